This design comes from an exercise in tuning for small area, a short achievable clock period and few clock cycles per item on the open sky130 flow, not from production work.
The RTL was checked by simulation tests, not by an equivalence proof against the original design.
The runs stand in the order in which they began. Some may have run side by side, so a run need not build on the results above it, and the first need not be the original design.
Not every run is shown, and edits may drop behaviour that the tests do not exercise.

===== config.mk =====
export PLATFORM = sky130hd
export DESIGN_NAME = terrain_elevation_color_ramp_top
export DESIGN_NICKNAME = terrain_elevation_color_ramp_top
export VERILOG_FILES = /design/flow/design.v
export SDC_FILE = /design/flow/constraint.sdc
export NUM_CORES = 4
export LEC_CHECK = 0
export CAP_MARGIN = 20
export CORE_MARGIN = 2
export CORE_UTILIZATION = 40
export SLEW_MARGIN = 20

===== constraint.sdc =====
create_clock -name core_clock -period 13.5 [get_ports {aclk}]
set_input_delay 2.7000 -clock core_clock [delete_from_list [all_inputs] [get_ports {aclk}]]
set_output_delay 2.7000 -clock core_clock [all_outputs]
set_load 0.01 [all_outputs]

===== design.v =====
package tecr_pkg;
    localparam int POS_W  = 17;                  
    localparam int SIDE_W = POS_W + 3;           
    localparam int QENT_W = POS_W + 1;           
    localparam int D_W    = 17;                  
    localparam int Q_W    = 17;                  
    localparam int P1_W   = 32;                  
    localparam int P2_W   = P1_W + POS_W;        
    localparam int DROP_W = 10;                  
    localparam int M_W    = P2_W - DROP_W;       
    localparam logic [POS_W-1:0] POS_ONE  = 17'h10000;
    localparam logic [POS_W-1:0] Q14_ONE  = 17'h04000;
    localparam logic REG_SNOW_LINE = 1'b0;
    localparam logic REG_STRENGTH  = 1'b1;
    localparam logic [15:0] SNOW_LINE_RST = 16'd52429;
    localparam logic [15:0] STRENGTH_RST  = 16'd4096;
    typedef struct packed {
        logic             ocean;
        logic             snow_app;
        logic             neg;
        logic [POS_W-1:0] pos;
    } side_t;
    typedef struct packed {
        logic             ocean;
        logic [POS_W-1:0] pos;
    } qent_t;
    typedef struct packed {
        logic [7:0] r;
        logic [7:0] g;
        logic [7:0] b;
    } rgb_t;
    localparam logic [3*24-1:0] OCEAN_COLORS = {
        {8'd10,  8'd25,  8'd80},
        {8'd40,  8'd170, 8'd210},
        {8'd140, 8'd210, 8'd230}
    };
    localparam logic [5*24-1:0] LAND_COLORS = {
        {8'd255, 8'd255, 8'd255},
        {8'd100, 8'd100, 8'd100},
        {8'd160, 8'd140, 8'd80},
        {8'd90,  8'd180, 8'd60},
        {8'd34,  8'd139, 8'd34}
    };
endpackage
module tecr_div (
    input  logic                             aclk,
    input  logic                             aresetn,
    input  logic                             en,
    input  logic                             in_valid,
    input  logic [tecr_pkg::M_W-1:0]         in_m,
    input  logic [tecr_pkg::D_W-1:0]         d,
    input  tecr_pkg::side_t                  in_side,
    output logic                             out_valid,
    output logic [tecr_pkg::Q_W-1:0]         out_q,
    output logic                             out_sat,
    output tecr_pkg::side_t                  out_side
);
    localparam int STEPS = tecr_pkg::Q_W;
    localparam int HI_W  = tecr_pkg::M_W - tecr_pkg::Q_W;
    logic                         valid_reg [0:STEPS];
    logic                         sat_reg   [0:STEPS];
    logic [tecr_pkg::SIDE_W-1:0] side_reg [0:STEPS];
    logic [tecr_pkg::Q_W-1:0]     q_reg     [0:STEPS];
    logic [tecr_pkg::D_W-1:0]     rem_reg   [0:STEPS-1];
    logic [tecr_pkg::Q_W-1:0]     low_reg   [0:STEPS-1];
    logic [HI_W-1:0] m_hi;
    assign m_hi = in_m[tecr_pkg::M_W-1:tecr_pkg::Q_W];
    always_ff @(posedge aclk) begin
        if (!aresetn) begin
            valid_reg[0] <= 1'b0;
        end else if (en) begin
            valid_reg[0] <= in_valid;
        end
    end
    always_ff @(posedge aclk) begin
        if (en) begin
            sat_reg[0]  <= (m_hi >= HI_W'(d));
            rem_reg[0]  <= m_hi[tecr_pkg::D_W-1:0];
            low_reg[0]  <= in_m[tecr_pkg::Q_W-1:0];
            q_reg[0]    <= '0;
            side_reg[0] <= in_side;
        end
    end
    for (genvar k = 1; k <= STEPS; k++) begin : g_step
        logic [tecr_pkg::D_W:0]   trial;
        logic                     ge;
        logic [tecr_pkg::D_W:0]   diff;
        assign trial = {rem_reg[k-1], low_reg[k-1][tecr_pkg::Q_W-1]};
        assign diff  = trial - {1'b0, d};
        assign ge    = !diff[tecr_pkg::D_W];
        always_ff @(posedge aclk) begin
            if (!aresetn) begin
                valid_reg[k] <= 1'b0;
            end else if (en) begin
                valid_reg[k] <= valid_reg[k-1];
            end
        end
        always_ff @(posedge aclk) begin
            if (en) begin
                sat_reg[k]  <= sat_reg[k-1];
                side_reg[k] <= side_reg[k-1];
                q_reg[k]    <= {q_reg[k-1][tecr_pkg::Q_W-2:0], ge};
            end
        end
        if (k < STEPS) begin : g_rem
            always_ff @(posedge aclk) begin
                if (en) begin
                    rem_reg[k] <= ge ? diff[tecr_pkg::D_W-1:0] : trial[tecr_pkg::D_W-1:0];
                    low_reg[k] <= {low_reg[k-1][tecr_pkg::Q_W-2:0], 1'b0};
                end
            end
        end
    end
    assign out_valid = valid_reg[STEPS];
    assign out_q     = q_reg[STEPS];
    assign out_sat   = sat_reg[STEPS];
    assign out_side  = side_reg[STEPS];
endmodule
module tecr_front (
    input  logic                  aclk,
    input  logic                  aresetn,
    input  logic                  s_valid,
    output logic                  s_ready,
    input  logic signed [15:0]    elevation,
    input  logic signed [15:0]    temperature,
    input  logic [15:0]           snow_line,
    input  logic [15:0]           snow_temp_strength,
    input  logic                  q_full,
    output logic                  out_valid,
    output tecr_pkg::qent_t       out_entry
);
    localparam int POS_W = tecr_pkg::POS_W;
    localparam int SUM_W = POS_W + 2;
    logic                    adv;
    logic signed [POS_W-1:0] elev_ext;
    logic [POS_W-1:0]        mag;
    logic [POS_W-1:0]        clip;
    logic [POS_W-1:0]        pos0;
    logic [POS_W-1:0]        snow_ext;
    logic [15:0]             abs_temp;
    logic [tecr_pkg::D_W-1:0] d;
    tecr_pkg::side_t         side0;
    logic                    v1_reg;
    tecr_pkg::side_t         side1_reg;
    logic [15:0]             abs_temp1_reg;
    logic [POS_W-1:0]        diff1_reg;
    logic                    v2_reg;
    tecr_pkg::side_t         side2_reg;
    logic [tecr_pkg::P1_W-1:0] p1_reg;
    logic [POS_W-1:0]        diff2_reg;
    logic                    v3_reg;
    tecr_pkg::side_t         side3_reg;
    logic [tecr_pkg::P2_W-1:0] p2_reg;
    logic                    dv;
    logic [tecr_pkg::Q_W-1:0] dq;
    logic                    dsat;
    tecr_pkg::side_t         dside;
    logic [tecr_pkg::Q_W-1:0] qv;
    logic signed [SUM_W-1:0] t_s;
    logic signed [SUM_W-1:0] q_s;
    logic signed [SUM_W-1:0] sum;
    logic [POS_W-1:0]        t_new;
    logic                    out_valid_reg;
    tecr_pkg::qent_t         entry_reg;
    tecr_pkg::qent_t         entry_next;
    assign adv     = !out_valid_reg || !q_full;
    assign s_ready = adv;
    assign snow_ext = {1'b0, snow_line};
    assign d        = tecr_pkg::POS_ONE - snow_ext;
    always_comb begin
        elev_ext = POS_W'(elevation);
        mag      = elevation[15] ? POS_W'(-elev_ext) : POS_W'(elev_ext);
        clip     = (mag > tecr_pkg::Q14_ONE) ? tecr_pkg::Q14_ONE : mag;
        pos0     = elevation[15] ? clip : POS_W'({clip, 2'b00});
        abs_temp = temperature[15] ? 16'(-temperature) : 16'(temperature);
        side0.ocean    = elevation[15];
        side0.snow_app = !elevation[15] && (pos0 > snow_ext);
        side0.neg      = temperature[15];
        side0.pos      = pos0;
    end
    always_ff @(posedge aclk) begin
        if (!aresetn) begin
            v1_reg <= 1'b0;
            v2_reg <= 1'b0;
            v3_reg <= 1'b0;
        end else if (adv) begin
            v1_reg <= s_valid;
            v2_reg <= v1_reg;
            v3_reg <= v2_reg;
        end
    end
    always_ff @(posedge aclk) begin
        if (adv) begin
            side1_reg     <= side0;
            abs_temp1_reg <= abs_temp;
            diff1_reg     <= pos0 - snow_ext;
            side2_reg     <= side1_reg;
            p1_reg        <= abs_temp1_reg * snow_temp_strength;
            diff2_reg     <= diff1_reg;
            side3_reg     <= side2_reg;
            p2_reg        <= p1_reg * diff2_reg;
        end
    end
    tecr_div u_div (
        .aclk      (aclk),
        .aresetn   (aresetn),
        .en        (adv),
        .in_valid  (v3_reg),
        .in_m      (p2_reg[tecr_pkg::P2_W-1:tecr_pkg::DROP_W]),
        .d         (d),
        .in_side   (side3_reg),
        .out_valid (dv),
        .out_q     (dq),
        .out_sat   (dsat),
        .out_side  (dside)
    );
    always_comb begin
        qv    = dsat ? '1 : dq;
        t_s   = SUM_W'(dside.pos);
        q_s   = SUM_W'(qv);
        sum   = dside.neg ? (t_s + q_s) : (t_s - q_s);
        if (sum < 0) begin
            t_new = '0;
        end else if (sum > SUM_W'(tecr_pkg::POS_ONE)) begin
            t_new = tecr_pkg::POS_ONE;
        end else begin
            t_new = sum[POS_W-1:0];
        end
        entry_next.ocean = dside.ocean;
        entry_next.pos   = dside.snow_app ? t_new : dside.pos;
    end
    always_ff @(posedge aclk) begin
        if (!aresetn) begin
            out_valid_reg <= 1'b0;
        end else if (adv) begin
            out_valid_reg <= dv;
        end
    end
    always_ff @(posedge aclk) begin
        if (adv) begin
            entry_reg <= entry_next;
        end
    end
    assign out_valid = out_valid_reg;
    assign out_entry = entry_reg;
endmodule
module tecr_fifo #(
    parameter int DEPTH = 4
) (
    input  logic             aclk,
    input  logic             aresetn,
    input  logic             push,
    input  tecr_pkg::qent_t  din,
    input  logic             pop,
    output tecr_pkg::qent_t  dout,
    output logic             full,
    output logic             empty
);
    localparam int PTR_W = (DEPTH > 1) ? $clog2(DEPTH) : 1;
    localparam int CNT_W = $clog2(DEPTH + 1);
    logic [tecr_pkg::QENT_W-1:0] slot_reg [DEPTH];
    logic [PTR_W-1:0]  wr_ptr_reg;
    logic [PTR_W-1:0]  rd_ptr_reg;
    logic [CNT_W-1:0]  count_reg;
    logic [PTR_W-1:0]  wr_ptr_next;
    logic [PTR_W-1:0]  rd_ptr_next;
    logic [CNT_W-1:0]  count_next;
    logic              do_push;
    logic              do_pop;
    assign full    = (count_reg == CNT_W'(DEPTH));
    assign empty   = (count_reg == '0);
    assign do_push = push && !full;
    assign do_pop  = pop && !empty;
    assign dout    = slot_reg[rd_ptr_reg];
    always_comb begin
        wr_ptr_next = wr_ptr_reg;
        rd_ptr_next = rd_ptr_reg;
        count_next  = count_reg;
        if (do_push) begin
            wr_ptr_next = (wr_ptr_reg == PTR_W'(DEPTH - 1)) ? '0 : wr_ptr_reg + 1'b1;
        end
        if (do_pop) begin
            rd_ptr_next = (rd_ptr_reg == PTR_W'(DEPTH - 1)) ? '0 : rd_ptr_reg + 1'b1;
        end
        if (do_push && !do_pop) begin
            count_next = count_reg + 1'b1;
        end else if (do_pop && !do_push) begin
            count_next = count_reg - 1'b1;
        end
    end
    always_ff @(posedge aclk) begin
        if (!aresetn) begin
            wr_ptr_reg <= '0;
            rd_ptr_reg <= '0;
            count_reg  <= '0;
        end else begin
            wr_ptr_reg <= wr_ptr_next;
            rd_ptr_reg <= rd_ptr_next;
            count_reg  <= count_next;
        end
    end
    always_ff @(posedge aclk) begin
        if (do_push) begin
            slot_reg[wr_ptr_reg] <= din;
        end
    end
endmodule
module tecr_back (
    input  logic             aclk,
    input  logic             aresetn,
    input  logic             in_valid,
    input  tecr_pkg::qent_t  in_entry,
    output logic             pop,
    output logic             m_valid,
    input  logic             m_ready,
    output tecr_pkg::rgb_t   m_color
);
    localparam int POS_W = tecr_pkg::POS_W;
    logic [POS_W-1:0]  pos;
    logic [POS_W-1:0]  u;
    logic [POS_W-1:0]  tm1;
    logic [1:0]        seg;
    logic [POS_W-1:0]  frac;
    logic              wide;
    tecr_pkg::rgb_t    col_a;
    tecr_pkg::rgb_t    col_b;
    tecr_pkg::rgb_t    color;
    logic              m_valid_reg;
    logic              m_valid_next;
    tecr_pkg::rgb_t    color_reg;
    function automatic logic [7:0] lerp(input logic [7:0] a, input logic [7:0] b,
                                        input logic [POS_W-1:0] f, input logic w);
        logic signed [8:0]  dlt;
        logic signed [26:0] prod;
        logic signed [26:0] sh;
        logic signed [26:0] total;
        dlt   = $signed({1'b0, b}) - $signed({1'b0, a});
        prod  = dlt * $signed({1'b0, f});
        sh    = w ? (prod >>> 16) : (prod >>> 14);
        total = sh + $signed({19'd0, a});
        lerp  = total[7:0];
    endfunction
    always_comb begin
        pos   = in_entry.pos;
        u     = POS_W'({pos, 2'b00}) + pos;
        tm1   = pos - 1'b1;
        seg   = tm1[15:14];
        frac  = '0;
        wide  = 1'b0;
        col_a = tecr_pkg::OCEAN_COLORS[24*0 +: 24];
        col_b = tecr_pkg::OCEAN_COLORS[24*0 +: 24];
        if (in_entry.ocean) begin
            if (u == '0) begin
                col_a = tecr_pkg::OCEAN_COLORS[24*0 +: 24];
                col_b = tecr_pkg::OCEAN_COLORS[24*0 +: 24];
            end else if (u <= tecr_pkg::Q14_ONE) begin
                col_a = tecr_pkg::OCEAN_COLORS[24*0 +: 24];
                col_b = tecr_pkg::OCEAN_COLORS[24*1 +: 24];
                frac  = u;
            end else if (pos >= tecr_pkg::Q14_ONE) begin
                col_a = tecr_pkg::OCEAN_COLORS[24*2 +: 24];
                col_b = tecr_pkg::OCEAN_COLORS[24*2 +: 24];
            end else begin
                col_a = tecr_pkg::OCEAN_COLORS[24*1 +: 24];
                col_b = tecr_pkg::OCEAN_COLORS[24*2 +: 24];
                frac  = u - tecr_pkg::Q14_ONE;
                wide  = 1'b1;
            end
        end else begin
            if (pos == '0) begin
                col_a = tecr_pkg::LAND_COLORS[24*0 +: 24];
                col_b = tecr_pkg::LAND_COLORS[24*0 +: 24];
            end else if (pos >= tecr_pkg::POS_ONE) begin
                col_a = tecr_pkg::LAND_COLORS[24*4 +: 24];
                col_b = tecr_pkg::LAND_COLORS[24*4 +: 24];
            end else begin
                col_a = tecr_pkg::LAND_COLORS[24*seg +: 24];
                col_b = tecr_pkg::LAND_COLORS[24*({1'b0, seg} + 3'd1) +: 24];
                frac  = pos - POS_W'({seg, 14'd0});
            end
        end
        color.r = lerp(col_a.r, col_b.r, frac, wide);
        color.g = lerp(col_a.g, col_b.g, frac, wide);
        color.b = lerp(col_a.b, col_b.b, frac, wide);
    end
    assign pop = in_valid && (!m_valid_reg || m_ready);
    always_comb begin
        m_valid_next = m_valid_reg;
        if (pop) begin
            m_valid_next = 1'b1;
        end else if (m_ready) begin
            m_valid_next = 1'b0;
        end
    end
    always_ff @(posedge aclk) begin
        if (!aresetn) begin
            m_valid_reg <= 1'b0;
        end else begin
            m_valid_reg <= m_valid_next;
        end
    end
    always_ff @(posedge aclk) begin
        if (pop) begin
            color_reg <= color;
        end
    end
    assign m_valid = m_valid_reg;
    assign m_color = color_reg;
endmodule
module terrain_elevation_color_ramp_top #(
    parameter int FIFO_DEPTH = 4
) (
    input  logic        aclk,
    input  logic        aresetn,
    input  logic        s_tvalid,
    output logic        s_tready,
    input  logic [31:0] s_tdata,     
    output logic        m_tvalid,
    input  logic        m_tready,
    output logic [23:0] m_tdata,     
    input  logic        psel,
    input  logic        penable,
    input  logic        pwrite,
    input  logic [2:0]  paddr,
    input  logic [31:0] pwdata,
    output logic [31:0] prdata,
    output logic        pready
);
    logic [15:0]     snow_line_reg;
    logic [15:0]     strength_reg;
    logic            cfg_wr;
    logic            front_valid;
    tecr_pkg::qent_t front_entry;
    logic            q_full;
    logic            q_empty;
    tecr_pkg::qent_t q_head;
    logic            q_pop;
    tecr_pkg::rgb_t  color;
    assign pready = 1'b1;
    assign cfg_wr = psel && penable && pwrite && pready;
    always_ff @(posedge aclk) begin
        if (!aresetn) begin
            snow_line_reg <= tecr_pkg::SNOW_LINE_RST;
            strength_reg  <= tecr_pkg::STRENGTH_RST;
        end else if (cfg_wr) begin
            case (paddr[2])
                tecr_pkg::REG_SNOW_LINE: snow_line_reg <= pwdata[15:0];
                tecr_pkg::REG_STRENGTH:  strength_reg  <= pwdata[15:0];
                default: ;
            endcase
        end
    end
    always_comb begin
        case (paddr[2])
            tecr_pkg::REG_SNOW_LINE: prdata = {16'd0, snow_line_reg};
            tecr_pkg::REG_STRENGTH:  prdata = {16'd0, strength_reg};
            default:                 prdata = '0;
        endcase
    end
    tecr_front u_front (
        .aclk               (aclk),
        .aresetn            (aresetn),
        .s_valid            (s_tvalid),
        .s_ready            (s_tready),
        .elevation          (s_tdata[15:0]),
        .temperature        (s_tdata[31:16]),
        .snow_line          (snow_line_reg),
        .snow_temp_strength (strength_reg),
        .q_full             (q_full),
        .out_valid          (front_valid),
        .out_entry          (front_entry)
    );
    tecr_fifo #(
        .DEPTH (FIFO_DEPTH)
    ) u_fifo (
        .aclk    (aclk),
        .aresetn (aresetn),
        .push    (front_valid),
        .din     (front_entry),
        .pop     (q_pop),
        .dout    (q_head),
        .full    (q_full),
        .empty   (q_empty)
    );
    tecr_back u_back (
        .aclk     (aclk),
        .aresetn  (aresetn),
        .in_valid (!q_empty),
        .in_entry (q_head),
        .pop      (q_pop),
        .m_valid  (m_tvalid),
        .m_ready  (m_tready),
        .m_color  (color)
    );
    assign m_tdata = {color.b, color.g, color.r};
endmodule

===== run.sh =====
#!/bin/bash
# synth_recipe.tcl (not shown) runs the flow's synth.tcl, then flattens the netlist and writes it again
# the make line also repeats each setting of config.mk as NAME=value (left out here)
make -C /OpenROAD-flow-scripts/flow DESIGN_CONFIG=/design/flow/config.mk WORK_HOME=/design/flow/orfs CLKGATE_MAP_FILE= SYNTH_SCRIPT=/design/flow/synth_recipe.tcl finish

==> impl_summary.txt, run 1 <==
----------------------------------------------------
[Run status]
  Result of the run ... complete, no violations

[Timing]
  Final Hold Viols ... 0
  Setup TNS ... 0 ns
  Final worst path period share ... 95.29%
  Worst hold slack after final layout ... 0.3937 ns
  Relative slew slack ... 24.53%
  Setup-failing EPs final ... 0
  Setup Skew ... 0.03661 ns
  Slew at the pin with the worst max-slew slack ... 1.124 ns
  Max Transition Viols Final ... 0
  Post-route minimum period ... 12.86 ns
  Max Freq ... 77.74 MHz

[Synthesis]
  Seq/Total Area, Yosys ... 39.30%
  Mapped Cells ... 9106
  Synth area leaders ... sky130_fd_sc_hd__edfxtp_1 (38%), sky130_fd_sc_hd__fa_1 (20%), sky130_fd_sc_hd__ha_1 (10%)
  Area share of the largest cell type after synthesis ... 38.02%
  Number of synthesized flops with an enable pin ... 1268
  Number of synthesis warnings ... 11
  Cell accounting for the most synthesized area ... sky130_fd_sc_hd__edfxtp_1
  Synth cell types ... 91
  Flip-flop and latch count after synthesis ... 1332
  Post-synthesis average cell area ... 11.00 µm²
  Synth Flop Type ... sky130_fd_sc_hd__edfxtp_1
  Fraction of synthesis flops using an asynchronous set or reset pin ... 0%
  Total standard cell area after synthesis ... 0.1002 mm²

[Critical path]
  Critical path data arrival time ... 13.37 ns
  Required time worst endpoint ... 14.01 ns
  Stage delay of the slowest cell on the critical path ... 0.60 ns
  Depth of the worst register-to-register path ... 54
  Crit Path Max Fanout ... 10
  Slack of the worst reg-to-reg path ... 0.64 ns
  Worst path most repeated cell ... sky130_fd_sc_hd__a21oi_1
  Capturing point of the worst reg2reg path ... u_back.color_reg[23]
  Critical-path cell with the highest stage delay ... sky130_fd_sc_hd__mux4_2
  Category of the critical setup timing path ... reg -> reg
  Crit. End Element ... flop
  Launching element type of the critical path ... flop

[Routing]
  DRT Pass-1 Iters ... 5
  Vias ... 64.54k
  Vias per Instance ... 5.069
  Average routed wire per standard cell ... 17.13 µm
  Antenna-violating nets left ... 0
  Number of remaining DRC errors ... 0
  DRT Wirelength ... 218.1 mm
  First DRT Iteration DRCs ... 3573

[Global route]
  Pin count of the biggest net entering global routing ... 189
  Final global-route overflow total ... 0
  Global-route wire length before repair ... 355.4 mm
  Via count of the first global-routing pass ... 67.35k
  Overall routing resource usage ... 17.21%
  Initial antenna violation count ... 2

[Clocking]
  Clock H-tree levels ... 4
  TritonCTS sink count ... 1332
  Root Driver ... sky130_fd_sc_hd__clkbuf_16
  Number of clock buffers inserted by TritonCTS ... 146
  Clock transition at the registers of the reported paths ... 0.06 ns
  Clock insertion delay at the later pin of the skew report ... 0.80 ns
  Max Buffers Root-to-Sink ... 3
  Hold-fix buffer count after cts ... 0
  CTS tree ... done

[Job]
  Number of maximum-capacitance violations ... 0

[Hold path]
  Type of the tightest min-delay check ... reg -> reg
  Min-Delay Endpoint ... u_front.u_div.low_reg[7][14]
  Cell depth of the worst hold path ... 0
  Hold_sp ... u_front.u_div.low_reg[6][13]

[Layout]
  Area growth from synthesis to layout ... 11.21%
  Number of fill cells in the layout ... 22.96k
  Leading cell type in the layout, fill and taps excluded ... sky130_fd_sc_hd__edfxtp_1
  Multi-input gate area ... 0.05527 mm²
  Core occupancy in the finished layout ... 44.75%
  Flip-flop count of the largest register after layout ... 360
  Commonest non-fill, non-tap cells in the layout ... sky130_fd_sc_hd__edfxtp_1 (1268), sky130_fd_sc_hd__inv_1 (1216), sky130_fd_sc_hd__nand2_1 (1208)
  Number of nets in the layout ... 11.15k
  Share of cells above drive strength 1 ... 7.106%
  Final instance count without filler cells ... 12.73k
  Seq. cell area ... 0.03936 mm²

[Die]
  Top-level I/O count ... 133
  Die outline width ... 504.4 µm
  Effective utilization at floorplan ... 40.24%
  Core region area ... 0.2489 mm²
  Die height ... 504.4 µm
  Floorplan die area ... 0.2544 mm²
  Number of rows in the core area ... 183

[Placed design]
  Weighted congestion reported at the end of routability-driven placement ... 0.8627
  Port Buf Inserts ... 97
  Final HPWL from detailed placement ... 166.6 mm
  Placed Instances ... 12.46k

----------------------------------------------------
[Yosys cell counts (all sizes together) (11+ instances only)]
cell	n
a211o	18
a211oi	27
a21boi	108
a21o	108
a21oi	283
a22o	15
a22oi	18
a31oi	18
a32o	15
a41oi	12
and2	253
and3	33
buf	29
clkbuf	314
dfxtp	64
edfxtp	1268
fa	983
ha	812
inv	1218
mux2	61
mux2i	18
mux4	16
nand2	1208
nand2b	145
nand3	68
nand4	21
nor2	550
nor2b	80
nor3	103
nor4	16
o211a	11
o211ai	25
o21a	67
o21ai	372
o21bai	46
o22ai	15
o311ai	17
o31ai	61
or2	52
or3	39
xnor2	311
xor2	111
[per-layer routing]
layer	share of wire [%]	vias up	global-route usage [%]
li1	-	30735	-
met1	44	32214	22.36
met2	50	1270	29.86
met3	4.3	321	2.647
met4	2.2	0	4.580
met5	0	-	0
[per-stage QoR]
stage / setup WS, ns / instance area [µm²]
2_1_floorplan: 0.7084 / 100200
3_3_place_gp: 0.4133 / 106200
3_5_place_dp: 0.4846 / 106200
4_1_cts: 0.3994 / 111200
5_1_grt: -0.01679 / 111400
6_report: 0.6363 / 111400
[repair_timing]
item | in CTS | in global routing
setup buffers | 0 | 2
resized for setup | 0 | 20
setup endpoints to repair | 0 | 3
[logic make-up (layout without fill, tap and decap cells)]
kind of cell               after synthesis  after routing  synth area share (%)
DFF                                   1332           1332                 39.30
adders and majority gates             1795           1795                 29.79
muxes                                   95             95                 1.226
and+or+nand+nor                       2600           2600                 11.71
xor gates and xnor gates               422            422                 3.690
AOI/OAI and AO/OA                     1298           1298                 8.344
buffers and inverters                 1562           1841                 5.934
other                                    2             19              0.007498
[worst max-delay path by stage]
stage	startpoint	slack, ns	endpoint
after floorplan	flop	0.71	u_back.color_reg[15]
after global placement	flop	0.41	u_back.color_reg[23]
after detailed placement	flop	0.48	u_back.color_reg[23]
after CTS	flop	0.40	u_back.color_reg[23]
after global routing	flop	-0.02	u_back.color_reg[7]
final	flop	0.64	u_back.color_reg[23]
[layout make-up]
cell class | instances | share of cell area (%)
Multi-Input combinational cell | 6227 | 49.62
Sequential cell | 1332 | 35.34
Inverter | 1219 | 4.115
Tap cell | 3330 | 3.741
Clock buffer | 187 | 3.474
Timing Repair Buffer | 355 | 2.717
Clock inverter | 80 | 0.9852
Antenna cell | 2 | 0.004493
[critical path, delay by kind of cell, from the launching register on]
family	cells	cell delay (ns)
AO/OA/AOI/OAI	21	4.06
adder cells (fa/ha/maj)	9	3.60
AND/OR/NAND/NOR	8	2.15
buffers and inverters	10	1.08
multiplexers	2	0.85
XOR/XNOR	4	0.41
flip-flops	1	0.40
Testbench counts, summed over its fixed seeds: cycles 16,576, items 16,384.
Power of run 1 is left out: the tool's default activity adds up to more than one toggle a clock period on the data nets, which glitch-free logic cannot reach.
==> run 2: too many edits to list; what changed since run 1 <==
design.v: 496 -> 4220 lines; modules unchanged: 0
  tecr_mul_a: new, 807 lines, not shown
  tecr_mul_p: new, 1661 lines, shown in part
  tecr_color: new, 1512 lines, not shown
  terrain_elevation_color_ramp_top: edited, 87 -> 236 lines
  removed: tecr_div, tecr_front, tecr_fifo, tecr_back
  code outside the modules changed too, not shown
==> module tecr_mul_p as of run 2, first 94 of 1661 lines <==
module tecr_mul_p (
    input  logic [30:0] a,
    input  logic [16:0] r,
    output logic [36:0] x
);
    logic mp_one0;
    logic mp_two1;
    logic mp_neg2;
    logic mp_pp3;
    logic mp_pp4;
    logic mp_pp5;
    logic mp_pp6;
    logic mp_pp7;
    logic mp_pp8;
    logic mp_pp9;
    logic mp_pp10;
    logic mp_pp11;
    logic mp_pp12;
    logic mp_pp13;
    logic mp_pp14;
    logic mp_pp15;
    logic mp_pp16;
    logic mp_pp17;
    logic mp_pp18;
    logic mp_pp19;
    logic mp_pp20;
    logic mp_pp21;
    logic mp_pp22;
    logic mp_pp23;
    logic mp_pp24;
    logic mp_pp25;
    logic mp_pp26;
    logic mp_pp27;
    logic mp_pp28;
    logic mp_pp29;
    logic mp_pp30;
    logic mp_pp31;
    logic mp_pp32;
    logic mp_pp33;
    logic mp_pp34;
    logic mp_one35;
    logic mp_two36;
    logic mp_neg37;
    logic mp_pp38;
    logic mp_pp39;
    logic mp_pp40;
    logic mp_pp41;
    logic mp_pp42;
    logic mp_pp43;
    logic mp_pp44;
    logic mp_pp45;
    logic mp_pp46;
    logic mp_pp47;
    logic mp_pp48;
    logic mp_pp49;
    logic mp_pp50;
    logic mp_pp51;
    logic mp_pp52;
    logic mp_pp53;
    logic mp_pp54;
    logic mp_pp55;
    logic mp_pp56;
    logic mp_pp57;
    logic mp_pp58;
    logic mp_pp59;
    logic mp_pp60;
    logic mp_pp61;
    logic mp_pp62;
    logic mp_pp63;
    logic mp_pp64;
    logic mp_pp65;
    logic mp_pp66;
    logic mp_pp67;
    logic mp_pp68;
    logic mp_pp69;
    logic mp_one70;
    logic mp_two71;
    logic mp_neg72;
    logic mp_pp73;
    logic mp_pp74;
    logic mp_pp75;
    logic mp_pp76;
    logic mp_pp77;
    logic mp_pp78;
    logic mp_pp79;
    logic mp_pp80;
    logic mp_pp81;
    logic mp_pp82;
    logic mp_pp83;
    logic mp_pp84;
    logic mp_pp85;
    logic mp_pp86;
    logic mp_pp87;
    logic mp_pp88;
==> module terrain_elevation_color_ramp_top as of run 2 <==
module terrain_elevation_color_ramp_top (
    input  logic        aclk,
    input  logic        aresetn,
    input  logic        s_tvalid,
    output logic        s_tready,
    input  logic [31:0] s_tdata,
    output logic        m_tvalid,
    input  logic        m_tready,
    output logic [23:0] m_tdata,
    input  logic        psel,
    input  logic        penable,
    input  logic        pwrite,
    input  logic [2:0]  paddr,
    input  logic [31:0] pwdata,
    output logic [31:0] prdata,
    output logic        pready
);
    localparam int NDS = 8;           
    logic [15:0] snow_reg, str_reg;
    assign pready = 1'b1;
    always_ff @(posedge aclk) begin
        if (!aresetn) begin
            snow_reg <= tecr_pkg::SNOW_LINE_RST;
            str_reg  <= tecr_pkg::STRENGTH_RST;
        end else if (psel && penable && pwrite) begin
            if (paddr[2]) str_reg  <= pwdata[15:0];
            else          snow_reg <= pwdata[15:0];
        end
    end
    assign prdata = {16'd0, paddr[2] ? str_reg : snow_reg};
    logic en;                           
    logic skid_v;
    logic rdy;                          
    assign en       = !skid_v;
    assign s_tready = rdy;
    logic [15:0] e0, tmp0;
    logic [14:0] c0;
    assign e0   = s_tdata[15:0];
    assign tmp0 = s_tdata[31:16];
    always_comb begin
        logic [15:0] mag;
        mag = e0[15] ? 16'(-e0) : e0;
        c0  = (mag > 16'd16384) ? 15'd16384 : mag[14:0];
    end
    logic        v1;
    logic [15:0] tmp1;
    logic [14:0] c1;
    logic        oc1;
    always_ff @(posedge aclk) begin
        if (!aresetn) v1 <= 1'b0;
        else if (en)  v1 <= s_tvalid;
    end
    always_ff @(posedge aclk) begin
        if (en) begin
            tmp1  <= tmp0;
            c1    <= c0;
            oc1   <= e0[15];
        end
    end
    logic [16:0] t1;
    logic [17:0] r1x;
    logic [30:0] a1;
    tecr_mul_a u_mul_a (.t(tmp1), .k(str_reg), .a(a1));
    assign t1  = oc1 ? 17'(c1) : {c1, 2'b00};
    assign r1x = {1'b0, t1} - {2'b00, snow_reg};
    logic        v2;
    logic [30:0] a2;
    logic [16:0] r2;
    logic [14:0] c2;
    logic        oc2, ng2, sn2;
    always_ff @(posedge aclk) begin
        if (!aresetn) v2 <= 1'b0;
        else if (en)  v2 <= v1;
    end
    always_ff @(posedge aclk) begin
        if (en) begin
            a2  <= a1;
            r2  <= r1x[16:0];
            c2  <= c1;
            oc2 <= oc1;
            ng2 <= tmp1[15];
            sn2 <= !oc1 && !r1x[17] && (r1x[16:0] != 17'd0);
        end
    end
    logic [36:0] x2;
    tecr_mul_p u_mul_p (.a(a2), .r(r2), .x(x2));
    logic        v3;
    logic [36:0] x3;
    logic [14:0] c3;
    logic        oc3, ng3, sn3;
    always_ff @(posedge aclk) begin
        if (!aresetn) v3 <= 1'b0;
        else if (en)  v3 <= v2;
    end
    always_ff @(posedge aclk) begin
        if (en) begin
            x3  <= x2;
            c3  <= c2;
            oc3 <= oc2;
            ng3 <= ng2;
            sn3 <= sn2;
        end
    end
    function automatic logic [31:0] dstep(input logic [31:0] rx, input logic [15:0] s);
        logic [16:0] trial;
        logic [17:0] sum;
        logic        ge;
        trial = {rx[31:16], rx[15]};
        sum   = {1'b0, trial} + {2'b00, s};
        ge    = sum[17] | sum[16];
        dstep = {ge ? sum[15:0] : trial[15:0], rx[14:0], ge};
    endfunction
    logic [20:0] hi3;
    logic [21:0] hs3;
    logic        sat3;
    assign hi3  = x3[36:16];
    assign hs3  = {1'b0, hi3} + {6'd0, snow_reg};
    assign sat3 = |hs3[21:16];
    logic        dv   [NDS+1];
    logic [31:0] drx  [NDS+1];
    logic        dsat [NDS+1];
    logic [14:0] dc   [NDS+1];
    logic        doc  [NDS+1], dng [NDS+1], dsn [NDS+1];
    always_comb begin
        dv[0]   = v3;
        drx[0]  = x3[31:0];
        dsat[0] = sat3;
        dc[0]   = c3;
        doc[0]  = oc3;
        dng[0]  = ng3;
        dsn[0]  = sn3;
    end
    for (genvar k = 1; k <= NDS; k++) begin : g_div
        logic [31:0] nx;
        always_comb begin
            nx = drx[k-1];
            for (int j = 0; j < 16 / NDS; j++) nx = dstep(nx, snow_reg);
        end
        always_ff @(posedge aclk) begin
            if (!aresetn) dv[k] <= 1'b0;
            else if (en)  dv[k] <= dv[k-1];
        end
        always_ff @(posedge aclk) begin
            if (en) begin
                drx[k]  <= nx;
                dsat[k] <= dsat[k-1];
                dc[k]   <= dc[k-1];
                doc[k]  <= doc[k-1];
                dng[k]  <= dng[k-1];
                dsn[k]  <= dsn[k-1];
            end
        end
    end
    logic [15:0] qf;
    logic [16:0] tf;
    logic [16:0] posf;
    assign qf = drx[NDS][15:0];
    assign tf = doc[NDS] ? 17'(dc[NDS]) : {dc[NDS], 2'b00};
    always_comb begin
        logic [17:0] sum;
        sum  = '0;
        posf = tf;
        if (dsn[NDS]) begin
            if (dng[NDS]) begin
                sum  = {1'b0, tf} + {2'b00, qf};
                posf = (dsat[NDS] || sum > 18'd65536) ? 17'h10000 : sum[16:0];
            end else begin
                sum  = {1'b0, tf} - {2'b00, qf};
                posf = (dsat[NDS] || sum[17]) ? 17'd0 : sum[16:0];
            end
        end
    end
    logic [2:0]  segf;
    logic [16:0] ff;
    always_comb begin
        logic [16:0] u;
        logic [14:0] n;
        n = dc[NDS];
        u = {n, 2'b00} + 17'(n);
        if (doc[NDS]) begin
            if (n <= 15'd3276) begin segf = 3'd5; ff = {u[14:0], 2'b00}; end
            else               begin segf = 3'd6; ff = u - 17'd16384;    end
        end else if (posf[16]) begin
            segf = 3'd4; ff = '0;
        end else begin
            segf = {1'b0, posf[15:14]}; ff = {1'b0, posf[13:0], 2'b00};
        end
    end
    logic        vg;
    logic [2:0]  segg;
    logic [16:0] fg;
    always_ff @(posedge aclk) begin
        if (!aresetn) vg <= 1'b0;
        else if (en)  vg <= dv[NDS];
    end
    always_ff @(posedge aclk) begin
        if (en) begin
            segg <= segf;
            fg   <= ff;
        end
    end
    logic [23:0] colg;
    tecr_color u_color (.seg(segg), .f(fg), .rgb(colg));
    logic        out_v;
    logic [23:0] out_d, skid_d;
    logic        take;
    assign take = out_v && m_tready;
    always_ff @(posedge aclk) begin
        if (!aresetn) begin
            out_v  <= 1'b0;
            skid_v <= 1'b0;
            rdy    <= 1'b1;
        end else if (skid_v) begin
            if (m_tready) begin
                out_v  <= 1'b1;
                skid_v <= 1'b0;
                rdy    <= 1'b1;
            end
        end else if (!out_v || m_tready) begin
            out_v <= vg;
        end else if (vg) begin
            skid_v <= 1'b1;
            rdy    <= 1'b0;
        end
    end
    always_ff @(posedge aclk) begin
        if (skid_v) begin
            if (m_tready) out_d <= skid_d;
        end else if (!out_v || m_tready) begin
            out_d <= colg;
        end
        if (!skid_v) skid_d <= colg;
    end
    assign m_tvalid = out_v;
    assign m_tdata  = out_d;
endmodule
--- a/config.mk
+++ b/config.mk
@@ -7,2 +7,3 @@
 export LEC_CHECK = 0
+export ABC_AREA = 1
 export CAP_MARGIN = 20
==> run 2 against run 1 <==
  * Cell count is 15% lower
  * Wire length is 5.4% lower
  * Die area is 29% lower
  * Synthesized area is 29% lower
  * Sequential cell count is 672 lower
  * Clock-buffer cell count is 92 lower
  * Non-clock buffer count is 187 lower
  * Maximum frequency is 73% higher
  * Setup slack better by 5.4 ns
==> impl_summary.txt, run 2 <==
----------------------------------------------------
[Run status]
  Result of the run ... complete, no violations

[Critical path]
  Critical-path cell with the highest stage delay ... sky130_fd_sc_hd__clkdlybuf4s50_1
  Required time worst endpoint ... 10.80 ns
  Crit. End Element ... primary output
  Critical path, cell by cell ... clkdlybuf4s50_1 -> o21ai_0 -> clkdlybuf4s50_1
  Crit Path Max Fanout ... 32
  Depth of the worst register-to-register path ... 22
  Launching element type of the critical path ... primary input
  Worst path most repeated cell ... sky130_fd_sc_hd__clkdlybuf4s50_1
  Critical path data arrival time ... 4.74 ns
  Stage delay of the slowest cell on the critical path ... 0.88 ns
  Category of the critical setup timing path ... in -> out

[Synthesis]
  Ranking of synthesized cells by instance count ... sky130_fd_sc_hd__nand2_1 (1609), sky130_fd_sc_hd__inv_1 (1212), sky130_fd_sc_hd__xor2_1 (634)
  Area share of the largest cell type after synthesis ... 26.00%
  Seq/Total Area, Yosys ... 27.33%
  Mapped Cells ... 8519
  Cell with the most instances after synthesis ... sky130_fd_sc_hd__nand2_1
  Number of synthesized flops with an enable pin ... 613
  Cell accounting for the most synthesized area ... sky130_fd_sc_hd__edfxtp_1
  Total standard cell area after synthesis ... 0.07079 mm²
  Flip-flop and latch count after synthesis ... 660
  Fraction of synthesis flops using an asynchronous set or reset pin ... 0%
  Synth Flop Type ... sky130_fd_sc_hd__edfxtp_1
  Synth area leaders ... sky130_fd_sc_hd__edfxtp_1 (26%), sky130_fd_sc_hd__fa_1 (13%), sky130_fd_sc_hd__ha_1 (10%)
  Post-synthesis average cell area ... 8.310 µm²
  Number of synthesis warnings ... 9
  Synth cell types ... 75

[Hold path]
  Cell depth of the worst hold path ... 0
  Type of the tightest min-delay check ... reg -> reg

[Placed design]
  Worst-case setup slack after placement ... 6.070 ns
  Port Buf Inserts ... 97
  Final HPWL from detailed placement ... 155.4 mm
  Weighted congestion reported at the end of routability-driven placement ... 0.9570
  Placed cell areas ... 0.07397 mm²

[Die]
  Number of rows in the core area ... 154
  Core region area ... 0.1759 mm²
  Die outline width ... 424.7 µm
  Top-level I/O count ... 133
  Effective utilization at floorplan ... 40.24%
  Floorplan die area ... 0.1804 mm²
  Die height ... 424.7 µm

[Clocking]
  Gates resized, CTS repair ... 0
  TritonCTS sink count ... 660
  Hold-fix buffer count after cts ... 0
  Clock transition at the registers of the reported paths ... 0.06 ns
  Clock insertion delay at the later pin of the skew report ... 0.70 ns
  Number of clock buffers inserted by TritonCTS ... 78
  Post-CTS setup repair buffer count ... 0
  Clock H-tree levels ... 3
  Root Driver ... sky130_fd_sc_hd__clkbuf_16
  Max Buffers Root-to-Sink ... 3
  CTS tree ... done

[Timing]
  Setup repair after global routing missed its margin ... no
  Setup-failing EPs final ... 0
  Max Freq ... 134.5 MHz
  Final Hold Viols ... 0
  Min setup slack post-route ... 6.062 ns
  Relative slew slack ... 20.82%
  Post-route minimum period ... 7.438 ns
  Final worst path period share ... 55.09%
  Slew at the pin with the worst max-slew slack ... 1.185 ns
  Setup TNS ... 0 ns
  Max Transition Viols Final ... 0
  Setup Skew ... 0.06111 ns

[Global route]
  Initial antenna violation count ... 0
  Pin count of the biggest net entering global routing ... 180
  Global-route wire length before repair ... 326.4 mm
  Via count of the first global-routing pass ... 58.94k
  Overall routing resource usage ... 22.67%
  Final global-route overflow total ... 0

[Layout]
  Number of nets in the layout ... 9611
  Flip-flop count of the largest register after layout ... 240
  Share of cells above drive strength 1 ... 3.901%
  Core occupancy in the finished layout ... 43.55%
  Final cell area excluding filler cells ... 0.07661 mm²
  Leading cell type in the layout, fill and taps excluded ... sky130_fd_sc_hd__nand2_1
  Seq. cell area ... 0.01935 mm²
  Number of inserted diodes ... 0
  Commonest non-fill, non-tap cells in the layout ... sky130_fd_sc_hd__nand2_1 (1608), sky130_fd_sc_hd__inv_1 (1212), sky130_fd_sc_hd__xor2_1 (632)
  Multi-input gate area ... 0.04534 mm²
  Area growth from synthesis to layout ... 8.211%
  Number of fill cells in the layout ... 17.43k

[Routing]
  Antenna-violating nets left ... 0
  Vias per Instance ... 5.441
  First DRT Iteration DRCs ... 4644
  DRT Wirelength ... 206.4 mm
  Average routed wire per standard cell ... 18.98 µm
  DRT Pass-1 Iters ... 6
  Vias ... 59.18k
  Number of remaining DRC errors ... 0

[Job]
  Number of maximum-capacitance violations ... 0

----------------------------------------------------
-- run 2: worst paths after layout --
path                                 from    endpoint  slack (ns)
worst max register to register      r2[3]      x3[28]        6.32
worst max-delay path             paddr[2]  prdata[14]        6.06
worst min-delay path            drx[4][9]  drx[5][11]        0.36
worst min register to register  drx[4][9]  drx[5][11]        0.36
-- run 2: cell families (layout without fill, tap and decap cells) --
| kind of cell | count (synthesis) | after routing | share of synthesized area [%] |
|---|---|---|---|
| compound gates | 1787 | 1787 | 14.60 |
| xor+xnor | 795 | 795 | 9.883 |
| fa+ha+maj | 1063 | 1063 | 23.78 |
| buf+inv | 1597 | 1600 | 8.816 |
| flops | 660 | 660 | 27.33 |
| mux | 2 | 2 | 0.02828 |
| other cells | 2 | 17 | 0.01061 |
| simple gates | 2613 | 2613 | 15.55 |
-- run 2: final cells by class --
type / instances / share of cell area (%)
multi-input combinational: 6277 / 59.18
clock inverter: 48 / 0.7856
tap: 2340 / 3.822
clock buffer: 95 / 2.644
sequential: 660 / 25.26
inverter: 1289 / 6.329
timing repair buffer: 168 / 1.980
-- run 2: per-layer routing --
| metal | wire length (µm) | up-vias | global-route usage (%) |
|---|---|---|---|
| met2 | 96900 | 1963 | 37.96 |
| met3 | 13010 | 477 | 3.677 |
| met4 | 8553 | 0 | 9.063 |
| met5 | 0 | - | 0 |
| li1 | - | 28430 | - |
| met1 | 87950 | 28307 | 29.13 |
-- run 2: critical path, delay by kind of cell --
family / cells / cell delay, ns
buf+inv: 2 / 1.49
compound gates: 1 / 0.53
-- run 2: metrics by stage --
step | hold WS [ns] | cells
global placement | 0.4005 | 10734
detailed placement | 0.4045 | 10734
CTS | 0.3505 | 10877
floorplan | 0.4003 | 8534
finish | 0.3594 | 10877
global route | 0.3595 | 10877
Testbench counts for the RTL of run 2, summed over its fixed seeds: cycles 16,488, items 16,384.
Power of run 2 is left out for the same reason.
==> run 3, diff against run 2 <==
==> flow/run.sh (new file) <==
#!/bin/bash
# The standard layout, with timing repair aimed at a 6.0 ns period instead
# of the 13.5 ns clock (the constraints themselves are unchanged), and port
# buffers that can drive their loads
set -euo pipefail
bash standard.sh SETUP_SLACK_MARGIN=7.5 \
    "BUFFER_PORTS_ARGS=-buffer_cell sky130_fd_sc_hd__buf_4" \
    finish > flow_make.log 2>&1
==> standard.sh (new file) <==
#!/bin/bash
# synth_recipe.tcl (not shown) runs the flow's synth.tcl, then flattens the netlist and writes it again
# the make line also repeats each setting of config.mk as NAME=value (left out here)
make -C /OpenROAD-flow-scripts/flow DESIGN_CONFIG=/design/flow/config.mk WORK_HOME=/design/flow/orfs CLKGATE_MAP_FILE= SYNTH_SCRIPT=/design/flow/synth_recipe.tcl "${@:-finish}"
removed: run.sh
==> run 3 against run 2 <==
  * Clock skew down 0.011 ns
  * Sequential share of layout area fell by 0.53 points
  * First-iteration DRC count fell by 3.7%
  * Clock-buffer cell count fell by 10
  * Register-to-register slack gained 1.3 ns
  * Setup slack better by 1.5 ns
  * Synthesized area unchanged
==> impl_summary.txt, run 3 <==
----------------------------------------------------
[Global route]
  Pin count of the biggest net entering global routing ... 174
  Global-route wire length before repair ... 331.4 mm
  Via count of the first global-routing pass ... 59.42k
  Final global-route overflow total ... 0
  Overall routing resource usage ... 23.05%
  Initial antenna violation count ... 1

[Synthesis]
  Ranking of synthesized cells by instance count ... sky130_fd_sc_hd__nand2_1 (1609), sky130_fd_sc_hd__inv_1 (1212), sky130_fd_sc_hd__xor2_1 (634)
  Flip-flop and latch count after synthesis ... 660
  Synth cell types ... 75
  Cell accounting for the most synthesized area ... sky130_fd_sc_hd__edfxtp_1
  Number of synthesis warnings ... 9
  Cell with the most instances after synthesis ... sky130_fd_sc_hd__nand2_1
  Synth area leaders ... sky130_fd_sc_hd__edfxtp_1 (26%), sky130_fd_sc_hd__fa_1 (13%), sky130_fd_sc_hd__ha_1 (10%)
  Total standard cell area after synthesis ... 0.07079 mm²
  Seq/Total Area, Yosys ... 27.33%
  Mapped Cells ... 8519
  Post-synthesis average cell area ... 8.310 µm²
  Fraction of synthesis flops using an asynchronous set or reset pin ... 0%
  Synth Flop Type ... sky130_fd_sc_hd__edfxtp_1
  Area share of the largest cell type after synthesis ... 26.00%
  Number of synthesized flops with an enable pin ... 613

[Critical path]
  Critical-path cell with the highest stage delay ... sky130_fd_sc_hd__o21ai_1
  CP top delay family ... buffers and inverters
  Beginning of the critical path ... paddr[2]
  Stage delay of the slowest cell on the critical path ... 0.25 ns
  Critical path, cell by cell ... buf_12 -> o21ai_1 -> buf_4
  Launching element type of the critical path ... primary input
  Crit. End Element ... primary output
  Crit Path Max Fanout ... 32
  Total buffers and inverters traversed by the critical path ... 2
  Category of the critical setup timing path ... in -> out
  Startpoint of the worst register-to-register path ... segg[0]
  Critical path data arrival time ... 3.27 ns
  Required time worst endpoint ... 10.80 ns

[Die]
  Die height ... 424.7 µm
  Effective utilization at floorplan ... 40.24%
  Core region area ... 0.1759 mm²
  Die outline width ... 424.7 µm
  Floorplan die area ... 0.1804 mm²
  Number of rows in the core area ... 154
  Top-level I/O count ... 133

[Routing]
  DRT Pass-1 Iters ... 6
  Vias per Instance ... 5.454
  Average routed wire per standard cell ... 19.32 µm
  DRT Wirelength ... 211.7 mm
  Number of remaining DRC errors ... 0
  Antenna-violating nets left ... 0
  Vias ... 59.75k
  First DRT Iteration DRCs ... 4473

[Run status]
  Result of the run ... complete, no violations

[Timing]
  Max Freq ... 167.4 MHz
  Max Transition Viols Final ... 0
  Setup repair after global routing missed its margin ... yes
  Slew at the pin with the worst max-slew slack ... 0.9910 ns
  Final Hold Viols ... 0
  Setup-failing EPs final ... 0
  Post-route minimum period ... 5.975 ns
  Final worst path period share ... 44.26%
  Relative slew slack ... 33.93%
  Setup TNS ... 0 ns
  Setup Skew ... 0.04990 ns

[Placed design]
  Weighted congestion reported at the end of routability-driven placement ... 0.9432
  Final HPWL from detailed placement ... 157.8 mm
  Port Buf Inserts ... 97

[Clocking]
  Number of clock buffers inserted by TritonCTS ... 78
  Hold-fix buffer count after cts ... 0
  Clock H-tree levels ... 3
  Root Driver ... sky130_fd_sc_hd__clkbuf_16
  CTS tree ... done
  Clock transition at the registers of the reported paths ... 0.06 ns
  Max Buffers Root-to-Sink ... 3
  Clock insertion delay at the later pin of the skew report ... 0.69 ns
  TritonCTS sink count ... 660

[Hold path]
  Type of the tightest min-delay check ... reg -> reg
  Hold_sp ... dc[4][7]

[Layout]
  Commonest non-fill, non-tap cells in the layout ... sky130_fd_sc_hd__nand2_1 (1601), sky130_fd_sc_hd__inv_1 (1197), sky130_fd_sc_hd__xor2_1 (630)
  Share of cells above drive strength 1 ... 7.591%
  Leading cell type in the layout, fill and taps excluded ... sky130_fd_sc_hd__nand2_1
  Flip-flop count of the largest register after layout ... 240
  Area growth from synthesis to layout ... 10.54%
  Number of inserted diodes ... 0
  Number of nets in the layout ... 9691

[Job]
  Number of maximum-capacitance violations ... 0

----------------------------------------------------
[run 3: cell counts after synthesis]
No cell type changed its count.
[run 3: per-stage QoR]
| step | hold slack, ns | worst slack, ns | utilization (%) | instances | area (µm²) |
|---|---|---|---|---|---|
| 2_1_floorplan | 0.4003 | 7.630 | - | 8534 | 70850 |
| 3_3_place_gp | 0.4003 | 6.478 | 41.94 | 10741 | 73780 |
| 3_5_place_dp | 0.4045 | 6.439 | 41.95 | 10742 | 73790 |
| 4_1_cts | 0.3594 | 7.467 | 43.85 | 10903 | 77140 |
| 5_1_grt | 0.3823 | 7.423 | 44.48 | 10955 | 78250 |
| 6_report | 0.3789 | 7.525 | 44.48 | 10955 | 78250 |
[run 3: logic make-up after synthesis]
family                   count (synthesis)  share of synthesized area (%)
AND/OR/NAND/NOR                       2613                          15.55
AO/OA/AOI/OAI                         1787                          14.60
buffers and inverters                 1597                          8.816
adder cells (fa/ha/maj)               1063                          23.78
XOR/XNOR                               795                          9.883
flip-flops                             660                          27.33
other                                    2                        0.01061
multiplexers                             2                        0.02828
[run 3: layout make-up]
cell class,instances,area (µm²)
clock buffer,85,2042
clock inverter,56,762.0
fill,17210,97670
inverter,1289,4933
multi-input combinational,6278,46010
sequential,660,19350
tap,2340,2928
timing repair buffer,244,2212
timing repair inverter,3,15.01
[run 3: final timing paths]
path                            slack, ns  cells past startpoint    endpoint
worst max register to register       7.59                     21  skid_d[23]
worst min register to register       0.38                      0    dc[5][7]
worst max-delay path                 7.53                      3   prdata[7]
worst min-delay path                 0.38                      0    dc[5][7]
[run 3: routing by layer]
layer  track usage [%]  part of all wire (%)  vias up  wire length (µm)
met3             3.530                   6.5      517             13720
met1             29.45                    42    28455             89130
li1                  -                     -    28575                 -
met4             8.974                   4.2        2              8874
met5                 0                0.0052        -                11
met2             39.07                    47     2205             99950
[run 3: what timing repair did]
action                     in CTS  in global routing
setup buffers                  15                 48
setup endpoints to repair      92                 73
gates cloned                    5                  4
pin swaps                       5                  8
gates resized for setup       105                149
Power of run 3 is left out for the same reason.
==> run 4, diff against run 3 <==
--- a/design.v
+++ b/design.v
@@ -4173,22 +4173,13 @@
     logic        vg;
-    logic [2:0]  segg;
-    logic [16:0] fg;
-    always_ff @(posedge aclk) begin
-        if (!aresetn) vg <= 1'b0;
-        else if (en)  vg <= dv[NDS];
-    end
-    always_ff @(posedge aclk) begin
-        if (en) begin
-            segg <= segf;
-            fg   <= ff;
-        end
-    end
-    logic [23:0] colg;
-    tecr_color u_color (.seg(segg), .f(fg), .rgb(colg));
+    logic [2:0]  segg, segs;
+    logic [16:0] fg, fs;
     logic        out_v;
-    logic [23:0] out_d, skid_d;
-    logic        take;
-    assign take = out_v && m_tready;
+    logic [23:0] out_d;
+    logic [23:0] colg;
+    logic        o_acc, g_acc;
+    assign o_acc = !out_v || m_tready;
+    assign g_acc = o_acc || !vg;
     always_ff @(posedge aclk) begin
         if (!aresetn) begin
+            vg     <= 1'b0;
             out_v  <= 1'b0;
@@ -4196,13 +4187,14 @@
             rdy    <= 1'b1;
-        end else if (skid_v) begin
-            if (m_tready) begin
-                out_v  <= 1'b1;
-                skid_v <= 1'b0;
-                rdy    <= 1'b1;
+        end else begin
+            if (o_acc) out_v <= vg;
+            if (g_acc) vg <= skid_v || dv[NDS];
+            if (skid_v) begin
+                if (g_acc) begin
+                    skid_v <= 1'b0;
+                    rdy    <= 1'b1;
+                end
+            end else if (dv[NDS] && !g_acc) begin
+                skid_v <= 1'b1;
+                rdy    <= 1'b0;
             end
-        end else if (!out_v || m_tready) begin
-            out_v <= vg;
-        end else if (vg) begin
-            skid_v <= 1'b1;
-            rdy    <= 1'b0;
         end
@@ -4210,9 +4202,13 @@
     always_ff @(posedge aclk) begin
-        if (skid_v) begin
-            if (m_tready) out_d <= skid_d;
-        end else if (!out_v || m_tready) begin
-            out_d <= colg;
+        if (g_acc) begin
+            segg <= skid_v ? segs : segf;
+            fg   <= skid_v ? fs : ff;
         end
-        if (!skid_v) skid_d <= colg;
+        if (!skid_v) begin
+            segs <= segf;
+            fs   <= ff;
+        end
+        if (o_acc) out_d <= colg;
     end
+    tecr_color u_color (.seg(segg), .f(fg), .rgb(colg));
     assign m_tvalid = out_v;
==> run 4 against run 3 <==
  * Synthesized cell count decreased by 3.6%
  * Die area decreased by 1.8%
  * First-iteration DRC count decreased by 2.6%
  * Clock-buffer cell count increased by 5
  * Final area decreased by 1.9%
  * Core utilization decreased by 0.16 points
  * Still clean on timing, DRC and antenna
  * Critical endpoint is now prdata[9]
  * Largest cell class unchanged
  * Clock skew increased by 0.0026 ns
  * Wire length decreased by 2.0%
  * Via count decreased by 2.7%
  * Sequential share of layout area increased by 0.057 points
  * Register-to-register slack improved by 0.03 ns
  * Maximum frequency increased by 0.31%
==> impl_summary.txt, run 4 <==
----------------------------------------------------
[Synthesis]
  Adder-cell share of the synthesized area ... 24.22%
  Synth cell types ... 74
  Cell accounting for the most synthesized area ... sky130_fd_sc_hd__edfxtp_1
  Synth Flop Type ... sky130_fd_sc_hd__edfxtp_1
  Area share of the largest cell type after synthesis ... 25.44%
  Share of synthesized area spent on multiplexers ... 0.04319%
  Main combinational cell family by area after synthesis ... adder cells
  Number of synthesized flops with an enable pin ... 589
  Ranking of synthesized cells by instance count ... sky130_fd_sc_hd__nand2_1 (1308), sky130_fd_sc_hd__inv_1 (1150), sky130_fd_sc_hd__xor2_1 (658)
  Seq/Total Area, Yosys ... 27.37%
  Fraction of synthesis flops using an asynchronous set or reset pin ... 0%
  Synth area leaders ... sky130_fd_sc_hd__edfxtp_1 (25%), sky130_fd_sc_hd__fa_1 (14%), sky130_fd_sc_hd__ha_1 (11%)
  Synthesized-area fraction occupied by and/or/nand/nor cells ... 14.88%
  Cell with the most instances after synthesis ... sky130_fd_sc_hd__nand2_1
  Post-synthesis average cell area ... 8.465 µm²
  Number of synthesis warnings ... 9
  Mapped Cells ... 8213
  Fraction of synthesized cell area in xor and xnor cells ... 10.19%
  Total standard cell area after synthesis ... 0.06952 mm²
  Flip-flop and latch count after synthesis ... 656
  Fraction of the mapped netlist area in compound gates ... 14.57%

[Die]
  Number of rows in the core area ... 153
  Core region area ... 0.1732 mm²
  Top-level I/O count ... 133
  Die height ... 420.9 µm
  Die outline width ... 420.9 µm
  Effective utilization at floorplan ... 40.13%
  Floorplan die area ... 0.1772 mm²

[Layout]
  Flip-flop count of the largest register after layout ... 240
  Core occupancy in the finished layout ... 44.32%
  Commonest non-fill, non-tap cells in the layout ... sky130_fd_sc_hd__nand2_1 (1294), sky130_fd_sc_hd__inv_1 (1137), sky130_fd_sc_hd__xor2_1 (654)
  Area growth from synthesis to layout ... 10.45%
  Number of nets in the layout ... 9367
  Share of cells above drive strength 1 ... 8.552%
  Leading cell type in the layout, fill and taps excluded ... sky130_fd_sc_hd__nand2_1
  Final cell area excluding filler cells ... 0.07679 mm²

[Timing]
  Max Freq ... 167.9 MHz
  Slew at the pin with the worst max-slew slack ... 1.100 ns
  Setup TNS ... 0 ns
  Relative slew slack ... 26.57%
  Setup Skew ... 0.05251 ns
  Min setup slack post-route ... 7.544 ns
  Max Transition Viols Final ... 0
  Post-route minimum period ... 5.956 ns
  Setup-failing EPs final ... 0
  Final Hold Viols ... 0
  Final worst path period share ... 44.12%
  Setup repair after global routing missed its margin ... yes

[Critical path]
  Total buffers and inverters traversed by the critical path ... 2
  Crit Path Max Fanout ... 32
  Slack of the worst reg-to-reg path ... 7.62 ns
  CP top delay family ... buffers and inverters
  Critical path, cell by cell ... buf_12 -> o21ai_0 -> buf_4
  Critical-path cell with the highest stage delay ... sky130_fd_sc_hd__o21ai_0
  Capturing point of the worst reg2reg path ... x3[9]
  Category of the critical setup timing path ... in -> out
  Depth of the worst register-to-register path ... 25
  Crit. End Element ... primary output
  Critical path data arrival time ... 3.26 ns
  Startpoint of the worst register-to-register path ... r2[1]
  Required time worst endpoint ... 10.80 ns
  Launching element type of the critical path ... primary input
  Stage delay of the slowest cell on the critical path ... 0.24 ns

[Clocking]
  Hold-fix buffer count after cts ... 0
  CTS tree ... done
  Max Buffers Root-to-Sink ... 3
  Clock transition at the registers of the reported paths ... 0.06 ns
  Clock H-tree levels ... 3
  Clock insertion delay at the later pin of the skew report ... 0.70 ns
  Root Driver ... sky130_fd_sc_hd__clkbuf_16
  TritonCTS sink count ... 656
  Number of clock buffers inserted by TritonCTS ... 76

[Routing]
  Antenna-violating nets left ... 0
  Number of remaining DRC errors ... 0
  DRT Pass-1 Iters ... 6
  First DRT Iteration DRCs ... 4355
  Vias ... 58.11k
  Vias per Instance ... 5.474
  DRT Wirelength ... 207.4 mm
  Average routed wire per standard cell ... 19.54 µm

[Global route]
  Final global-route overflow total ... 0
  Pin count of the biggest net entering global routing ... 202
  Global-route wire length before repair ... 321.9 mm
  Initial antenna violation count ... 1
  Via count of the first global-routing pass ... 57.61k
  Overall routing resource usage ... 22.69%

[Job]
  Number of maximum-capacitance violations ... 0

[Placed design]
  Worst-case setup slack after placement ... 5.517 ns
  Placed cell areas ... 0.07234 mm²
  Port Buf Inserts ... 97
  Final HPWL from detailed placement ... 152.6 mm
  Weighted congestion reported at the end of routability-driven placement ... 0.9356

[Hold path]
  Cell depth of the worst hold path ... 0
  Type of the tightest min-delay check ... reg -> reg
  Hold_sp ... dc[7][8]
  Min-Delay Endpoint ... dc[8][8]

[Run status]
  Result of the run ... complete, no violations

----------------------------------------------------
==> run 4: changes by cell type after synthesis, sizes merged, moves of 14 or more <==
cell and delta:
nand2 -277, nand3 -121, nor2 +96, nand4 +94, o21ai -74, inv -63, a21oi +58, edfxtp -24
xor2 +23, dfxtp +20, a21o -16, o211ai -14
==> run 4: layout make-up <==
cell class	instances	area (µm²)
diodes	1	2.502
repair inverters	2	12.51
well taps	2325	2909
inverters	1231	4698
flip-flops and latches	656	19030
fillers	17048	96460
multi-input cells	6025	45460
clock inverters	48	560.5
repair buffers	238	2158
clock buffers	90	1954
==> run 4: cell families after synthesis <==
kind of cell | after synthesis
buffers and inverters | 1549
AND/OR/NAND/NOR | 2391
flip-flops | 656
multiplexers | 3
adder cells (fa/ha/maj) | 1063
AO/OA/AOI/OAI | 1741
XOR/XNOR | 808
other | 2
==> run 4: metrics by stage <==
step	hold slack, ns	std cells
2_1_floorplan	0.4003	8228
3_3_place_gp	0.4000	10391
3_5_place_dp	0.4045	10392
4_1_cts	0.4050	10552
5_1_grt	0.4188	10615
6_report	0.3997	10616
==> run 4: timing repair <==
action                                  4_1_cts  5_1_grt
endpoints found under the setup margin      112      148
gates resized for setup                     100      197
setup buffers                                20       56
pin swaps                                     6       56
cloned                                        2        7
==> run 4: metal layers <==
| layer | up-vias | global-route usage, % | routed length [µm] |
|---|---|---|---|
| met5 | - | 0 | 0 |
| li1 | 27671 | - | - |
| met2 | 2092 | 38.32 | 98300 |
| met3 | 537 | 3.294 | 13090 |
| met4 | 0 | 10.02 | 10040 |
| met1 | 27812 | 28.77 | 86010 |
==> run 4: worst max path at each step <==
stage / startpoint / depth (start not counted) / slack, ns / end
after floorplan: paddr[2] / 2 / 7.63 / prdata[10]
after CTS: segg[2] / 21 / 7.50 / out_d[21]
final: paddr[2] / 3 / 7.54 / prdata[9]
after detailed placement: segg[2] / 21 / 5.52 / out_d[21]
after global placement: segg[2] / 21 / 5.59 / out_d[21]
after global routing: r2[1] / 25 / 7.32 / x3[9]
==> run 4: worst reg2reg max path, delay by kind of cell, from the launching register on <==
kind / cells / cell delay (ns)
AO/OA/AOI/OAI: 5 / 1.29
adder cells (fa/ha/maj): 4 / 1.86
flip-flops: 1 / 0.44
XOR/XNOR: 2 / 0.38
AND/OR/NAND/NOR: 4 / 0.45
buffers and inverters: 10 / 1.16
Testbench counts for the RTL of run 4, summed over its fixed seeds: cycles 16,488, items 16,384.
Power of run 4 is left out for the same reason.
## Run 5: large edit since run 4, in outline
design.v: 4216 -> 3612 lines; modules unchanged: 3
  tecr_color: edited, 1512 -> 908 lines, shown in part
==> module tecr_color, changes in run 5, first 59 of 2033 lines <==
@@ -5,2 +5,4 @@
 );
+    logic [18:0] f3;
+    assign f3 = {2'b00, f} + {1'b0, f, 1'b0};
     logic [14:0] c0_ctl;
@@ -9,9 +11,9 @@
         case (seg)
-            3'd0: begin c0_ctl = 15'd560; c0_base = 8'd34; end
-            3'd1: begin c0_ctl = 15'd534; c0_base = 8'd90; end
-            3'd2: begin c0_ctl = 15'd2568; c0_base = 8'd160; end
-            3'd3: begin c0_ctl = 15'd7341; c0_base = 8'd100; end
+            3'd0: begin c0_ctl = 15'd1568; c0_base = 8'd34; end
+            3'd1: begin c0_ctl = 15'd1074; c0_base = 8'd90; end
+            3'd2: begin c0_ctl = 15'd17464; c0_base = 8'd160; end
+            3'd3: begin c0_ctl = 15'd2180; c0_base = 8'd100; end
             3'd4: begin c0_ctl = 15'd0; c0_base = 8'd255; end
-            3'd5: begin c0_ctl = 15'd3240; c0_base = 8'd140; end
-            default: begin c0_ctl = 15'd398; c0_base = 8'd40; end
+            3'd5: begin c0_ctl = 15'd18712; c0_base = 8'd140; end
+            default: begin c0_ctl = 15'd770; c0_base = 8'd40; end
         endcase
@@ -75,432 +77,230 @@
     logic c0_pp56;
-    logic c0_pp57;
-    logic c0_pp58;
-    logic c0_pp59;
-    logic c0_pp60;
-    logic c0_pp61;
-    logic c0_pp62;
-    logic c0_pp63;
-    logic c0_pp64;
-    logic c0_pp65;
-    logic c0_pp66;
-    logic c0_pp67;
-    logic c0_pp68;
-    logic c0_pp69;
-    logic c0_pp70;
-    logic c0_pp71;
-    logic c0_pp72;
-    logic c0_pp73;
-    logic c0_pp74;
-    logic c0_pp75;
-    logic c0_pp76;
-    logic c0_pp77;
-    logic c0_pp78;
-    logic c0_pp79;
-    logic c0_pp80;
-    logic c0_pp81;
-    logic c0_pp82;
-    logic c0_pp83;
-    logic c0_pp84;
-    logic c0_pp85;
-    logic c0_pp86;
-    logic c0_pp87;
-    logic c0_pp88;
-    logic c0_pp89;
-    logic c0_s90;
-    logic c0_c91;
-    logic c0_s92;
==> run 5 against run 4 <==
  * Non-clock buffer count rose by 27
  * Largest cell class unchanged
  * Critical path type unchanged
  * Cell count is 1.1% lower
  * Core utilization is 0.22 points higher
  * Register-to-register slack got worse by 0.04 ns
  * Highest routed layer is now met5
  * Wire length down 0.65%
  * Synthesized area shrank 2.3%
==> impl_summary.txt, run 5 <==
----------------------------------------------------
[Routing]
  Antenna-violating nets left ... 0
  Number of remaining DRC errors ... 0
  DRT Wirelength ... 206.1 mm
  Vias per Instance ... 5.539
  Vias ... 58.14k
  Average routed wire per standard cell ... 19.63 µm
  First DRT Iteration DRCs ... 4926
  DRT Pass-1 Iters ... 6

[Hold path]
  Type of the tightest min-delay check ... reg -> reg
  Min-Delay Endpoint ... drx[1][13]
  Cell depth of the worst hold path ... 0
  Hold_sp ... x3[11]

[Critical path]
  Crit. End Element ... primary output
  Critical-path cell with the highest stage delay ... sky130_fd_sc_hd__o21ai_0
  Category of the critical setup timing path ... in -> out
  Stage delay of the slowest cell on the critical path ... 0.25 ns
  Total buffers and inverters traversed by the critical path ... 2
  Crit Path Max Fanout ... 32
  CP top delay family ... buffers and inverters
  Required time worst endpoint ... 10.80 ns
  Depth of the critical timing path with buffers and inverters included ... 3
  Slack of the worst reg-to-reg path ... 7.58 ns
  Startpoint of the worst register-to-register path ... r2[3]
  Critical path, cell by cell ... buf_12 -> o21ai_0 -> buf_4
  Launching element type of the critical path ... primary input
  Depth of the worst register-to-register path ... 25
  Critical path data arrival time ... 3.27 ns
  Capturing point of the worst reg2reg path ... x3[36]

[Synthesis]
  Total standard cell area after synthesis ... 0.06795 mm²
  Post-synthesis average cell area ... 8.326 µm²
  Synth area leaders ... sky130_fd_sc_hd__edfxtp_1 (26%), sky130_fd_sc_hd__ha_1 (11%), sky130_fd_sc_hd__fa_1 (11%)
  Seq/Total Area, Yosys ... 28.01%
  Ranking of synthesized cells by instance count ... sky130_fd_sc_hd__nand2_1 (1350), sky130_fd_sc_hd__inv_1 (1095), sky130_fd_sc_hd__xor2_1 (662)
  Area share of the largest cell type after synthesis ... 26.03%
  Number of synthesized flops with an enable pin ... 589
  Synth cell types ... 85
  Mapped Cells ... 8161
  Cell accounting for the most synthesized area ... sky130_fd_sc_hd__edfxtp_1
  Synth Flop Type ... sky130_fd_sc_hd__edfxtp_1
  Fraction of synthesis flops using an asynchronous set or reset pin ... 0%
  Number of synthesis warnings ... 9
  Cell with the most instances after synthesis ... sky130_fd_sc_hd__nand2_1
  Flip-flop and latch count after synthesis ... 656

[Timing]
  Max Transition Viols Final ... 0
  Relative slew slack ... 23.44%
  Post-route minimum period ... 5.974 ns
  Min setup slack post-route ... 7.526 ns
  Setup repair after global routing missed its margin ... yes
  Setup TNS ... 0 ns
  Slew at the pin with the worst max-slew slack ... 1.148 ns
  Final worst path period share ... 44.25%
  Setup Skew ... 0.05012 ns
  Final Hold Viols ... 0
  Max Freq ... 167.4 MHz
  Setup-failing EPs final ... 0

[Global route]
  Overall routing resource usage ... 22.95%
  Final global-route overflow total ... 0
  Pin count of the biggest net entering global routing ... 184
  Initial antenna violation count ... 1
  Global-route wire length before repair ... 316.2 mm
  Via count of the first global-routing pass ... 56.60k

[Clocking]
  Root Driver ... sky130_fd_sc_hd__clkbuf_16
  TritonCTS sink count ... 656
  CTS tree ... done
  Hold-fix buffer count after cts ... 0
  Clock H-tree levels ... 3
  Clock insertion delay at the later pin of the skew report ... 0.69 ns
  Number of clock buffers inserted by TritonCTS ... 77
  Max Buffers Root-to-Sink ... 3
  Clock transition at the registers of the reported paths ... 0.06 ns

[Die]
  Die height ... 416.1 µm
  Top-level I/O count ... 133
  Number of rows in the core area ... 151
  Floorplan die area ... 0.1732 mm²
  Core region area ... 0.1691 mm²
  Die outline width ... 416.1 µm
  Effective utilization at floorplan ... 40.18%

[Placed design]
  Port Buf Inserts ... 97
  Weighted congestion reported at the end of routability-driven placement ... 0.9590
  Final HPWL from detailed placement ... 149.5 mm
  Worst-case setup slack after placement ... 6.448 ns

[Layout]
  Seq. cell area ... 0.01903 mm²
  Multi-input gate area ... 0.04401 mm²
  Number of inserted diodes ... 0
  Commonest non-fill, non-tap cells in the layout ... sky130_fd_sc_hd__nand2_1 (1332), sky130_fd_sc_hd__inv_1 (1083), sky130_fd_sc_hd__xor2_1 (657)
  Flip-flop count of the largest register after layout ... 240
  Number of nets in the layout ... 9276
  Area growth from synthesis to layout ... 10.85%
  Share of cells above drive strength 1 ... 9.012%
  Number of fill cells in the layout ... 16.60k
  Leading cell type in the layout, fill and taps excluded ... sky130_fd_sc_hd__nand2_1

[Job]
  Number of maximum-capacitance violations ... 0

[Run status]
  Result of the run ... complete, no violations

----------------------------------------------------
[run 5: cell types whose count changed after synthesis, sizes merged, moves of 37 or more]
cell	before	now
a211oi	57	20
o21ai	430	470
nand3	223	290
inv	1176	1126
fa	471	375
[run 5: worst max path at each step]
stage,startpoint,to,slack [ns]
after floorplan,paddr[2],prdata[10],7.63
after global placement,r2[3],x3[28],6.43
after detailed placement,r2[3],x3[29],6.45
after CTS,paddr[2],prdata[0],7.50
after global routing,r2[3],x3[36],7.38
final,paddr[2],prdata[3],7.53
[run 5: cells by family after synthesis]
| logic type | synth area share (%) |
|---|---|
| AOI/OAI and AO/OA | 15.14 |
| xor gates and xnor gates | 10.31 |
| adders and majority gates | 22.26 |
| buffers and inverters | 8.579 |
| DFF | 28.01 |
| muxes | 0.05893 |
| other | 0.01105 |
| and+or+nand+nor | 15.63 |
[run 5: through the flow]
step	cell area, µm²	hold WS [ns]	std cells	util (%)
after global routing	75320	0.4031	10496	44.54
after global placement	70700	0.4004	10260	41.81
after detailed placement	70700	0.4045	10260	41.81
final	75320	0.3809	10496	44.54
after CTS	73950	0.3725	10432	43.73
after floorplan	68010	0.4003	8176	-
[run 5: worst register-to-register path: cells and delay by family (launching register included)]
kind                     cells  cell delay [ns]
XOR/XNOR                     2             0.34
flip-flops                   1             0.43
AND/OR/NAND/NOR              4             0.43
adder cells (fa/ha/maj)      6             2.74
AO/OA/AOI/OAI                5             0.81
buffers and inverters        8             0.89
[run 5: area by class of cell]
| class | instances | share of cell area [%] |
|---|---|---|
| Clock buffer | 93 | 2.734 |
| Clock inverter | 46 | 0.7093 |
| Inverter | 1175 | 5.982 |
| Multi-Input combinational cell | 6043 | 58.43 |
| Sequential cell | 656 | 25.27 |
| Tap cell | 2218 | 3.685 |
| Timing Repair Buffer | 265 | 3.186 |
[run 5: metal layers]
| metal | wire length [µm] | global-route usage (%) |
|---|---|---|
| met1 | 85410 | 29.17 |
| met2 | 95630 | 38.20 |
| met3 | 14560 | 3.791 |
| met4 | 10410 | 10.35 |
| met5 | 74 | 0.3056 |
[run 5: timing repair]
action / 4_1_cts / 5_1_grt
setup buffers: 29 / 60
resized for setup: 84 / 203
gates cloned: 4 / 4
pin swaps: 5 / 34
setup endpoints to repair: 83 / 150
Testbench counts for the RTL of run 5, summed over its fixed seeds: cycles 16,488, items 16,384.
Power of run 5 is left out for the same reason.
==> run 6, diff against run 5 <==
--- a/design.v
+++ b/design.v
@@ -3449,3 +3449,3 @@
     logic [14:0] c2;
-    logic        oc2, ng2, sn2;
+    logic        fl2, sn2;       
     always_ff @(posedge aclk) begin
@@ -3459,4 +3459,3 @@
             c2  <= c1;
-            oc2 <= oc1;
-            ng2 <= tmp1[15];
+            fl2 <= (!oc1 && !r1x[17] && (r1x[16:0] != 17'd0)) ? tmp1[15] : oc1;
             sn2 <= !oc1 && !r1x[17] && (r1x[16:0] != 17'd0);
@@ -3469,3 +3468,3 @@
     logic [14:0] c3;
-    logic        oc3, ng3, sn3;
+    logic        fl3, sn3;
     always_ff @(posedge aclk) begin
@@ -3478,4 +3477,3 @@
             c3  <= c2;
-            oc3 <= oc2;
-            ng3 <= ng2;
+            fl3 <= fl2;
             sn3 <= sn2;
@@ -3485,7 +3483,7 @@
         logic [16:0] trial;
-        logic [17:0] sum;
+        logic [16:0] sum;
         logic        ge;
         trial = {rx[31:16], rx[15]};
-        sum   = {1'b0, trial} + {2'b00, s};
-        ge    = sum[17] | sum[16];
+        sum   = {1'b0, trial[15:0]} + {1'b0, s};
+        ge    = trial[16] | sum[16];
         dstep = {ge ? sum[15:0] : trial[15:0], rx[14:0], ge};
@@ -3500,5 +3498,4 @@
     logic [31:0] drx  [NDS+1];
-    logic        dsat [NDS+1];
     logic [14:0] dc   [NDS+1];
-    logic        doc  [NDS+1], dng [NDS+1], dsn [NDS+1];
+    logic        dfl  [NDS+1], dsn [NDS+1];
     always_comb begin
@@ -3506,7 +3503,5 @@
         drx[0]  = x3[31:0];
-        dsat[0] = sat3;
-        dc[0]   = c3;
-        doc[0]  = oc3;
-        dng[0]  = ng3;
-        dsn[0]  = sn3;
+        dc[0]   = (sn3 && sat3) ? (fl3 ? 15'd16384 : 15'd0) : c3;
+        dfl[0]  = fl3 && !(sn3 && sat3);
+        dsn[0]  = sn3 && !sat3;
     end
@@ -3525,6 +3520,4 @@
                 drx[k]  <= nx;
-                dsat[k] <= dsat[k-1];
                 dc[k]   <= dc[k-1];
-                doc[k]  <= doc[k-1];
-                dng[k]  <= dng[k-1];
+                dfl[k]  <= dfl[k-1];
                 dsn[k]  <= dsn[k-1];
@@ -3537,3 +3530,3 @@
     assign qf = drx[NDS][15:0];
-    assign tf = doc[NDS] ? 17'(dc[NDS]) : {dc[NDS], 2'b00};
+    assign tf = (dfl[NDS] && !dsn[NDS]) ? 17'(dc[NDS]) : {dc[NDS], 2'b00};
     always_comb begin
@@ -3543,8 +3536,8 @@
         if (dsn[NDS]) begin
-            if (dng[NDS]) begin
+            if (dfl[NDS]) begin
                 sum  = {1'b0, tf} + {2'b00, qf};
-                posf = (dsat[NDS] || sum > 18'd65536) ? 17'h10000 : sum[16:0];
+                posf = (sum > 18'd65536) ? 17'h10000 : sum[16:0];
             end else begin
                 sum  = {1'b0, tf} - {2'b00, qf};
-                posf = (dsat[NDS] || sum[17]) ? 17'd0 : sum[16:0];
+                posf = sum[17] ? 17'd0 : sum[16:0];
             end
@@ -3559,3 +3552,3 @@
         u = {n, 2'b00} + 17'(n);
-        if (doc[NDS]) begin
+        if ((dfl[NDS] && !dsn[NDS])) begin
             if (n <= 15'd3276) begin segf = 3'd5; ff = {u[14:0], 2'b00}; end
==> run 6 against run 5 <==
  * Final area shrank 2.4%
  * Critical path depth did not move
  * Clock skew fell by 0.0073 ns
  * Synthesized area is 1.5% lower
  * Sequential cell count is 18 lower
  * Maximum frequency fell by 0.17%
==> impl_summary.txt, run 6 <==
----------------------------------------------------
[Run status]
  Result of the run ... complete, no violations

[Synthesis]
  Number of synthesized flops with an enable pin ... 571
  Cell accounting for the most synthesized area ... sky130_fd_sc_hd__edfxtp_1
  Flip-flop and latch count after synthesis ... 638
  Mapped Cells ... 8222
  Fraction of synthesis flops using an asynchronous set or reset pin ... 0%
  Synth Flop Type ... sky130_fd_sc_hd__edfxtp_1
  Ranking of synthesized cells by instance count ... sky130_fd_sc_hd__nand2_1 (1509), sky130_fd_sc_hd__inv_1 (1094), sky130_fd_sc_hd__ha_1 (609)
  Post-synthesis average cell area ... 8.139 µm²
  Number of synthesis warnings ... 7
  Cell with the most instances after synthesis ... sky130_fd_sc_hd__nand2_1
  Synth cell types ... 64
  Total standard cell area after synthesis ... 0.06692 mm²
  Synth area leaders ... sky130_fd_sc_hd__edfxtp_1 (26%), sky130_fd_sc_hd__ha_1 (11%), sky130_fd_sc_hd__fa_1 (11%)
  Area share of the largest cell type after synthesis ... 25.62%
  Seq/Total Area, Yosys ... 27.63%

[Critical path]
  Crit. End Element ... primary output
  Category of the critical setup timing path ... in -> out
  Critical path data arrival time ... 3.28 ns
  Total buffers and inverters traversed by the critical path ... 2
  Launching element type of the critical path ... primary input
  Critical path, cell by cell ... buf_12 -> o21ai_0 -> buf_4
  Required time worst endpoint ... 10.80 ns
  CP top delay family ... buffers and inverters
  Crit Path Max Fanout ... 34
  Stage delay of the slowest cell on the critical path ... 0.26 ns
  Critical-path cell with the highest stage delay ... sky130_fd_sc_hd__o21ai_0

[Timing]
  Worst hold slack after final layout ... 0.3900 ns
  Max Freq ... 167.1 MHz
  Setup Skew ... 0.04284 ns
  Setup TNS ... 0 ns
  Setup repair after global routing missed its margin ... yes
  Final worst path period share ... 44.33%
  Post-route minimum period ... 5.984 ns
  Slew at the pin with the worst max-slew slack ... 1.040 ns
  Setup-failing EPs final ... 0
  Final Hold Viols ... 0
  Max Transition Viols Final ... 0
  Relative slew slack ... 30.67%

[Hold path]
  Type of the tightest min-delay check ... reg -> reg

[Clocking]
  Root Driver ... sky130_fd_sc_hd__clkbuf_16
  CTS tree ... done
  TritonCTS sink count ... 638
  Clock insertion delay at the later pin of the skew report ... 0.68 ns
  Max Buffers Root-to-Sink ... 3
  Number of clock buffers inserted by TritonCTS ... 75
  Clock H-tree levels ... 3
  Clock transition at the registers of the reported paths ... 0.06 ns
  Hold-fix buffer count after cts ... 0

[Placed design]
  Weighted congestion reported at the end of routability-driven placement ... 0.9553
  Final HPWL from detailed placement ... 149.7 mm
  Port Buf Inserts ... 97
  Placed Instances ... 10.34k

[Global route]
  Pin count of the biggest net entering global routing ... 154
  Global-route wire length before repair ... 313.9 mm
  Overall routing resource usage ... 23.21%
  Via count of the first global-routing pass ... 56.17k
  Initial antenna violation count ... 0
  Final global-route overflow total ... 0

[Die]
  Number of rows in the core area ... 150
  Top-level I/O count ... 133
  Effective utilization at floorplan ... 40.15%
  Die outline width ... 413.0 µm
  Die height ... 413.0 µm
  Floorplan die area ... 0.1706 mm²
  Core region area ... 0.1667 mm²

[Layout]
  Area growth from synthesis to layout ... 9.889%
  Commonest non-fill, non-tap cells in the layout ... sky130_fd_sc_hd__nand2_1 (1499), sky130_fd_sc_hd__inv_1 (1083), sky130_fd_sc_hd__ha_1 (590)
  Number of nets in the layout ... 9316
  Core occupancy in the finished layout ... 44.12%
  Share of cells above drive strength 1 ... 7.129%
  Number of inserted diodes ... 0
  Flip-flop count of the largest register after layout ... 240
  Final instance count without filler cells ... 10.52k
  Leading cell type in the layout, fill and taps excluded ... sky130_fd_sc_hd__nand2_1

[Job]
  Number of maximum-capacitance violations ... 0

[Routing]
  Vias ... 57.42k
  Number of remaining DRC errors ... 0
  DRT Wirelength ... 201.4 mm
  Vias per Instance ... 5.457
  First DRT Iteration DRCs ... 4927
  Average routed wire per standard cell ... 19.14 µm
  Antenna-violating nets left ... 0
  DRT Pass-1 Iters ... 7

----------------------------------------------------
## run 6: path summary, 6_finish.rpt
check                           cells after the start  startpoint  slack (ns)          to
worst min register to register                      0   drx[5][8]        0.39  drx[6][10]
worst max-delay path                                3    paddr[2]        7.52   prdata[7]
worst max register to register                     24       r2[3]        7.66      x3[32]
worst min-delay path                                0   drx[5][8]        0.39  drx[6][10]
## run 6: metal layers
| layer | vias to the layer above | global-route usage (%) | share of wire, % |
|---|---|---|---|
| li1 | 27753 | - | - |
| met4 | 2 | 8.257 | 3.4 |
| met3 | 394 | 3.464 | 6.5 |
| met5 | - | 0 | 0.029 |
| met2 | 1937 | 38.33 | 47 |
| met1 | 27331 | 30.82 | 44 |
## run 6: kinds of logic (layout without fill, tap and decap cells)
| kind of cell | after synthesis | in the layout | share of synthesized area, % |
|---|---|---|---|
| buf+inv | 1458 | 1539 | 8.466 |
| compound gates | 1844 | 1844 | 15.76 |
| simple gates | 2545 | 2545 | 15.69 |
| other cells | 2 | 17 | 0.01122 |
| xor+xnor | 748 | 748 | 9.790 |
| flops | 638 | 638 | 27.63 |
| fa+ha+maj | 984 | 984 | 22.61 |
| mux | 3 | 3 | 0.04674 |
## run 6: final cells by class
type,count,area (µm²)
Inverter,1168,4463
Sequential cell,638,18490
Fill cell,16541,93130
Clock inverter,39,421.7
Clock buffer,98,2056
Multi-Input combinational cell,6141,43290
Tap cell,2204,2758
Timing Repair Buffer,234,2059
## run 6: metrics by stage
| step | instance area, µm² | setup WS (ns) |
|---|---|---|
| after floorplan | 66980 | 7.487 |
| after global placement | 69940 | 6.625 |
| after detailed placement | 69940 | 6.643 |
| after CTS | 72720 | 7.507 |
| after global routing | 73530 | 7.429 |
| final | 73530 | 7.516 |
## run 6: timing repair
action / in CTS / in global routing
endpoints found under the setup margin: 60 / 70
resized for setup: 49 / 125
pin swaps: 1 / 6
cloned: 1 / 3
setup buffers: 12 / 31
endpoints found under the hold margin: 0 / 0
Testbench counts for the RTL of run 6, summed over its fixed seeds: cycles 16,488, items 16,384.
Power of run 6 is left out for the same reason.
==> run 7, diff against run 6 <==
--- a/config.mk
+++ b/config.mk
@@ -10,3 +10,3 @@
 export CORE_MARGIN = 2
-export CORE_UTILIZATION = 40
+export CORE_UTILIZATION = 55
 export SLEW_MARGIN = 20
==> run 7 against run 6 <==
  * First-iteration DRC count grew 18%
  * Synthesized cell count is the same
  * Core utilization grew 17 points
  * Sequential cell count is the same
  * Sequential share of layout area grew 0.13 points
  * Hold slack gained 0.015 ns
  * Synthesized area is the same
  * Setup slack gained 0.033 ns
  * Critical path depth grew 1
  * Via count grew 1.6%
  * Cell count shrank 5.4%
  * Register-to-register slack lost 0.02 ns
  * Critical path type unchanged
==> impl_summary.txt, run 7 <==
----------------------------------------------------
[Placed design]
  Port Buf Inserts ... 97
  Final HPWL from detailed placement ... 151.5 mm
  Weighted congestion reported at the end of routability-driven placement ... 0.9776

[Run status]
  Result of the run ... complete, no violations

[Timing]
  Post-route minimum period ... 5.951 ns
  Max Freq ... 168.0 MHz
  Final Hold Viols ... 0
  Max Transition Viols Final ... 0
  Setup repair after global routing missed its margin ... yes
  Relative slew slack ... 24.99%
  Setup-failing EPs final ... 0
  Setup TNS ... 0 ns
  Setup Skew ... 0.03442 ns
  Slew at the pin with the worst max-slew slack ... 1.121 ns
  Final worst path period share ... 44.08%

[Synthesis]
  Number of synthesized flops with an enable pin ... 571
  Flip-flop and latch count after synthesis ... 638
  Cell with the most instances after synthesis ... sky130_fd_sc_hd__nand2_1
  Seq/Total Area, Yosys ... 27.63%
  Synth Flop Type ... sky130_fd_sc_hd__edfxtp_1
  Cell accounting for the most synthesized area ... sky130_fd_sc_hd__edfxtp_1
  Synth area leaders ... sky130_fd_sc_hd__edfxtp_1 (26%), sky130_fd_sc_hd__ha_1 (11%), sky130_fd_sc_hd__fa_1 (11%)
  Number of synthesis warnings ... 7
  Synth cell types ... 64
  Area share of the largest cell type after synthesis ... 25.62%
  Total standard cell area after synthesis ... 0.06692 mm²
  Post-synthesis average cell area ... 8.139 µm²
  Fraction of synthesis flops using an asynchronous set or reset pin ... 0%
  Ranking of synthesized cells by instance count ... sky130_fd_sc_hd__nand2_1 (1509), sky130_fd_sc_hd__inv_1 (1094), sky130_fd_sc_hd__ha_1 (609)
  Mapped Cells ... 8222

[Routing]
  DRT Pass-1 Iters ... 6
  First DRT Iteration DRCs ... 5803
  Vias ... 58.35k
  Vias per Instance ... 5.861
  Average routed wire per standard cell ... 20.78 µm
  DRT Wirelength ... 206.9 mm
  Number of remaining DRC errors ... 0
  Antenna-violating nets left ... 0

[Critical path]
  Critical path data arrival time ... 3.25 ns
  Slack of the worst reg-to-reg path ... 7.64 ns
  Critical path, cell by cell ... buf_8 -> nand2_1 -> o21ai_1 -> buf_4
  Crit. End Element ... primary output
  Category of the critical setup timing path ... in -> out
  Launching element type of the critical path ... primary input
  Critical-path cell with the highest stage delay ... sky130_fd_sc_hd__buf_8
  Stage delay of the slowest cell on the critical path ... 0.18 ns
  CP top delay family ... buffers and inverters
  Total buffers and inverters traversed by the critical path ... 2
  Crit Path Max Fanout ... 34
  Required time worst endpoint ... 10.80 ns

[Global route]
  Overall routing resource usage ... 32.47%
  Initial antenna violation count ... 1
  Final global-route overflow total ... 0
  Global-route wire length before repair ... 318.3 mm
  Pin count of the biggest net entering global routing ... 133
  Via count of the first global-routing pass ... 57.05k

[Clocking]
  Clock H-tree levels ... 3
  Root Driver ... sky130_fd_sc_hd__clkbuf_16
  Clock transition at the registers of the reported paths ... 0.07 ns
  TritonCTS sink count ... 638
  Hold-fix buffer count after cts ... 0
  Clock insertion delay at the later pin of the skew report ... 0.68 ns
  Number of clock buffers inserted by TritonCTS ... 73
  Max Buffers Root-to-Sink ... 3
  CTS tree ... done

[Layout]
  Area growth from synthesis to layout ... 9.345%
  Number of inserted diodes ... 0
  Share of cells above drive strength 1 ... 7.755%
  Leading cell type in the layout, fill and taps excluded ... sky130_fd_sc_hd__nand2_1
  Core occupancy in the finished layout ... 60.83%
  Commonest non-fill, non-tap cells in the layout ... sky130_fd_sc_hd__nand2_1 (1498), sky130_fd_sc_hd__inv_1 (1082), sky130_fd_sc_hd__ha_1 (590)
  Flip-flop count of the largest register after layout ... 240
  Number of nets in the layout ... 9344

[Job]
  Number of maximum-capacitance violations ... 0

[Hold path]
  Type of the tightest min-delay check ... reg -> reg

[Die]
  Die outline width ... 352.8 µm
  Number of rows in the core area ... 127
  Core region area ... 0.1203 mm²
  Floorplan die area ... 0.1245 mm²
  Top-level I/O count ... 133
  Effective utilization at floorplan ... 55.63%
  Die height ... 352.8 µm

----------------------------------------------------
## run 7: cell counts after synthesis
Identical to the previous run, type by type.
## run 7: cells by family (layout without fill, tap and decap cells)
logic type                 count (synthesis)  in the layout  synth area share, %
AOI/OAI and AO/OA                       1844           1844                15.76
and+or+nand+nor                         2545           2546                15.69
xor gates and xnor gates                 748            748                9.790
buffers and inverters                   1458           1563                8.466
other                                      2             17              0.01122
adders and majority gates                984            984                22.61
DFF                                      638            638                27.63
muxes                                      3              3              0.04674
## run 7: metrics by stage
step	cell area, µm²	setup slack, ns	std cells	hold slack [ns]
final	73170	7.549	9955	0.4049
after global routing	73170	7.445	9955	0.4121
after CTS	71930	7.500	9883	0.4020
after detailed placement	69090	6.689	9731	0.4045
after global placement	69090	6.675	9731	0.4009
after floorplan	66980	7.487	8237	0.4003
## run 7: worst paths after layout
check,start,endpoint,cells after the start
worst max-delay path,paddr[2],prdata[15],4
worst min-delay path,drx[7][12],drx[8][14],0
worst max register to register,a2[6],x3[24],22
worst min register to register,drx[7][12],drx[8][14],0
## run 7: what timing repair did
action / 4_1_cts / 5_1_grt
endpoints found under the setup margin: 77 / 66
cloned: 1 / 6
pin swaps: 2 / 15
resized for setup: 61 / 151
setup buffers: 19 / 66
## run 7: final cells by class
cell class                      instances  area [µm²]
Clock inverter                         41       387.9
Clock buffer                           91        2027
Tap cell                             1612        2017
Sequential cell                       638       18490
Timing Repair Buffer                  262        2301
Timing Repair inverter                  1       5.005
Inverter                             1168        4481
Fill cell                           10878       47120
Multi-Input combinational cell       6142       43460
## run 7: layer usage
layer	vias to the layer above	wire [µm]	track usage, %
met4	0	9450	14.75
met3	533	14850	4.543
met5	-	0	0
met2	2425	96390	53.89
met1	27586	86220	42.17
li1	27804	-	-
Power of run 7 is left out for the same reason.
==> run 8, diff against run 7 <==
--- a/config.mk
+++ b/config.mk
@@ -8,5 +8,6 @@
 export ABC_AREA = 1
-export CAP_MARGIN = 20
+export CAP_MARGIN = 10
 export CORE_MARGIN = 2
 export CORE_UTILIZATION = 55
-export SLEW_MARGIN = 20
+export PLACE_DENSITY = 0.7
+export SLEW_MARGIN = 10
==> run 8 against run 7 <==
  * Via count rose by 0.52%
  * Hold slack worse by 0.011 ns
  * Sequential share of layout area barely moved
  * Setup slack worse by 0.029 ns
  * Global-route usage down 1.1 points
  * Non-clock buffer count unchanged
  * Final area is 0.15% lower
  * Critical path depth shrank 1
==> impl_summary.txt, run 8 <==
----------------------------------------------------
[Timing]
  Max Transition Viols Final ... 0
  Slew at the pin with the worst max-slew slack ... 1.060 ns
  Final worst path period share ... 44.30%
  Post-route minimum period ... 5.980 ns
  Setup-failing EPs final ... 0
  Max Freq ... 167.2 MHz
  Setup repair after global routing missed its margin ... yes
  Setup Skew ... 0.04480 ns
  Final Hold Viols ... 0
  Relative slew slack ... 29.10%
  Min setup slack post-route ... 7.520 ns
  Setup TNS ... 0 ns

[Routing]
  DRT Pass-1 Iters ... 6
  Average routed wire per standard cell ... 20.25 µm
  DRT Wirelength ... 201.6 mm
  Number of remaining DRC errors ... 0
  Vias per Instance ... 5.891
  First DRT Iteration DRCs ... 5388
  Vias ... 58.65k
  Antenna-violating nets left ... 0

[Critical path]
  Category of the critical setup timing path ... in -> out
  Depth of the worst register-to-register path ... 23
  Required time worst endpoint ... 10.80 ns
  Slack of the worst reg-to-reg path ... 7.57 ns
  Crit. End Element ... primary output
  Critical path data arrival time ... 3.28 ns
  Capturing point of the worst reg2reg path ... x3[34]
  Crit Path Max Fanout ... 34
  Startpoint of the worst register-to-register path ... r2[3]
  Beginning of the critical path ... paddr[2]
  Launching element type of the critical path ... primary input

[Synthesis]
  Flip-flop and latch count after synthesis ... 638
  Post-synthesis average cell area ... 8.139 µm²
  Fraction of the mapped netlist area in compound gates ... 15.76%
  Area share of the largest cell type after synthesis ... 25.62%
  Number of synthesis warnings ... 7
  Share of synthesized area spent on multiplexers ... 0.04674%
  Synth cell types ... 64
  Ranking of synthesized cells by instance count ... sky130_fd_sc_hd__nand2_1 (1509), sky130_fd_sc_hd__inv_1 (1094), sky130_fd_sc_hd__ha_1 (609)
  Adder-cell share of the synthesized area ... 22.61%
  Cell accounting for the most synthesized area ... sky130_fd_sc_hd__edfxtp_1
  Seq/Total Area, Yosys ... 27.63%
  Fraction of synthesis flops using an asynchronous set or reset pin ... 0%
  Fraction of synthesized cell area in xor and xnor cells ... 9.790%
  Synth area leaders ... sky130_fd_sc_hd__edfxtp_1 (26%), sky130_fd_sc_hd__ha_1 (11%), sky130_fd_sc_hd__fa_1 (11%)
  Synthesized-area fraction occupied by and/or/nand/nor cells ... 15.69%
  Cell with the most instances after synthesis ... sky130_fd_sc_hd__nand2_1
  Main combinational cell family by area after synthesis ... adder cells
  Mapped Cells ... 8222
  Synth Flop Type ... sky130_fd_sc_hd__edfxtp_1
  Total standard cell area after synthesis ... 0.06692 mm²
  Number of synthesized flops with an enable pin ... 571

[Placed design]
  Final HPWL from detailed placement ... 148.1 mm
  Worst-case setup slack after placement ... 6.570 ns
  Port Buf Inserts ... 97
  Weighted congestion reported at the end of routability-driven placement ... 0.9783

[Run status]
  Result of the run ... complete, no violations

[Clocking]
  Clock transition at the registers of the reported paths ... 0.06 ns
  Clock insertion delay at the later pin of the skew report ... 0.68 ns
  CTS tree ... done
  Root Driver ... sky130_fd_sc_hd__clkbuf_16
  Number of clock buffers inserted by TritonCTS ... 73
  Max Buffers Root-to-Sink ... 3
  TritonCTS sink count ... 638
  Hold-fix buffer count after cts ... 0
  Clock H-tree levels ... 3

[Global route]
  Via count of the first global-routing pass ... 56.87k
  Global-route wire length before repair ... 311.9 mm
  Initial antenna violation count ... 1
  Overall routing resource usage ... 31.41%
  Pin count of the biggest net entering global routing ... 158
  Final global-route overflow total ... 0

[Job]
  Number of maximum-capacitance violations ... 0

[Die]
  Die outline width ... 352.8 µm
  Core region area ... 0.1203 mm²
  Number of rows in the core area ... 127
  Top-level I/O count ... 133
  Floorplan die area ... 0.1245 mm²
  Effective utilization at floorplan ... 55.63%
  Die height ... 352.8 µm

[Layout]
  Share of cells above drive strength 1 ... 7.336%
  Leading cell type in the layout, fill and taps excluded ... sky130_fd_sc_hd__nand2_1
  Number of nets in the layout ... 9342
  Flip-flop count of the largest register after layout ... 240
  Area growth from synthesis to layout ... 9.186%
  Core occupancy in the finished layout ... 60.74%
  Commonest non-fill, non-tap cells in the layout ... sky130_fd_sc_hd__nand2_1 (1501), sky130_fd_sc_hd__inv_1 (1082), sky130_fd_sc_hd__ha_1 (591)

[Hold path]
  Type of the tightest min-delay check ... reg -> reg
  Min-Delay Endpoint ... drx[4][12]
  Hold_sp ... drx[3][10]
  Cell depth of the worst hold path ... 0

----------------------------------------------------
[run 8: cell types whose count changed in the layout (fill, tap and decap cells not counted), sizes merged]
cell,delta
buf,-1
bufinv,-1
clkbuf,+14
clkinvlp,-9
diode,+2
inv,-3
nor2,-1
[run 8: worst max-delay path by stage]
stage | endpoint | slack (ns) | cells after the start
after floorplan | prdata[1] | 7.49 | 3
after global placement | out_d[23] | 6.59 | 23
after detailed placement | out_d[23] | 6.57 | 23
after CTS | out_d[23] | 7.45 | 31
after global routing | out_d[23] | 7.30 | 31
final | prdata[15] | 7.52 | 3
[run 8: routing by layer]
metal / up-vias / GRT usage (%) / share of wire, %
li1: 27806 / - / -
met1: 27646 / 40.87 / 41
met2: 2622 / 52.01 / 46
met3: 580 / 4.677 / 7.7
met4: 0 / 13.85 / 4.8
met5: - / 0 / 0
[run 8: logic make-up (layout without fill, tap and decap cells)]
| family | Yosys count | in the layout |
|---|---|---|
| AO/OA/AOI/OAI | 1844 | 1844 |
| AND/OR/NAND/NOR | 2545 | 2545 |
| flip-flops | 638 | 638 |
| buffers and inverters | 1458 | 1563 |
| multiplexers | 3 | 3 |
| other | 2 | 19 |
| adder cells (fa/ha/maj) | 984 | 984 |
| XOR/XNOR | 748 | 748 |
[run 8: final cells by class]
class / instances / area [µm²]
Fill cell: 10671 / 47230
Multi-Input combinational cell: 6141 / 43310
Sequential cell: 638 / 18490
Inverter: 1168 / 4453
Timing Repair Buffer: 262 / 2347
Clock buffer: 104 / 2111
Tap cell: 1612 / 2017
Clock inverter: 29 / 335.3
Antenna cell: 2 / 5.005
[run 8: timing repair]
item                                    4_1_cts  5_1_grt
setup buffers                                11       67
gates cloned                                  1        5
gates resized for setup                      58      133
pin swaps                                     0       11
endpoints found under the setup margin       61       80
[run 8: critical path: stages]
cell and delay [ns]:
sky130_fd_sc_hd__buf_8 0.14, sky130_fd_sc_hd__o21ai_0 0.25, sky130_fd_sc_hd__buf_4 0.17
[run 8: stage by stage]
stage	hold slack, ns	instance area [µm²]	cells
after global placement	0.4009	69140	9736
after floorplan	0.4003	66980	8237
final	0.3944	73060	9956
after detailed placement	0.4045	69140	9736
after global routing	0.3952	73060	9954
after CTS	0.3859	71900	9881
Power of run 8 is left out for the same reason.
==> run 9, diff against run 8 <==
--- a/config.mk
+++ b/config.mk
@@ -8,6 +8,8 @@
 export ABC_AREA = 1
-export CAP_MARGIN = 10
+export CAP_MARGIN = 20
 export CORE_MARGIN = 2
-export CORE_UTILIZATION = 55
-export PLACE_DENSITY = 0.7
-export SLEW_MARGIN = 10
+export CORE_UTILIZATION = 40
+export CTS_BUF_LIST = sky130_fd_sc_hd__clkbuf_8
+export CTS_CLUSTER_DIAMETER = 100
+export CTS_CLUSTER_SIZE = 12
+export SLEW_MARGIN = 20
==> run 9 against run 8 <==
  * Critical path type unchanged
  * Core utilization fell by 17 points
  * Critical path depth rose by 1
  * Final area fell by 1.0%
  * Die area rose by 37%
  * Non-clock buffer count fell by 29
  * Hold slack got worse by 0.0081 ns
  * First-iteration DRC count fell by 6.9%
  * Register-to-register slack improved by 0.03 ns
  * Global-route usage fell by 8.2 points
  * Clock-buffer cell count fell by 36
==> impl_summary.txt, run 9 <==
----------------------------------------------------
[Run status]
  Result of the run ... complete, no violations

[Routing]
  Number of remaining DRC errors ... 0
  Vias per Instance ... 5.471
  Met3 wirelength from detailed routing ... 13.08 mm
  Top sig layer ... met5
  Average routed wire per standard cell ... 19.21 µm
  Routed length on met1 ... 88.02 mm
  DRT Pass-1 Iters ... 6
  Antenna-violating nets left ... 0
  DRT Wirelength ... 201.6 mm
  First DRT Iteration DRCs ... 5018
  Vias ... 57.42k
  DR WL met2 ... 93.40 mm

[Critical path]
  Launching element type of the critical path ... primary input
  Critical-path cell with the highest stage delay ... sky130_fd_sc_hd__o21ai_1
  Beginning of the critical path ... paddr[2]
  Category of the critical setup timing path ... in -> out
  Crit. End Element ... primary output
  Required time worst endpoint ... 10.80 ns
  Critical path, cell by cell ... buf_12 -> nand2_1 -> o21ai_1 -> buf_4
  Startpoint of the worst register-to-register path ... r2[1]
  Slack of the worst reg-to-reg path ... 7.60 ns
  Critical path data arrival time ... 3.27 ns
  Stage delay of the slowest cell on the critical path ... 0.17 ns
  Crit Path Max Fanout ... 34

[Timing]
  Relative slew slack ... 31.01%
  Setup TNS ... 0 ns
  Setup repair after global routing missed its margin ... yes
  Post-route minimum period ... 5.966 ns
  Setup-failing EPs final ... 0
  Max Transition Viols Final ... 0
  Final Hold Viols ... 0
  Setup Skew ... 0.08419 ns
  Final worst path period share ... 44.19%
  Max Freq ... 167.6 MHz
  Slew at the pin with the worst max-slew slack ... 1.035 ns

[Synthesis]
  Cell accounting for the most synthesized area ... sky130_fd_sc_hd__edfxtp_1
  Seq/Total Area, Yosys ... 27.63%
  Cell with the most instances after synthesis ... sky130_fd_sc_hd__nand2_1
  Fraction of synthesis flops using an asynchronous set or reset pin ... 0%
  Synth Flop Type ... sky130_fd_sc_hd__edfxtp_1
  Mapped Cells ... 8222
  Ranking of synthesized cells by instance count ... sky130_fd_sc_hd__nand2_1 (1509), sky130_fd_sc_hd__inv_1 (1094), sky130_fd_sc_hd__ha_1 (609)
  Total standard cell area after synthesis ... 0.06692 mm²
  Number of synthesized flops with an enable pin ... 571
  Synth cell types ... 64
  Post-synthesis average cell area ... 8.139 µm²
  Number of synthesis warnings ... 7
  Synth area leaders ... sky130_fd_sc_hd__edfxtp_1 (26%), sky130_fd_sc_hd__ha_1 (11%), sky130_fd_sc_hd__fa_1 (11%)
  Flip-flop and latch count after synthesis ... 638
  Area share of the largest cell type after synthesis ... 25.62%

[Die]
  Number of rows in the core area ... 150
  Die height ... 413.0 µm
  Top-level I/O count ... 133
  Effective utilization at floorplan ... 40.15%
  Core region area ... 0.1667 mm²
  Die outline width ... 413.0 µm
  Floorplan die area ... 0.1706 mm²

[Layout]
  Number of fill cells in the layout ... 16.66k
  Final cell area excluding filler cells ... 0.07230 mm²
  Leading cell type in the layout, fill and taps excluded ... sky130_fd_sc_hd__nand2_1
  Area growth from synthesis to layout ... 8.042%
  Commonest non-fill, non-tap cells in the layout ... sky130_fd_sc_hd__nand2_1 (1499), sky130_fd_sc_hd__inv_1 (1102), sky130_fd_sc_hd__ha_1 (591)
  Share of cells above drive strength 1 ... 6.903%
  Flip-flop count of the largest register after layout ... 240
  Number of nets in the layout ... 9309
  Core occupancy in the finished layout ... 43.38%
  Final instance count without filler cells ... 10.49k

[Placed design]
  Final HPWL from detailed placement ... 149.7 mm
  Weighted congestion reported at the end of routability-driven placement ... 0.9553
  Placed cell areas ... 0.06994 mm²
  Placed Instances ... 10.34k
  Port Buf Inserts ... 97

[Clocking]
  Root Driver ... sky130_fd_sc_hd__clkbuf_8
  Hold-fix buffer count after cts ... 0
  TritonCTS sink count ... 638
  CTS tree ... done
  Max Buffers Root-to-Sink ... 3
  Clock transition at the registers of the reported paths ... 0.08 ns
  Clock H-tree levels ... 3
  Number of clock buffers inserted by TritonCTS ... 67
  Clock insertion delay at the later pin of the skew report ... 0.79 ns

[Global route]
  Final global-route overflow total ... 0
  Overall routing resource usage ... 23.20%
  Via count of the first global-routing pass ... 56.03k
  Initial antenna violation count ... 2
  Pin count of the biggest net entering global routing ... 154
  Global-route wire length before repair ... 313.5 mm

[Hold path]
  Type of the tightest min-delay check ... reg -> reg
  Hold_sp ... dc[7][5]

[Job]
  Number of maximum-capacitance violations ... 0

----------------------------------------------------
-- run 9: worst max-delay path, delay by kind of cell --
| kind | cells | cell delay, ns |
|---|---|---|
| buf+inv | 2 | 0.31 |
| compound gates | 1 | 0.17 |
| simple gates | 1 | 0.08 |
-- run 9: layout make-up --
class,count,area (µm²),share of cell area (%)
clock inverters,36,266.5,0.3686
clock buffers,68,935.9,1.294
repair buffers,233,2057,2.845
inverters,1168,4471,6.183
flip-flops and latches,638,18490,25.57
multi-input cells,6141,43300,59.89
repair inverters,2,10.01,0.01384
well taps,2204,2758,3.814
diodes,4,10.01,0.01384
-- run 9: timing repair --
action | 4_1_cts | 5_1_grt
pin swaps | 1 | 6
hold endpoints to repair | 0 | 0
gates resized for setup | 49 | 135
setup buffers | 12 | 30
setup endpoints to repair | 63 | 71
cloned | 1 | 5
-- run 9: stage by stage --
stage                     hold WS (ns)  worst slack (ns)
after floorplan                 0.4003             7.487
after global placement          0.4007             6.625
after detailed placement        0.4045             6.643
after CTS                       0.3817             7.507
after global routing            0.3911             7.388
final                           0.3862             7.534
-- run 9: kinds of logic (layout without fill, tap and decap cells) --
family / Yosys count / count (layout) / synth area share (%)
simple gates: 2545 / 2545 / 15.69
buf+inv: 1458 / 1507 / 8.466
compound gates: 1844 / 1844 / 15.76
other cells: 2 / 21 / 0.01122
flops: 638 / 638 / 27.63
xor+xnor: 748 / 748 / 9.790
fa+ha+maj: 984 / 984 / 22.61
mux: 3 / 3 / 0.04674
-- run 9: path summary, 6_finish.rpt --
check,endpoint,depth (start not counted)
min reg2reg,dc[8][5],0
max reg2reg,x3[30],23
min,dc[8][5],0
max,prdata[0],4
-- run 9: per-layer routing --
layer	vias up	track usage (%)
met1	27368	30.85
met5	-	0
met3	409	3.616
met4	2	7.969
met2	1929	38.29
li1	27709	-
Power of run 9 is left out for the same reason.
==> run 10, diff against run 9 <==
--- a/config.mk
+++ b/config.mk
@@ -11,5 +11,3 @@
 export CORE_UTILIZATION = 40
-export CTS_BUF_LIST = sky130_fd_sc_hd__clkbuf_8
-export CTS_CLUSTER_DIAMETER = 100
-export CTS_CLUSTER_SIZE = 12
 export SLEW_MARGIN = 20
+export TNS_END_PERCENT = 20
==> run 10 against run 9 <==
  * Critical path depth shrank 1
  * Final area grew 1.7%
  * Clock skew shrank 0.018 ns
  * Hold slack lost 0.014 ns
  * Sequential share of layout area shrank 0.43 points
  * Cell count grew 0.40%
  * Wire length grew 1.8%
  * Core utilization grew 0.75 points
  * Die area is the same
  * Critical endpoint unchanged
  * Synthesized area is the same
  * Sequential cell count is the same
==> impl_summary.txt, run 10 <==
----------------------------------------------------
[Run status]
  Result of the run ... complete, no violations

[Layout]
  Multi-input gate area ... 0.04329 mm²
  Commonest non-fill, non-tap cells in the layout ... sky130_fd_sc_hd__nand2_1 (1501), sky130_fd_sc_hd__inv_1 (1083), sky130_fd_sc_hd__ha_1 (594)
  Number of nets in the layout ... 9329
  Leading cell type in the layout, fill and taps excluded ... sky130_fd_sc_hd__nand2_1
  Share of cells above drive strength 1 ... 7.057%
  Number of fill cells in the layout ... 16.54k
  Seq. cell area ... 0.01849 mm²
  Number of inserted diodes ... 0
  Flip-flop count of the largest register after layout ... 240
  Area growth from synthesis to layout ... 9.910%

[Synthesis]
  Number of synthesized flops with an enable pin ... 571
  Cell with the most instances after synthesis ... sky130_fd_sc_hd__nand2_1
  Area share of the largest cell type after synthesis ... 25.62%
  Synth Flop Type ... sky130_fd_sc_hd__edfxtp_1
  Fraction of synthesis flops using an asynchronous set or reset pin ... 0%
  Mapped Cells ... 8222
  Synth cell types ... 64
  Ranking of synthesized cells by instance count ... sky130_fd_sc_hd__nand2_1 (1509), sky130_fd_sc_hd__inv_1 (1094), sky130_fd_sc_hd__ha_1 (609)
  Total standard cell area after synthesis ... 0.06692 mm²
  Cell accounting for the most synthesized area ... sky130_fd_sc_hd__edfxtp_1
  Number of synthesis warnings ... 7
  Flip-flop and latch count after synthesis ... 638
  Post-synthesis average cell area ... 8.139 µm²
  Seq/Total Area, Yosys ... 27.63%
  Synth area leaders ... sky130_fd_sc_hd__edfxtp_1 (26%), sky130_fd_sc_hd__ha_1 (11%), sky130_fd_sc_hd__fa_1 (11%)

[Routing]
  Antenna-violating nets left ... 0
  First DRT Iteration DRCs ... 5034
  Average routed wire per standard cell ... 19.47 µm
  Vias per Instance ... 5.526
  DRT Pass-1 Iters ... 6
  DRT Wirelength ... 205.1 mm
  Vias ... 58.22k
  Number of remaining DRC errors ... 0

[Die]
  Floorplan die area ... 0.1706 mm²
  Die height ... 413.0 µm
  Die outline width ... 413.0 µm
  Effective utilization at floorplan ... 40.15%
  Core region area ... 0.1667 mm²
  Number of rows in the core area ... 150
  Top-level I/O count ... 133

[Placed design]
  Weighted congestion reported at the end of routability-driven placement ... 0.9451
  Worst-case setup slack after placement ... 6.888 ns
  Port Buf Inserts ... 97
  Final HPWL from detailed placement ... 151.3 mm

[Global route]
  Most Used Layer, Global Route ... met2
  Initial antenna violation count ... 0
  Via count of the first global-routing pass ... 56.77k
  Overall routing resource usage ... 23.64%
  Pin count of the biggest net entering global routing ... 197
  Met1 Usage GRT ... 31.46%
  Global-route wire length before repair ... 319.8 mm
  Met3 GRT Util ... 3.247%
  GR Util met2 ... 39.11%
  Final global-route overflow total ... 0

[Critical path]
  Startpoint of the worst register-to-register path ... a2[10]
  Required time worst endpoint ... 10.80 ns
  Critical path data arrival time ... 3.35 ns
  Category of the critical setup timing path ... in -> out
  Depth of the worst register-to-register path ... 20
  Crit Path Max Fanout ... 34
  Launching element type of the critical path ... primary input
  Beginning of the critical path ... paddr[2]
  Crit. End Element ... primary output

[Timing]
  Min setup slack post-route ... 7.449 ns
  Setup Skew ... 0.06594 ns
  Final Hold Viols ... 0
  Slew at the pin with the worst max-slew slack ... 1.039 ns
  Final worst path period share ... 44.82%
  Setup TNS ... 0 ns
  Max Transition Viols Final ... 0
  Max Freq ... 165.3 MHz
  Relative slew slack ... 30.66%
  Post-route minimum period ... 6.051 ns
  Setup repair after global routing missed its margin ... yes
  Setup-failing EPs final ... 0

[Clocking]
  TritonCTS sink count ... 638
  Max Buffers Root-to-Sink ... 3
  Root Driver ... sky130_fd_sc_hd__clkbuf_16
  Hold-fix buffer count after cts ... 0
  Number of clock buffers inserted by TritonCTS ... 76
  Clock H-tree levels ... 3
  Clock transition at the registers of the reported paths ... 0.06 ns
  CTS tree ... done
  Clock insertion delay at the later pin of the skew report ... 0.69 ns

[Job]
  Number of maximum-capacitance violations ... 0

[Hold path]
  Type of the tightest min-delay check ... reg -> reg
  Hold_sp ... dc[4][10]
  Cell depth of the worst hold path ... 0

----------------------------------------------------
[run 10: kinds of logic (layout without fill, tap and decap cells)]
| kind of cell | after synthesis | in the layout | synth area share [%] |
|---|---|---|---|
| AOI/OAI and AO/OA | 1844 | 1844 | 15.76 |
| xor gates and xnor gates | 748 | 748 | 9.790 |
| adders and majority gates | 984 | 984 | 22.61 |
| buffers and inverters | 1458 | 1552 | 8.466 |
| DFF | 638 | 638 | 27.63 |
| muxes | 3 | 3 | 0.04674 |
| other | 2 | 17 | 0.01122 |
| and+or+nand+nor | 2545 | 2546 | 15.69 |
[run 10: critical path, cell delays in order]
cell and delay [ns]:
sky130_fd_sc_hd__buf_6 0.16, sky130_fd_sc_hd__o21ai_0 0.30, sky130_fd_sc_hd__buf_4 0.18
[run 10: layout make-up]
cell class | instances | share of cell area (%)
sequential | 638 | 25.14
timing repair buffer | 244 | 2.829
clock buffer | 91 | 2.690
tap | 2204 | 3.749
inverter | 1168 | 6.051
multi-input combinational | 6142 | 58.86
timing repair inverter | 1 | 0.01021
clock inverter | 48 | 0.6754
[run 10: path summary, 6_finish.rpt]
kind | to | slack (ns)
worst min-delay path | dc[5][10] | 0.37
worst max-delay path | prdata[0] | 7.45
worst max register to register | x3[23] | 7.58
worst min register to register | dc[5][10] | 0.37
[run 10: repair_timing]
| action | CTS | global route |
|---|---|---|
| cloned | 2 | 3 |
| pin swaps | 0 | 11 |
| setup buffers | 6 | 46 |
| setup endpoints to repair | 69 | 111 |
| resized for setup | 47 | 115 |
[run 10: routing by layer]
layer / vias to the layer above / part of all wire [%]
li1: 27756 / -
met5: - / 0
met4: 0 / 3.7
met1: 27776 / 43
met3: 462 / 6.7
met2: 2227 / 46
[run 10: stage by stage]
step                instance area [µm²]  std cells  hold WS [ns]  utilization [%]
floorplan                         66980       8237        0.4003                -
global placement                  69960      10340        0.4001            41.98
detailed placement                69960      10340        0.4045            41.98
CTS                               72720      10487        0.3664            43.63
global route                      73550      10536        0.3829            44.13
finish                            73550      10536        0.3726            44.13
Power of run 10 is left out for the same reason.
==> run 11, diff against run 10 <==
==> flow/run.sh (replaced) <==
#!/bin/bash
# The standard layout, with timing repair aimed at a 5.9 ns period instead
# of the 13.5 ns clock (the constraints themselves are unchanged), and port
# buffers that can drive their loads
set -euo pipefail
bash standard.sh SETUP_SLACK_MARGIN=7.6 \
    "BUFFER_PORTS_ARGS=-buffer_cell sky130_fd_sc_hd__buf_4" \
    finish > flow_make.log 2>&1
--- a/config.mk
+++ b/config.mk
@@ -11,3 +11,5 @@
 export CORE_UTILIZATION = 40
+export CTS_BUF_LIST = sky130_fd_sc_hd__clkbuf_8
+export CTS_CLUSTER_DIAMETER = 100
+export CTS_CLUSTER_SIZE = 12
 export SLEW_MARGIN = 20
-export TNS_END_PERCENT = 20
==> run 11 against run 10 <==
  * Clock skew grew 0.034 ns
  * Non-clock buffer count rose by 40
  * Synthesized area unchanged
  * Still clean
  * Critical endpoint is now prdata[7]
  * First-iteration DRC count increased by 3.3%
  * Final area decreased by 0.56%
  * Setup slack improved by 0.15 ns
  * Cell count about the same
  * Die area is the same
  * Critical path type unchanged
  * Clock-buffer cell count fell by 29
  * Sequential share of layout area increased by 0.14 points
  * Via count is 0.15% higher
  * Maximum frequency up 2.6%
==> impl_summary.txt, run 11 <==
----------------------------------------------------
[Synthesis]
  Ranking of synthesized cells by instance count ... sky130_fd_sc_hd__nand2_1 (1509), sky130_fd_sc_hd__inv_1 (1094), sky130_fd_sc_hd__ha_1 (609)
  Synth area leaders ... sky130_fd_sc_hd__edfxtp_1 (26%), sky130_fd_sc_hd__ha_1 (11%), sky130_fd_sc_hd__fa_1 (11%)
  Total standard cell area after synthesis ... 0.06692 mm²
  Cell accounting for the most synthesized area ... sky130_fd_sc_hd__edfxtp_1
  Mapped Cells ... 8222
  Synth Flop Type ... sky130_fd_sc_hd__edfxtp_1
  Synth cell types ... 64
  Number of synthesis warnings ... 7
  Number of synthesized flops with an enable pin ... 571
  Seq/Total Area, Yosys ... 27.63%
  Share of synthesized area spent on multiplexers ... 0.04674%
  Flip-flop and latch count after synthesis ... 638
  Fraction of the mapped netlist area in compound gates ... 15.76%
  Area share of the largest cell type after synthesis ... 25.62%
  Post-synthesis average cell area ... 8.139 µm²
  Synthesized-area fraction occupied by and/or/nand/nor cells ... 15.69%
  Cell with the most instances after synthesis ... sky130_fd_sc_hd__nand2_1
  Fraction of synthesis flops using an asynchronous set or reset pin ... 0%
  Main combinational cell family by area after synthesis ... adder cells
  Fraction of synthesized cell area in xor and xnor cells ... 9.790%
  Adder-cell share of the synthesized area ... 22.61%

[Global route]
  Pin count of the biggest net entering global routing ... 206
  Via count of the first global-routing pass ... 56.51k
  Overall routing resource usage ... 23.75%
  Global-route wire length before repair ... 319.4 mm
  Final global-route overflow total ... 0
  Initial antenna violation count ... 3

[Layout]
  Flip-flop count of the largest register after layout ... 240
  Seq. cell area ... 0.01849 mm²
  Number of fill cells in the layout ... 16.55k
  Commonest non-fill, non-tap cells in the layout ... sky130_fd_sc_hd__nand2_1 (1493), sky130_fd_sc_hd__inv_1 (1112), sky130_fd_sc_hd__xor2_1 (579)
  Leading cell type in the layout, fill and taps excluded ... sky130_fd_sc_hd__nand2_1
  Share of cells above drive strength 1 ... 8.086%
  Final cell area excluding filler cells ... 0.07314 mm²
  Area growth from synthesis to layout ... 9.298%
  Core occupancy in the finished layout ... 43.89%
  Multi-input gate area ... 0.04369 mm²
  Number of nets in the layout ... 9355

[Clocking]
  Number of clock buffers inserted by TritonCTS ... 61
  Max Buffers Root-to-Sink ... 3
  Root Driver ... sky130_fd_sc_hd__clkbuf_8
  CTS tree ... done
  TritonCTS sink count ... 638
  Hold-fix buffer count after cts ... 0
  Clock transition at the registers of the reported paths ... 0.09 ns
  Clock insertion delay at the later pin of the skew report ... 0.83 ns
  Clock H-tree levels ... 2

[Hold path]
  Hold_sp ... dc[1][7]
  Type of the tightest min-delay check ... reg -> reg
  Min-Delay Endpoint ... dc[2][7]
  Cell depth of the worst hold path ... 0

[Routing]
  Number of remaining DRC errors ... 0
  Top sig layer ... met5
  Vias ... 58.31k
  DR WL met2 ... 96.02 mm
  Average routed wire per standard cell ... 19.72 µm
  DRT Wirelength ... 207.9 mm
  Antenna-violating nets left ... 0
  Routed length on met1 ... 89.66 mm
  DRT Pass-1 Iters ... 6
  Vias per Instance ... 5.531
  Met3 wirelength from detailed routing ... 14.31 mm
  First DRT Iteration DRCs ... 5198

[Timing]
  Max Freq ... 169.5 MHz
  Final worst path period share ... 43.70%
  Setup repair after global routing missed its margin ... yes
  Setup TNS ... 0 ns
  Post-route minimum period ... 5.899 ns
  Final Hold Viols ... 0
  Max Transition Viols Final ... 0
  Slew at the pin with the worst max-slew slack ... 1.039 ns
  Setup Skew ... 0.09968 ns
  Setup-failing EPs final ... 0
  Relative slew slack ... 30.73%

[Critical path]
  Category of the critical setup timing path ... in -> out
  Launching element type of the critical path ... primary input
  Critical path data arrival time ... 3.20 ns
  Capturing point of the worst reg2reg path ... x3[25]
  Critical-path cell with the highest stage delay ... sky130_fd_sc_hd__o21ai_1
  Depth of the worst register-to-register path ... 26
  Required time worst endpoint ... 10.80 ns
  Startpoint of the worst register-to-register path ... r2[1]
  Crit. End Element ... primary output
  Total buffers and inverters traversed by the critical path ... 2
  Slack of the worst reg-to-reg path ... 7.74 ns
  Stage delay of the slowest cell on the critical path ... 0.18 ns
  Critical path, cell by cell ... clkbuf_16 -> o21ai_1 -> buf_4
  Crit Path Max Fanout ... 17
  CP top delay family ... buffers and inverters

[Placed design]
  Final HPWL from detailed placement ... 153.4 mm
  Port Buf Inserts ... 97
  Placed cell areas ... 0.06998 mm²
  Weighted congestion reported at the end of routability-driven placement ... 0.9470

[Die]
  Die height ... 413.0 µm
  Number of rows in the core area ... 150
  Core region area ... 0.1667 mm²
  Die outline width ... 413.0 µm
  Floorplan die area ... 0.1706 mm²
  Effective utilization at floorplan ... 40.15%
  Top-level I/O count ... 133

[Job]
  Number of maximum-capacitance violations ... 0

[Run status]
  Result of the run ... complete, no violations

----------------------------------------------------
-- run 11: cells by family after synthesis --
family | Yosys count
simple gates | 2545
compound gates | 1844
buf+inv | 1458
fa+ha+maj | 984
xor+xnor | 748
flops | 638
mux | 3
other cells | 2
-- run 11: what timing repair did --
item / CTS / global route
gates cloned: 4 / 8
pin swaps: 4 / 24
gates resized for setup: 90 / 212
setup buffers: 16 / 66
setup endpoints to repair: 73 / 103
-- run 11: worst max-delay path by stage --
stage,startpoint,to,slack (ns),cells past startpoint
final,paddr[2],prdata[7],7.60,3
after global routing,fg[1],out_d[21],7.48,32
after CTS,fg[1],out_d[5],7.57,34
after detailed placement,fg[2],out_d[5],6.85,29
after global placement,r2[3],x3[31],6.90,23
after floorplan,paddr[2],prdata[12],7.50,3
-- run 11: layout make-up --
cell class,count,area share [%]
repair buffers,284,3.569
multi-input cells,6143,59.74
repair inverters,1,0.006843
diodes,3,0.01026
flip-flops and latches,638,25.28
clock buffers,62,1.167
clock inverters,39,0.3114
well taps,2204,3.770
inverters,1168,6.148
-- run 11: through the flow --
step	instances	setup slack (ns)	hold slack, ns
after CTS	10465	7.568	0.3312
final	10542	7.601	0.3253
after global routing	10542	7.481	0.3433
after detailed placement	10344	6.850	0.4045
after floorplan	8237	7.504	0.4003
after global placement	10344	6.898	0.4006
-- run 11: layer usage --
metal  up-vias  global-route usage, %
met4         2                  8.263
met2      2223                  39.31
met5         -                      0
met1     27815                  31.60
met3       473                  3.444
li1      27797                      -
Power of run 11 is left out for the same reason.
==> run 12, diff against run 11 <==
==> flow/run.sh (replaced) <==
#!/bin/bash
# The standard layout, with timing repair aimed at a 5.8 ns period instead
# of the 13.5 ns clock (the constraints themselves are unchanged), and port
# buffers that can drive their loads
set -euo pipefail
bash standard.sh SETUP_SLACK_MARGIN=7.7 \
    "BUFFER_PORTS_ARGS=-buffer_cell sky130_fd_sc_hd__buf_4" \
    finish > flow_make.log 2>&1
==> run 12 against run 11 <==
  * Clock-buffer cell count rose by 7
  * Cell count rose by 0.33%
  * Via count rose by 0.69%
  * Sequential cell count did not move
  * Maximum frequency fell by 0.95%
  * Hold slack improved by 0.056 ns
  * Setup slack got worse by 0.056 ns
  * Core utilization rose by 0.78 points
  * Critical path type unchanged
  * Largest cell class unchanged
  * Highest routed layer is now met4
==> impl_summary.txt, run 12 <==
----------------------------------------------------
[Synthesis]
  Number of synthesized flops with an enable pin ... 571
  Fraction of synthesis flops using an asynchronous set or reset pin ... 0%
  Synth area leaders ... sky130_fd_sc_hd__edfxtp_1 (26%), sky130_fd_sc_hd__ha_1 (11%), sky130_fd_sc_hd__fa_1 (11%)
  Ranking of synthesized cells by instance count ... sky130_fd_sc_hd__nand2_1 (1509), sky130_fd_sc_hd__inv_1 (1094), sky130_fd_sc_hd__ha_1 (609)
  Mapped Cells ... 8222
  Cell with the most instances after synthesis ... sky130_fd_sc_hd__nand2_1
  Synth Flop Type ... sky130_fd_sc_hd__edfxtp_1
  Flip-flop and latch count after synthesis ... 638
  Post-synthesis average cell area ... 8.139 µm²
  Number of synthesis warnings ... 7
  Total standard cell area after synthesis ... 0.06692 mm²
  Seq/Total Area, Yosys ... 27.63%
  Area share of the largest cell type after synthesis ... 25.62%
  Cell accounting for the most synthesized area ... sky130_fd_sc_hd__edfxtp_1
  Synth cell types ... 64

[Critical path]
  Category of the critical setup timing path ... in -> out
  Required time worst endpoint ... 10.80 ns
  Launching element type of the critical path ... primary input
  Crit Path Max Fanout ... 7
  Critical path data arrival time ... 3.26 ns
  Crit. End Element ... primary output

[Timing]
  Setup repair after global routing missed its margin ... yes
  Final Hold Viols ... 0
  Max Transition Viols Final ... 0
  Final worst path period share ... 44.11%
  Relative slew slack ... 32.77%
  Setup TNS ... 0 ns
  Setup Skew ... 0.08380 ns
  Post-route minimum period ... 5.955 ns
  Slew at the pin with the worst max-slew slack ... 1.005 ns
  Max Freq ... 167.9 MHz
  Setup-failing EPs final ... 0

[Die]
  Die height ... 413.0 µm
  Top-level I/O count ... 133
  Die outline width ... 413.0 µm
  Effective utilization at floorplan ... 40.15%
  Number of rows in the core area ... 150
  Core region area ... 0.1667 mm²
  Floorplan die area ... 0.1706 mm²

[Clocking]
  Number of clock buffers inserted by TritonCTS ... 66
  Root Driver ... sky130_fd_sc_hd__clkbuf_8
  TritonCTS sink count ... 638
  CTS tree ... done
  Clock insertion delay at the later pin of the skew report ... 0.77 ns
  Max Buffers Root-to-Sink ... 3
  Clock transition at the registers of the reported paths ... 0.08 ns
  Clock H-tree levels ... 3
  Hold-fix buffer count after cts ... 0

[Hold path]
  Type of the tightest min-delay check ... reg -> reg

[Layout]
  Area growth from synthesis to layout ... 11.24%
  Commonest non-fill, non-tap cells in the layout ... sky130_fd_sc_hd__nand2_1 (1471), sky130_fd_sc_hd__inv_1 (1088), sky130_fd_sc_hd__xor2_1 (582)
  Flip-flop count of the largest register after layout ... 240
  Final instance count without filler cells ... 10.58k
  Number of nets in the layout ... 9399
  Leading cell type in the layout, fill and taps excluded ... sky130_fd_sc_hd__nand2_1
  Share of cells above drive strength 1 ... 9.606%

[Placed design]
  Port Buf Inserts ... 97
  Final HPWL from detailed placement ... 150.7 mm
  Weighted congestion reported at the end of routability-driven placement ... 0.9498
  Placed Instances ... 10.34k

[Run status]
  Result of the run ... complete, no violations

[Global route]
  Global-route wire length before repair ... 317.2 mm
  Initial antenna violation count ... 2
  Final global-route overflow total ... 0
  Via count of the first global-routing pass ... 56.89k
  Pin count of the biggest net entering global routing ... 108
  Overall routing resource usage ... 23.50%

[Routing]
  DRT Pass-1 Iters ... 6
  Average routed wire per standard cell ... 19.56 µm
  Antenna-violating nets left ... 0
  First DRT Iteration DRCs ... 5185
  Vias per Instance ... 5.551
  Number of remaining DRC errors ... 0
  Vias ... 58.71k
  DRT Wirelength ... 206.9 mm

[Job]
  Number of maximum-capacitance violations ... 0

----------------------------------------------------
[run 12: cell types whose count changed in the layout (fill, tap and decap cells not counted), moves of 10 or more]
| cell | previous run | this run |
|---|---|---|
| sky130_fd_sc_hd__buf_4 | 247 | 259 |
| sky130_fd_sc_hd__ha_4 | 17 | 30 |
| sky130_fd_sc_hd__o21ai_0 | 473 | 463 |
| sky130_fd_sc_hd__a21oi_1 | 557 | 544 |
| sky130_fd_sc_hd__nand2_1 | 1493 | 1471 |
| sky130_fd_sc_hd__inv_1 | 1112 | 1088 |
| sky130_fd_sc_hd__buf_6 | 7 | 20 |
| sky130_fd_sc_hd__a21oi_4 | 4 | 14 |
| sky130_fd_sc_hd__nor2_4 | 13 | 24 |
| sky130_fd_sc_hd__o21ai_4 | 0 | 11 |
| sky130_fd_sc_hd__nand2_4 | 2 | 19 |
| sky130_fd_sc_hd__clkinvlp_4 | 20 | 31 |
[run 12: final cells by class]
| type | instances | area, µm² |
|---|---|---|
| Tap cell | 2204 | 2758 |
| Clock inverter | 28 | 182.7 |
| Clock buffer | 69 | 949.7 |
| Inverter | 1168 | 4533 |
| Sequential cell | 638 | 18490 |
| Antenna cell | 3 | 7.507 |
| Multi-Input combinational cell | 6144 | 44350 |
| Fill cell | 16401 | 92220 |
| Timing Repair Buffer | 323 | 3169 |
[run 12: final timing paths]
kind | start | endpoint | slack (ns) | cells past startpoint
max | paddr[2] | prdata[15] | 7.54 | 4
min | dc[1][6] | dc[2][6] | 0.38 | 0
max reg2reg | r2[13] | x3[29] | 7.77 | 26
min reg2reg | dc[1][6] | dc[2][6] | 0.38 | 0
[run 12: layer usage]
layer	vias to the layer above	track usage [%]	share of wire, %
met2	2338	39.17	46
met3	506	3.570	7.3
li1	27879	-	-
met4	0	8.909	4.1
met5	-	0	0
met1	27989	30.65	42
[run 12: repair_timing]
action | 4_1_cts | 5_1_grt
setup buffers | 42 | 74
pin swaps | 20 | 52
setup endpoints to repair | 93 | 159
gates cloned | 10 | 9
gates resized for setup | 193 | 274
[run 12: cell families (layout without fill, tap and decap cells)]
family	count (synthesis)	after routing	synth area share (%)
simple gates	2545	2548	15.69
compound gates	1844	1844	15.76
buf+inv	1458	1588	8.466
fa+ha+maj	984	984	22.61
xor+xnor	748	748	9.790
flops	638	638	27.63
mux	3	3	0.04674
other cells	2	20	0.01122
[run 12: metrics by stage]
| step | hold WS, ns | util [%] | setup WS [ns] | instance area, µm² |
|---|---|---|---|---|
| 2_1_floorplan | 0.4003 | - | 7.523 | 67050 |
| 3_3_place_gp | 0.4006 | 42.00 | 6.876 | 69990 |
| 3_5_place_dp | 0.4045 | 42.00 | 6.820 | 70000 |
| 4_1_cts | 0.3844 | 43.50 | 7.574 | 72490 |
| 5_1_grt | 0.4057 | 44.67 | 7.536 | 74440 |
| 6_report | 0.3813 | 44.67 | 7.545 | 74440 |
[run 12: worst max-delay path, stage by stage]
cell	delay, ns
sky130_fd_sc_hd__buf_16	0.12
sky130_fd_sc_hd__buf_12	0.14
sky130_fd_sc_hd__o21ai_4	0.16
sky130_fd_sc_hd__buf_6	0.13
Power of run 12 is left out for the same reason.

re-timing with driven ports:
The results above use ideal ports. As a check the final layouts listed here were re-extracted and re-timed, cells and wires unchanged. Step 1, drivers: a clkbuf_16 drives aclk and a buf_2 each remaining input, both assumed. Step 2 also shifts input and output timing later by t, the mid clock arrival at the registers, as if the neighbouring blocks saw the same clock. a / b / c = ideal ports / drivers / drivers and shift; a / b = the first two.
run	shift t [ns]	slack for setup (ns)	hold WS [ns]	worst setup path at the end
run 1	0.867	0.636 / 0.636 / 0.636	0.394 / 0.394 / 0.394	register to register
run 2	0.742	6.062 / 6.037 / 6.037	0.359 / 0.359 / 0.359	input to output
run 3	0.742	7.525 / 7.468 / 7.468	0.379 / 0.379 / 0.379	input to output
run 4	0.745	7.544 / 7.469 / 7.469	0.400 / 0.400 / 0.400	input to output
run 5	0.744	7.526 / 7.477 / 7.477	0.381 / 0.381 / 0.381	input to output
run 6	0.736	7.516 / 7.470 / 7.470	0.390 / 0.390 / 0.390	input to output
run 7	0.744	7.549 / 7.496 / 7.496	0.405 / 0.405 / 0.405	input to output
run 8	0.730	7.520 / 7.481 / 7.481	0.394 / 0.394 / 0.394	input to output
run 9	0.822	7.534 / 7.473 / 7.473	0.386 / 0.386 / 0.386	input to output
run 10	0.735	7.449 / 7.418 / 7.418	0.373 / 0.373 / 0.373	input to output
run 11	0.855	7.601 / 7.509 / 7.509	0.325 / 0.325 / 0.325	input to output
run 12	0.803	7.545 / 7.284 / 7.284	0.381 / 0.381 / 0.381	input to output
After both steps setup and hold are still met in every run listed. The setup slack of run 12, which loses most, moves by -0.261 ns with the drivers and by -0.261 ns with both steps.
